Background: an optimization exercise with open tools, aiming at small area. Do not read the settings as production practice. RTL that was checked went through simulation tests only; none was proved equivalent to the original. Order is by start time. A run may have started before the one above it ended, and the first run may already hold edits. Not every run is shown, and edits may drop behaviour that the tests do not exercise. For run 6, only the layout was checked, not whether the RTL still works.

==> flow/design.v <==
package dsp_pkg;
	localparam int data_width = 16;
	localparam int n_blocks = 16;
	localparam int n_block_regs = 2;
	localparam int n_channels = 16;
	localparam int skid_depth = 2;
	localparam int skid_ptr_width = $clog2(skid_depth);
	typedef logic signed [data_width - 1 : 0] sample_t;
	typedef logic signed [2 * data_width - 1 : 0] product_t;
	typedef logic [$clog2(n_blocks) - 1 : 0] block_addr_t;
	typedef logic [$clog2(n_blocks) : 0] block_count_t;
	typedef logic [$clog2(n_channels) - 1 : 0] channel_addr_t;
	typedef logic [4 : 0] shift_t;
	typedef logic [31 : 0] instr_t;
	localparam channel_addr_t input_channel = 1;
	localparam channel_addr_t output_channel = 0;
	localparam product_t sample_max = 32'sd32767;
	localparam product_t sample_min = -32'sd32768;
	localparam int src_a_lsb = 0;
	localparam int src_b_lsb = 4;
	localparam int src_c_lsb = 8;
	localparam int dest_lsb = 12;
	localparam int shift_lsb = 16;
	localparam int src_b_reg_bit = 21;
	localparam int src_c_reg_bit = 22;
	localparam int saturate_disable_bit = 23;
	typedef struct packed {
		logic instr_write;
		logic reg_write;
		block_addr_t block_target;
		logic reg_target;
		instr_t instr_val;
		sample_t reg_val;
	} command_t;
	typedef struct packed {
		channel_addr_t dest;
		sample_t arg_a;
		sample_t arg_b;
		sample_t arg_c;
		shift_t shift;
		logic saturate_disable;
	} madd_op_t;
	typedef struct packed {
		channel_addr_t dest;
		sample_t value;
	} madd_result_t;
endpackage
`timescale 1ns/10ps
module block_sequencer (
	input logic clk,
	input logic reset,
	input logic tick,
	input dsp_pkg::command_t command,
	output dsp_pkg::madd_op_t op,
	output logic op_valid,
	input logic op_ready,
	output dsp_pkg::channel_addr_t rd_addr_a,
	output dsp_pkg::channel_addr_t rd_addr_b,
	output dsp_pkg::channel_addr_t rd_addr_c,
	input dsp_pkg::sample_t rd_val_a,
	input dsp_pkg::sample_t rd_val_b,
	input dsp_pkg::sample_t rd_val_c,
	input logic commit,
	input dsp_pkg::channel_addr_t commit_dest,
	output logic ready,
	output dsp_pkg::block_count_t n_blocks_running
);
	typedef enum logic {
		seq_idle,
		seq_issue
	} seq_state_t;
	seq_state_t state;
	dsp_pkg::instr_t instrs [dsp_pkg::n_blocks];
	dsp_pkg::instr_t instr_q;
	dsp_pkg::sample_t block_regs [dsp_pkg::n_blocks][dsp_pkg::n_block_regs];
	dsp_pkg::block_addr_t cur_block;
	dsp_pkg::block_addr_t fetch_addr;
	dsp_pkg::block_count_t write_count;
	dsp_pkg::channel_addr_t dest;
	logic [dsp_pkg::n_channels - 1 : 0] pending;
	logic b_reg;
	logic c_reg;
	logic hazard;
	logic fire;
	logic last;
	always_comb begin
		if (state == seq_idle)
			fetch_addr = '0;
		else if (fire)
			fetch_addr = cur_block + 1'b1;
		else
			fetch_addr = cur_block;
	end
	always_ff @(posedge clk) begin
		instr_q <= instrs[fetch_addr];
		if (command.instr_write) begin
			instrs[command.block_target] <= command.instr_val;
		end
	end
	assign write_count = dsp_pkg::block_count_t'(command.block_target) + 1'b1;
	always_ff @(posedge clk) begin
		if (reset) begin
			n_blocks_running <= '0;
			for (int b = 0; b < dsp_pkg::n_blocks; b++) begin
				for (int r = 0; r < dsp_pkg::n_block_regs; r++) begin
					block_regs[b][r] <= '0;
				end
			end
		end else begin
			if (command.reg_write) begin
				block_regs[command.block_target][command.reg_target] <= command.reg_val;
			end
			if (command.instr_write && write_count >= n_blocks_running) begin
				n_blocks_running <= write_count;
			end
		end
	end
	assign b_reg = instr_q[dsp_pkg::src_b_reg_bit];
	assign c_reg = instr_q[dsp_pkg::src_c_reg_bit];
	assign dest = dsp_pkg::channel_addr_t'(instr_q >> dsp_pkg::dest_lsb);
	assign rd_addr_a = dsp_pkg::channel_addr_t'(instr_q >> dsp_pkg::src_a_lsb);
	assign rd_addr_b = dsp_pkg::channel_addr_t'(instr_q >> dsp_pkg::src_b_lsb);
	assign rd_addr_c = dsp_pkg::channel_addr_t'(instr_q >> dsp_pkg::src_c_lsb);
	assign hazard = pending[rd_addr_a] | (!b_reg & pending[rd_addr_b])
		| (!c_reg & pending[rd_addr_c]) | pending[dest];
	assign op_valid = state == seq_issue && n_blocks_running != '0 && !hazard;
	assign fire = op_valid && op_ready;
	assign last = dsp_pkg::block_count_t'(cur_block) + 1'b1 == n_blocks_running;
	always_comb begin
		op.dest = dest;
		op.arg_a = rd_val_a;
		op.arg_b = b_reg ? block_regs[cur_block][0] : rd_val_b;
		op.arg_c = c_reg ? block_regs[cur_block][1] : rd_val_c;
		op.shift = dsp_pkg::shift_t'(instr_q >> dsp_pkg::shift_lsb);
		op.saturate_disable = instr_q[dsp_pkg::saturate_disable_bit];
	end
	always_ff @(posedge clk) begin
		if (reset) begin
			state <= seq_idle;
			cur_block <= '0;
		end else begin
			case (state)
				seq_idle: begin
					if (tick) begin
						state <= seq_issue;
						cur_block <= '0;
					end
				end
				seq_issue: begin
					if (n_blocks_running == '0 || (fire && last))
						state <= seq_idle;
					else if (fire)
						cur_block <= cur_block + 1'b1;
				end
				default: state <= seq_idle;
			endcase
		end
	end
	always_ff @(posedge clk) begin
		if (reset) begin
			pending <= '0;
		end else begin
			if (commit)
				pending[commit_dest] <= 1'b0;
			if (fire)
				pending[dest] <= 1'b1;
		end
	end
	assign ready = state == seq_idle && pending == '0;
endmodule
`timescale 1ns/10ps
module madd_unit (
	input logic clk,
	input logic reset,
	input dsp_pkg::madd_op_t op,
	input logic op_valid,
	output logic op_ready,
	output dsp_pkg::madd_result_t result,
	output logic res_valid,
	input logic res_ready
);
	logic s1_valid;
	dsp_pkg::product_t s1_product;
	dsp_pkg::sample_t s1_arg_c;
	dsp_pkg::channel_addr_t s1_dest;
	dsp_pkg::shift_t s1_shift;
	logic s1_sat_disable;
	dsp_pkg::product_t sum;
	dsp_pkg::sample_t clamped;
	assign op_ready = res_ready;
	always_ff @(posedge clk) begin
		if (reset)
			s1_valid <= 1'b0;
		else if (res_ready)
			s1_valid <= op_valid;
	end
	always_ff @(posedge clk) begin
		if (res_ready) begin
			s1_product <= dsp_pkg::product_t'(op.arg_a) * dsp_pkg::product_t'(op.arg_b);
			s1_arg_c <= op.arg_c;
			s1_dest <= op.dest;
			s1_shift <= op.shift;
			s1_sat_disable <= op.saturate_disable;
		end
	end
	always_comb begin
		sum = (s1_product >>> s1_shift) + dsp_pkg::product_t'(s1_arg_c);
		if (s1_sat_disable)
			clamped = dsp_pkg::sample_t'(sum);
		else if (sum > dsp_pkg::sample_max)
			clamped = dsp_pkg::sample_t'(dsp_pkg::sample_max);
		else if (sum < dsp_pkg::sample_min)
			clamped = dsp_pkg::sample_t'(dsp_pkg::sample_min);
		else
			clamped = dsp_pkg::sample_t'(sum);
	end
	always_ff @(posedge clk) begin
		if (reset)
			res_valid <= 1'b0;
		else if (res_ready)
			res_valid <= s1_valid;
	end
	always_ff @(posedge clk) begin
		if (res_ready) begin
			result.dest <= s1_dest;
			result.value <= clamped;
		end
	end
endmodule
`timescale 1ns/10ps
module commit_skid (
	input logic clk,
	input logic reset,
	input dsp_pkg::madd_result_t in_data,
	input logic in_valid,
	output logic in_ready,
	output dsp_pkg::madd_result_t out_data,
	output logic out_valid,
	input logic out_ready
);
	logic [$clog2(dsp_pkg::n_channels) + dsp_pkg::data_width - 1 : 0] entries [dsp_pkg::skid_depth];
	logic [dsp_pkg::skid_ptr_width - 1 : 0] wr_ptr;
	logic [dsp_pkg::skid_ptr_width - 1 : 0] rd_ptr;
	logic [dsp_pkg::skid_ptr_width : 0] count;
	logic push;
	logic pop;
	assign in_ready = count != dsp_pkg::skid_depth;
	assign out_valid = count != '0;
	assign out_data = entries[rd_ptr];
	assign push = in_valid && in_ready;
	assign pop = out_valid && out_ready;
	always_ff @(posedge clk) begin
		if (push)
			entries[wr_ptr] <= in_data;
	end
	always_ff @(posedge clk) begin
		if (reset) begin
			wr_ptr <= '0;
			rd_ptr <= '0;
			count <= '0;
		end else begin
			if (push)
				wr_ptr <= wr_ptr + 1'b1;
			if (pop)
				rd_ptr <= rd_ptr + 1'b1;
			case ({push, pop})
				2'b10: count <= count + 1'b1;
				2'b01: count <= count - 1'b1;
				default: count <= count;
			endcase
		end
	end
endmodule
`timescale 1ns/10ps
module channel_commit (
	input logic clk,
	input logic reset,
	input logic tick,
	input dsp_pkg::sample_t sample_in,
	input dsp_pkg::madd_result_t in_data,
	input logic in_valid,
	output logic in_ready,
	input dsp_pkg::channel_addr_t rd_addr_a,
	input dsp_pkg::channel_addr_t rd_addr_b,
	input dsp_pkg::channel_addr_t rd_addr_c,
	output dsp_pkg::sample_t rd_val_a,
	output dsp_pkg::sample_t rd_val_b,
	output dsp_pkg::sample_t rd_val_c,
	output logic commit,
	output dsp_pkg::channel_addr_t commit_dest,
	output dsp_pkg::sample_t sample_out,
	output logic [31 : 0] commits_accepted
);
	dsp_pkg::sample_t channels [dsp_pkg::n_channels];
	assign in_ready = !tick;
	assign commit = in_valid && in_ready;
	assign commit_dest = in_data.dest;
	assign rd_val_a = channels[rd_addr_a];
	assign rd_val_b = channels[rd_addr_b];
	assign rd_val_c = channels[rd_addr_c];
	always_ff @(posedge clk) begin
		if (reset) begin
			sample_out <= '0;
			commits_accepted <= '0;
			for (int i = 0; i < dsp_pkg::n_channels; i++) begin
				channels[i] <= '0;
			end
		end else begin
			if (tick) begin
				sample_out <= channels[dsp_pkg::output_channel];
				channels[dsp_pkg::input_channel] <= sample_in;
			end
			if (commit) begin
				channels[in_data.dest] <= in_data.value;
				commits_accepted <= commits_accepted + 1'b1;
			end
		end
	end
endmodule
`timescale 1ns/10ps
module dsp_core (
	input logic clk,
	input logic reset,
	input logic tick,
	input dsp_pkg::sample_t sample_in,
	input dsp_pkg::command_t command,
	output dsp_pkg::sample_t sample_out,
	output logic ready,
	output dsp_pkg::block_count_t n_blocks_running,
	output logic [31 : 0] commits_accepted
);
	dsp_pkg::madd_op_t op;
	logic op_valid;
	logic op_ready;
	dsp_pkg::madd_result_t result;
	logic res_valid;
	logic res_ready;
	dsp_pkg::madd_result_t skid_out;
	logic skid_valid;
	logic skid_ready;
	dsp_pkg::channel_addr_t rd_addr_a;
	dsp_pkg::channel_addr_t rd_addr_b;
	dsp_pkg::channel_addr_t rd_addr_c;
	dsp_pkg::sample_t rd_val_a;
	dsp_pkg::sample_t rd_val_b;
	dsp_pkg::sample_t rd_val_c;
	logic commit;
	dsp_pkg::channel_addr_t commit_dest;
	block_sequencer sequencer (
		.clk(clk),
		.reset(reset),
		.tick(tick),
		.command(command),
		.op(op),
		.op_valid(op_valid),
		.op_ready(op_ready),
		.rd_addr_a(rd_addr_a),
		.rd_addr_b(rd_addr_b),
		.rd_addr_c(rd_addr_c),
		.rd_val_a(rd_val_a),
		.rd_val_b(rd_val_b),
		.rd_val_c(rd_val_c),
		.commit(commit),
		.commit_dest(commit_dest),
		.ready(ready),
		.n_blocks_running(n_blocks_running)
	);
	madd_unit madd (
		.clk(clk),
		.reset(reset),
		.op(op),
		.op_valid(op_valid),
		.op_ready(op_ready),
		.result(result),
		.res_valid(res_valid),
		.res_ready(res_ready)
	);
	commit_skid skid (
		.clk(clk),
		.reset(reset),
		.in_data(result),
		.in_valid(res_valid),
		.in_ready(res_ready),
		.out_data(skid_out),
		.out_valid(skid_valid),
		.out_ready(skid_ready)
	);
	channel_commit channel_file (
		.clk(clk),
		.reset(reset),
		.tick(tick),
		.sample_in(sample_in),
		.in_data(skid_out),
		.in_valid(skid_valid),
		.in_ready(skid_ready),
		.rd_addr_a(rd_addr_a),
		.rd_addr_b(rd_addr_b),
		.rd_addr_c(rd_addr_c),
		.rd_val_a(rd_val_a),
		.rd_val_b(rd_val_b),
		.rd_val_c(rd_val_c),
		.commit(commit),
		.commit_dest(commit_dest),
		.sample_out(sample_out),
		.commits_accepted(commits_accepted)
	);
endmodule
==> flow/run.sh <==
#!/bin/bash
# synth_recipe.tcl (not shown) runs the flow's synth.tcl, then flattens the netlist and writes it again
# the make line also repeats each setting of config.mk as NAME=value (left out here)
make -C /OpenROAD-flow-scripts/flow DESIGN_CONFIG=/design/flow/config.mk WORK_HOME=/design/flow/orfs CLKGATE_MAP_FILE= SYNTH_SCRIPT=/design/flow/synth_recipe.tcl finish
==> flow/config.mk <==
export PLATFORM = sky130hd
export DESIGN_NAME = dsp_core
export DESIGN_NICKNAME = dsp_core
export VERILOG_FILES = /design/flow/design.v
export SDC_FILE = /design/flow/constraint.sdc
export NUM_CORES = 4
export LEC_CHECK = 0
export CAP_MARGIN = 20
export CORE_MARGIN = 2
export CORE_UTILIZATION = 40
export SLEW_MARGIN = 20
==> flow/constraint.sdc <==
create_clock -name core_clock -period 10.0 [get_ports {clk}]
set_input_delay 2.0000 -clock core_clock [delete_from_list [all_inputs] [get_ports {clk}]]
set_output_delay 2.0000 -clock core_clock [all_outputs]
set_load 0.01 [all_outputs]
==> impl_metrics.ini, run 1 <==
[synthesis]
async_flop_share_pct = 0
synth_cell_type_count = 72
synth_common_cells = edfxtp_1 (1,270), and2_1 (531), nor2_1 (509)
ys.warnings.count = 4
syn-cell-area_um2 = 74970
yosysTopAreaCell = edfxtp_1
synth_area_per_cell_um2 = 13.87
synth_nets = 5877
syn_inst = 5405
synth_area_leaders = edfxtp_1 (51%), mux4_2 (13%), fa_1 (7.0%), and2_1 (4.4%), mux2i_1 (4.0%)
synth_seq_area_share_pct = 53.78
yosysMostFrequentCell = edfxtp_1
synth-main-ff-cell = edfxtp_1
synth_edf_count = 1270
ys_ff_latch = 1379
yosys.area.top_type_share_pct = 50.87

[layout]
layout.nets = 5956
drive_gt1_share_pct = 16.56
largestRegisters = sequencer.block_regs: 512 flops, sequencer.instrs: 384 flops, channel_file.channels: 256 flops
syn_to_final_growth_pct = 12.22
fill_cells = 16499
multi_input_area_um2 = 32200
largest_register = sequencer.block_regs
seq_area_um2 = 40360
largest_reg_flops = 512

[critical_path]
crit_path_end_kind = flip-flop
r2r_slack_ps = 980
r2r-end = madd.s1_product[31]
cp.arrival_ps = 9520
reg2reg_from = sequencer.instr_q[4]
rr_worst_depth = 25
path_max_fanout = 44
cpMostUsedCell = fa_1
slowest_stage = dfxtp_4
slowest_delay_ps = 690
crit_path_start_kind = flip-flop
crit_required_ps = 10500
path_class = flip-flop to flip-flop

[route]
first_pass_iters = 5
via_per_inst = 5.635
drcViolationCount = 0
num_vias = 45534
wl_per_cell_um = 26.12
routed_wl_um = 211000
drt_first_iter_violations = 4499
antenna_left = 0

[min_path]
worstHoldStart = sequencer.instr_q[17]
hold_path.class = flip-flop to flip-flop
hold_depth = 0
min_to = madd.s1_shift[1]

[floorplan]
fp.dieW_um = 436.9
ioPinCount = 128
fp-row-count = 158
die_area_um2 = 190900
start_util_pct = 40.34
core_area_um2 = 185800
die_y_um = 436.9

[sta]
rsz0062_at_grt = no
maxSlewHeadroom_pct = 24.58
max_freq_ghz = 0.1108
tightestPinTransition_ps = 1131
fin_crit_sh_pct = 90.23
finalHoldViolCount = 0
skew_ps = 71.11
setup_viol = 0
fin_crit_ps = 9023
slew_violations = 0
finalSetupTns_ps = 0

[placement]
port_buffers = 119
gp_congestion = 0.8740
dp_hpwl_um = 137900

[clocking]
hold_buffers = 0
cts_made_buffers = 147
cts_setup_buffers = 0
cts_tree = built
clkTransAtPathRegs_ps = 60
post_cts_resized = 0
clk_path_buf_depth = 3
clock-root-buffer = clkbuf_16
cts_num_sinks = 1379
worstSkewPairLatency_ps = 800
htreeDepth = 4

[grt]
grt_usage_pct = 21.98
grt_max_degree = 91
grt.overflow.total = 0
grt_pass1_vias = 45542
grt_pass1_wl_um = 308900
antenna_found_initial = 8

[status]
status = timing/DRC/antenna clean

[flow_run]
max_cap_violations = 0
[metrics by stage]
| stage | hold WS, ps | setup WS [ps] | cells | utilization, % | instance area [um2] |
|---|---|---|---|---|---|
| after floorplan | 385.5 | 1700 | 5405 | - | 74970 |
| after global placement | 402.6 | 1069 | 7808 | 42.71 | 79370 |
| after detailed placement | 388.7 | 1089 | 7811 | 42.74 | 79430 |
| after CTS | 405.1 | 1000 | 8075 | 45.21 | 84020 |
| after global routing | 418.4 | 532.2 | 8079 | 45.27 | 84130 |
| final | 405.5 | 977.4 | 8081 | 45.28 | 84130 |
[logic make-up after synthesis]
logic type                 share of synthesized area [%]
AOI/OAI and AO/OA                                  4.092
xor gates and xnor gates                           1.273
adders and majority gates                          9.276
buffers and inverters                              3.538
DFF                                                53.78
muxes                                              17.12
and+or+nand+nor                                    10.92
[layer usage]
metal,GRT usage (%),wire length [um]
met1,29.65,86220
met2,36.61,103600
met3,2.967,14270
met4,7.453,6962
met5,0,19
[worst max-delay path: cells and delay by family, from the launching register on]
family	cells	cell delay, ps
fa+ha+maj	7	3250
mux	3	1510
xor+xnor	1	100
flops	1	690
buf+inv	4	860
simple gates	2	330
compound gates	8	1900
[worst max path at each step]
stage                                      to  slack (ps)            startpoint
after floorplan           madd.s1_product[31]        1700  sequencer.instr_q[4]
after global placement    madd.s1_product[31]        1070             flip-flop
after detailed placement  madd.s1_product[31]        1090             flip-flop
after CTS                 madd.s1_product[31]        1000  sequencer.instr_q[4]
after global routing      madd.s1_product[31]         530  sequencer.instr_q[4]
final                     madd.s1_product[31]         980  sequencer.instr_q[4]
[area by class of cell]
| type | count | area share [%] |
|---|---|---|
| Antenna cell | 2 | 0.005949 |
| Clock buffer | 195 | 4.671 |
| Clock inverter | 69 | 0.7867 |
| Inverter | 329 | 1.468 |
| Multi-Input combinational cell | 3334 | 38.27 |
| Sequential cell | 1379 | 47.97 |
| Tap cell | 2480 | 3.688 |
| Timing Repair Buffer | 293 | 3.144 |
[layout by cell type, fill, tap and decap left out, types with 14 or more instances in the layout]
cell | Yosys | final
clkinv_1 | 2 | 33
xor2_1 | 47 | 47
nor3_1 | 28 | 24
mux4_2 | 417 | 417
a211oi_1 | 18 | 18
nand2b_1 | 80 | 79
nand3_1 | 36 | 36
or3_1 | 31 | 31
nand2_1 | 223 | 221
clkinv_2 | 0 | 16
a21o_1 | 27 | 27
inv_1 | 325 | 325
edfxtp_1 | 1270 | 1270
clkbuf_16 | 0 | 148
nor2b_1 | 58 | 57
clkdlybuf4s50_1 | 0 | 117
fa_1 | 263 | 263
dfxtp_1 | 109 | 95
o32ai_1 | 47 | 47
a21oi_1 | 108 | 108
mux2i_1 | 296 | 289
or2_2 | 46 | 46
mux2_2 | 43 | 43
nor2_1 | 509 | 496
o221ai_1 | 25 | 25
clkbuf_1 | 265 | 42
o21ai_0 | 117 | 112
o21a_1 | 15 | 15
and2_1 | 531 | 531
ha_1 | 135 | 135
xnor2_1 | 62 | 62
buf_4 | 3 | 164
o22a_1 | 23 | 23
and3_1 | 22 | 22
nand4_1 | 14 | 14
Power of run 1 is not shown: the default activity estimate is doubtful for this run.
==> run 2: changes to the inputs <==
==> flow/design.v (replaced) <==
package dsp_pkg;
	localparam int data_width = 16;
	localparam int n_blocks = 16;
	localparam int n_block_regs = 2;
	localparam int n_channels = 16;
	localparam int skid_depth = 2;
	localparam int skid_ptr_width = $clog2(skid_depth);
	typedef logic signed [data_width - 1 : 0] sample_t;
	typedef logic signed [2 * data_width - 1 : 0] product_t;
	typedef logic [$clog2(n_blocks) - 1 : 0] block_addr_t;
	typedef logic [$clog2(n_blocks) : 0] block_count_t;
	typedef logic [$clog2(n_channels) - 1 : 0] channel_addr_t;
	typedef logic [4 : 0] shift_t;
	typedef logic [31 : 0] instr_t;
	localparam channel_addr_t input_channel = 1;
	localparam channel_addr_t output_channel = 0;
	localparam product_t sample_max = 32'sd32767;
	localparam product_t sample_min = -32'sd32768;
	localparam int src_a_lsb = 0;
	localparam int src_b_lsb = 4;
	localparam int src_c_lsb = 8;
	localparam int dest_lsb = 12;
	localparam int shift_lsb = 16;
	localparam int src_b_reg_bit = 21;
	localparam int src_c_reg_bit = 22;
	localparam int saturate_disable_bit = 23;
	typedef struct packed {
		logic instr_write;
		logic reg_write;
		block_addr_t block_target;
		logic reg_target;
		instr_t instr_val;
		sample_t reg_val;
	} command_t;
	typedef struct packed {
		channel_addr_t dest;
		sample_t arg_a;
		sample_t arg_b;
		sample_t arg_c;
		shift_t shift;
		logic saturate_disable;
	} madd_op_t;
	typedef struct packed {
		channel_addr_t dest;
		sample_t value;
	} madd_result_t;
endpackage
`timescale 1ns/10ps
module dsp_core (
	input logic clk,
	input logic reset,
	input logic tick,
	input dsp_pkg::sample_t sample_in,
	input dsp_pkg::command_t command,
	output dsp_pkg::sample_t sample_out,
	output logic ready,
	output dsp_pkg::block_count_t n_blocks_running,
	output logic [31 : 0] commits_accepted
);
	logic [4 : 0] ph5;
	logic [3 : 0] ph;
	logic half;
	assign ph = ph5[3 : 0];
	assign half = ph5[4];
	logic flush;
	logic in_pass;
	logic fixlast;
	logic samp;
	logic [1 : 0] fr;
	logic [3 : 0] k;
	logic pend_i;
	logic pend_r;
	logic rt;
	logic f0, f1, f2, fixf;
	assign f0 = in_pass && fr == 2'd0;
	assign f1 = in_pass && fr == 2'd1;
	assign f2 = in_pass && fr == 2'd2;
	assign fixf = fixlast || (f0 && !samp);
	assign ready = ph5 == 5'd31 && !in_pass && !fixlast;
	logic acc_tick, acc_cmd, cmd_iw, cmd_rw;
	assign cmd_iw = ready && command.instr_write;
	assign cmd_rw = ready && command.reg_write;
	assign acc_tick = ready && tick;
	assign acc_cmd = cmd_iw || cmd_rw;
	logic [3 : 0] f_src_a, f_src_b, f_src_c, f_dest;
	logic [4 : 0] f_shift;
	logic f_breg, f_creg, f_satdis;
	logic [15 : 0] chr [16];
	logic [31 : 0] cfr [16];
	logic [23 : 0] ir [16];
	logic [15 : 0] clo, chi;
	logic [15 : 0] a_reg;
	logic [15 : 0] p_hi, p_lo;
	logic [31 : 0] p_full;
	assign p_full = {p_hi, p_lo};
	logic cy, s_last, c_last, ovf, sat_q, sign_q, ccy;
	logic we;
	logic [3 : 0] wtarget;
	logic wbit;
	logic sum_bit;
	logic sat_now, sign_now, sat_w, sign_w;
	assign sat_w = ph == 4'd0 ? sat_now : sat_q;
	assign sign_w = ph == 4'd0 ? sign_now : sign_q;
	assign we = samp || f2 || (fixf && sat_w);
	assign wtarget = samp ? 4'd1 : f_dest;
	logic fwd_we, fwd_bit;
	assign fwd_we = samp || (fixf && sat_w);
	assign fwd_bit = samp ? p_lo[0] : (ph == 4'd15 ? sign_w : !sign_w);
	assign wbit = f2 ? sum_bit : fwd_bit;
	logic [3 : 0] rsel;
	logic chv, cv, opbit;
	assign rsel = f0 ? f_src_a : (f1 ? f_src_b : f_src_c);
	assign chv = chr[rsel][0];
	assign cv = cfr[k][0];
	always_comb begin
		if (f0)
			opbit = (fwd_we && wtarget == f_src_a) ? fwd_bit : chv;
		else if (f1)
			opbit = f_breg ? cv : chv;
		else
			opbit = f_creg ? cv : chv;
	end
	always_ff @(posedge clk) begin
		for (int x = 0; x < 16; x++) begin
			logic bi;
			if (flush)
				bi = 1'b0;
			else if (we && wtarget == 4'(x))
				bi = wbit;
			else
				bi = chr[x][0];
			chr[x] <= {bi, chr[x][15 : 1]};
		end
	end
	logic cins;
	assign cins = pend_r && (half == !(k[0] ^ rt));
	always_ff @(posedge clk) begin
		for (int b = 0; b < 16; b++) begin
			logic bi;
			if (flush)
				bi = 1'b0;
			else if (cins && k == 4'(b))
				bi = p_lo[0];
			else
				bi = cfr[b][0];
			cfr[b] <= {bi, cfr[b][31 : 1]};
		end
	end
	logic ins;
	logic [23 : 0] ir_in;
	assign ins = pend_i && !half && ph == k;
	assign ir_in = ins ? {f_satdis, f_creg, f_breg, f_shift, f_dest, f_src_c, f_src_b, f_src_a} : ir[0];
	always_ff @(posedge clk) begin
		for (int s = 0; s < 15; s++)
			ir[s] <= ir[s + 1];
		ir[15] <= ir_in;
	end
	logic ld_a, ld_bc, ld_d;
	assign ld_a = (f2 && ph == k + 4'd1) || (!in_pass && !fixlast && half && ph == 4'd0);
	assign ld_bc = f0 && ph == k;
	assign ld_d = f1 && ph == k;
	always_ff @(posedge clk) begin
		if (cmd_iw) begin
			f_src_a <= command.instr_val[3 : 0];
			f_src_b <= command.instr_val[7 : 4];
			f_src_c <= command.instr_val[11 : 8];
			f_dest <= command.instr_val[15 : 12];
			f_shift <= command.instr_val[20 : 16];
			f_breg <= command.instr_val[21];
			f_creg <= command.instr_val[22];
			f_satdis <= command.instr_val[23];
		end else begin
			if (ld_a)
				f_src_a <= ir[0][3 : 0];
			if (ld_bc) begin
				f_src_b <= ir[0][7 : 4];
				f_src_c <= ir[0][11 : 8];
				f_shift <= ir[0][20 : 16];
				f_breg <= ir[0][21];
				f_creg <= ir[0][22];
				f_satdis <= ir[0][23];
			end
			if (ld_d)
				f_dest <= ir[0][15 : 12];
		end
	end
	logic mul, sub;
	logic [15 : 0] addend;
	logic [16 : 0] t;
	assign mul = f1 && opbit;
	assign sub = ph == 4'd15;
	assign addend = mul ? (sub ? ~a_reg : a_reg) : 16'd0;
	assign t = {p_hi[15], p_hi} + {addend[15], addend} + {16'd0, mul && sub};
	logic rot;
	assign rot = !in_pass || samp;
	always_ff @(posedge clk) begin
		if (f0)
			a_reg <= {opbit, a_reg[15 : 1]};
		p_hi <= {f0 ? 1'b0 : t[16], t[15 : 1]};
		if (acc_tick)
			p_lo <= sample_in;
		else if (cmd_rw)
			p_lo <= command.reg_val;
		else
			p_lo <= {rot ? p_lo[0] : t[0], p_lo[15 : 1]};
	end
	logic q, cy_in;
	assign q = p_full[f_shift];
	assign cy_in = ph == 4'd0 ? 1'b0 : cy;
	assign sum_bit = q ^ opbit ^ cy_in;
	logic s16, cy17, s17;
	assign s16 = q ^ c_last ^ cy;
	assign cy17 = (q & c_last) | (q & cy) | (c_last & cy);
	assign s17 = q ^ c_last ^ cy17;
	assign sat_now = !f_satdis && (ovf || s_last != s16 || s16 != s17);
	assign sign_now = ovf ? p_full[31] : s17;
	always_ff @(posedge clk) begin
		cy <= (q & opbit) | (q & cy_in) | (opbit & cy_in);
		s_last <= sum_bit;
		c_last <= opbit;
		ovf <= (ph == 4'd0 ? 1'b0 : ovf)
			| (!f_shift[4] && ph >= f_shift[3 : 0] && (p_full[16] ^ p_full[31]));
		if (ph == 4'd0) begin
			sat_q <= sat_now;
			sign_q <= sign_now;
		end
	end
	always_ff @(posedge clk) begin
		if (reset) begin
			ph5 <= '0;
			flush <= 1'b1;
			in_pass <= 1'b0;
			fixlast <= 1'b0;
			samp <= 1'b0;
			pend_i <= 1'b0;
			pend_r <= 1'b0;
			n_blocks_running <= '0;
		end else begin
			ph5 <= ph5 + 1'b1;
			if (ph5 == 5'd31)
				flush <= 1'b0;
			if (ph5 == 5'd15)
				pend_i <= 1'b0;
			if (ph5 == 5'd31)
				pend_r <= 1'b0;
			if (acc_tick) begin
				in_pass <= 1'b1;
				samp <= 1'b1;
				fr <= 2'd0;
				k <= 4'd0;
			end else if (acc_cmd) begin
				k <= command.block_target;
				rt <= command.reg_target;
				pend_i <= command.instr_write;
				pend_r <= command.reg_write;
				if (command.instr_write
					&& {1'b0, command.block_target} + 5'd1 > n_blocks_running)
					n_blocks_running <= {1'b0, command.block_target} + 5'd1;
			end else if (ph == 4'd15) begin
				if (fixlast)
					fixlast <= 1'b0;
				if (in_pass) begin
					samp <= 1'b0;
					case (fr)
						2'd0: begin
							if (n_blocks_running == '0)
								in_pass <= 1'b0;
							else
								fr <= 2'd1;
						end
						2'd1: fr <= 2'd2;
						default: begin
							if ({1'b0, k} + 5'd1 == n_blocks_running) begin
								in_pass <= 1'b0;
								fixlast <= 1'b1;
							end else begin
								k <= k + 4'd1;
								fr <= 2'd0;
							end
						end
					endcase
				end
			end
		end
	end
	logic cadd_lo, cadd_hi, nb, ccy_in, lo_in, hi_in;
	assign cadd_lo = samp;
	assign cadd_hi = f1 && k == 4'd0;
	assign nb = ph < 4'd5 ? n_blocks_running[ph[2 : 0]] : 1'b0;
	assign ccy_in = ph == 4'd0 ? 1'b0 : ccy;
	assign lo_in = cadd_lo ? clo[0] ^ nb ^ ccy_in : clo[0];
	assign hi_in = cadd_hi ? chi[0] ^ ccy : chi[0];
	always_ff @(posedge clk) begin
		if (cadd_lo)
			ccy <= (clo[0] & nb) | (clo[0] & ccy_in) | (nb & ccy_in);
		else if (cadd_hi)
			ccy <= chi[0] & ccy;
		if (reset) begin
			clo <= '0;
			chi <= '0;
		end else begin
			clo <= {lo_in, clo[15 : 1]};
			chi <= {hi_in, chi[15 : 1]};
		end
	end
	always_comb begin
		for (int j = 0; j < 16; j++) begin
			commits_accepted[j] = clo[(j + 1) % 16];
			commits_accepted[16 + j] = chi[(j + 1) % 16];
		end
	end
	always_ff @(posedge clk) begin
		if (reset)
			sample_out <= '0;
		else if (acc_tick) begin
			for (int j = 0; j < 16; j++)
				sample_out[j] <= chr[0][(j + 1) % 16];
		end
	end
endmodule
==> run 2 against run 1 <==
  * Still clean
  * Clock skew fell by 42 ps
  * Sequential share of layout area is 22 points higher
  * Critical path depth shrank 4
  * Setup slack improved by 2100 ps
  * Hold slack lost 110 ps
  * Flip-flop and latch count shrank 77
  * Utilization grew 3.1 points
  * Critical endpoint is now p_hi[13]
  * Via count decreased by 68%
==> impl_metrics.ini, run 2 <==
[status]
status = timing/DRC/antenna clean

[synthesis]
synth_edf_count = 48
synth_area_per_cell_um2 = 15.27
yosysTopAreaCell = dfxtp_1
syn-cell-area_um2 = 31740
ys_ff_latch = 1302
synth_seq_area_share_pct = 83.63
ys.warnings.count = 4
synth-main-ff-cell = dfxtp_1
synth_area_leaders = dfxtp_1 (79%), edfxtp_1 (4.5%), mux2i_1 (2.0%), nand2_1 (1.9%), ha_1 (1.3%)
yosysMostFrequentCell = dfxtp_1
syn_inst = 2079
yosys.area.top_type_share_pct = 79.09
async_flop_share_pct = 0
synth_nets = 2193
synth_cell_type_count = 68
synth_common_cells = dfxtp_1 (1,254), nand2_1 (164), nor2_1 (79)

[sta]
finalSetupTns_ps = 0
max_freq_ghz = 0.1445
finalHoldViolCount = 0
setup_viol = 0
fin_crit_ps = 6920
rsz0062_at_grt = no
slew_violations = 0
fin_crit_sh_pct = 69.20
skew_ps = 29.43
tightestPinTransition_ps = 997.6
maxSlewHeadroom_pct = 33.33

[route]
wl_per_cell_um = 14.42
first_pass_iters = 4
via_per_inst = 4.220
num_vias = 14428
drcViolationCount = 0
antenna_left = 0
drt_first_iter_violations = 838
routed_wl_um = 49290

[grt]
grt_usage_pct = 12.25
grt_pass1_wl_um = 79050
grt.overflow.total = 0
antenna_found_initial = 4
grt_max_degree = 68
grt_pass1_vias = 14828

[critical_path]
path_max_fanout = 17
r2r_slack_ps = 3080
rr_worst_depth = 21
slowest_delay_ps = 810
cp.arrival_ps = 7490
crit_family = compound AO/OA/AOI/OAI gates
startpoint = f_shift[0]
worstPathCellList = mux4_2, mux4_2, mux2_2, fa_1, or3_1, a21oi_1, o31ai_4, o2111ai_1, nand2_1, o311ai_4, nor2_1, fa_1, inv_1, fa_1, nor2b_1, o21ai_0, a21oi_1, nor3_1, o31ai_1, a31oi_1, xnor2_1
reg2reg_from = f_shift[0]
slowest_stage = edfxtp_1
worst-path-buf-inv = 1
crit_path_start_kind = flip-flop
cpMostUsedCell = fa_1
crit_cells = 21
path_class = flip-flop to flip-flop
crit_required_ps = 10570
crit_path_end_kind = flip-flop

[floorplan]
die_y_um = 285.7
core_area_um2 = 78740
fp.dieW_um = 285.7
fp-row-count = 103
die_area_um2 = 81630
start_util_pct = 40.31
ioPinCount = 128

[placement]
gp_congestion = 0.8204
port_buffers = 119
dp_hpwl_um = 31320

[clocking]
clk_path_buf_depth = 3
cts_made_buffers = 116
cts_setup_buffers = 0
hold_buffers = 0
clock-root-buffer = clkbuf_16
cts_tree = built
htreeDepth = 3
clkTransAtPathRegs_ps = 60
cts_num_sinks = 1302
post_cts_resized = 0
worstSkewPairLatency_ps = 670

[layout]
layout.nets = 2386
largestRegisters = cfr: 512 flops, ir: 384 flops, chr: 256 flops
syn_to_final_growth_pct = 20.01
largest_reg_flops = 512
fill_cells = 6617
multi_input_area_um2 = 4871
final_cell_mix = dfxtp_1 (1,254), nand2_1 (164), clkbuf_16 (118), clkdlybuf4s50_1 (118), nor2_1 (79)
final_common_cell = dfxtp_1
drive_gt1_share_pct = 11.02
seq_area_um2 = 26550
largest_register = cfr

[min_path]
hold_path.class = flip-flop to flip-flop
worstHoldStart = ir[1][1]
hold_depth = 0

[flow_run]
max_cap_violations = 0
-- run 2: cell count changes after synthesis, sizes merged, moves of 77 or more --
cell    delta
edfxtp  -1222
dfxtp   +1145
and2     -527
nor2     -431
mux4     -406
inv      -303
fa       -257
clkbuf   -231
mux2i    -230
ha       -101
o21ai     -92
buf       -77
-- run 2: cell type report --
| class | count | share of cell area (%) |
|---|---|---|
| sequential | 1302 | 69.68 |
| multi-input combinational | 698 | 12.79 |
| clock buffer | 159 | 8.707 |
| tap | 1050 | 3.449 |
| timing repair buffer | 130 | 3.330 |
| clock inverter | 55 | 1.803 |
| inverter | 24 | 0.2365 |
| antenna | 1 | 0.006569 |
-- run 2: kinds of logic after synthesis --
kind of cell	share of synthesized area, %
simple gates	5.361
compound gates	2.771
fa+ha+maj	1.719
buf+inv	1.088
mux	4.001
flops	83.63
xor+xnor	1.435
-- run 2: path summary, 6_finish.rpt --
check | to
setup / recovery | p_hi[13]
setup reg to reg | p_hi[13]
hold reg to reg | ir[0][1]
hold / removal | ir[0][1]
-- run 2: stage by stage --
step / cell area, um2 / util [%] / setup slack (ps) / hold slack (ps) / instances
floorplan: 31740 / - / 3999 / 309.6 / 2079
global placement: 34090 / 43.29 / 3152 / 309.6 / 3204
detailed placement: 34090 / 43.29 / 3096 / 312.1 / 3204
CTS: 38090 / 48.38 / 2997 / 300.2 / 3418
global route: 38090 / 48.38 / 2541 / 303.3 / 3418
finish: 38100 / 48.38 / 3080 / 296.4 / 3419
-- run 2: routing by layer --
| layer | vias to the layer above | wire [um] | global-route usage [%] |
|---|---|---|---|
| met5 | - | 13 | 0 |
| met4 | 2 | 1381 | 5.039 |
| met3 | 107 | 2551 | 2.974 |
| met2 | 282 | 21200 | 18.71 |
| met1 | 6844 | 24150 | 16.72 |
| li1 | 7193 | - | - |
Power of run 2 is not shown: the default activity estimate is doubtful for this run.
==> run 3: changes to the inputs <==
--- a/flow/config.mk
+++ b/flow/config.mk
@@ -8,4 +8,7 @@
 export CAP_MARGIN = 20
 export CORE_MARGIN = 2
 export CORE_UTILIZATION = 40
+export CTS_BUF_LIST = sky130_fd_sc_hd__clkbuf_16
+export CTS_CLUSTER_DIAMETER = 100
+export CTS_CLUSTER_SIZE = 32
 export SLEW_MARGIN = 20
==> run 3 against run 2 <==
  * Still clean on timing, DRC and antenna
  * Die area stayed put
  * Setup slack better by 41 ps
  * Count of clock-buffer cells in the layout is 108 lower
  * Critical endpoint unchanged
==> impl_metrics.ini, run 3 <==
[synthesis]
synth_seq_area_share_pct = 83.63
synth_nets = 2193
synth_area_per_cell_um2 = 15.27
synth_area_leaders = dfxtp_1 (79%), edfxtp_1 (4.5%), mux2i_1 (2.0%), nand2_1 (1.9%), ha_1 (1.3%)
synth_cell_type_count = 68
async_flop_share_pct = 0
yosysMostFrequentCell = dfxtp_1
synth-main-ff-cell = dfxtp_1
synth_edf_count = 48
syn_inst = 2079
syn-cell-area_um2 = 31740
yosysTopAreaCell = dfxtp_1
synth_common_cells = dfxtp_1 (1,254), nand2_1 (164), nor2_1 (79)
yosys.area.top_type_share_pct = 79.09
ys.warnings.count = 4
ys_ff_latch = 1302

[clocking]
post_cts_resized = 0
htreeDepth = 2
cts_tree = built
clk_path_buf_depth = 3
cts_made_buffers = 49
clkTransAtPathRegs_ps = 110
worstSkewPairLatency_ps = 630
clock-root-buffer = clkbuf_16
hold_buffers = 0
cts_num_sinks = 1302
cts_setup_buffers = 0

[route]
drcViolationCount = 0
via_per_inst = 4.253
antenna_left = 0
first_pass_iters = 5
routed_wl_um = 47480
wl_per_cell_um = 14.50
num_vias = 13927
drt_first_iter_violations = 789

[critical_path]
cp.arrival_ps = 7440
slowest_stage = edfxtp_1
worst-path-buf-inv = 1
crit_required_ps = 10560
path_class = flip-flop to flip-flop
worstPathCellList = mux4_2, mux4_2, mux2_2, fa_1, or3_1, a21oi_1, o31ai_4, o2111ai_1, nand2_1, o311ai_4, nor2_1, fa_1, inv_1, fa_1, nor2b_1, o21ai_0, a21oi_1, nor3_1, o31ai_1, a31oi_1, xnor2_1
cpMostUsedCell = fa_1
crit_path_end_kind = flip-flop
crit_path_start_kind = flip-flop
crit_family = compound AO/OA/AOI/OAI gates
path_max_fanout = 17
slowest_delay_ps = 830

[layout]
drive_gt1_share_pct = 5.800
final_cell_mix = dfxtp_1 (1,254), nand2_1 (164), clkdlybuf4s50_1 (118), nor2_1 (79), mux2i_1 (65)
final_common_cell = dfxtp_1
syn_to_final_growth_pct = 11.96
largest_reg_flops = 512
largestRegisters = cfr: 512 flops, ir: 384 flops, chr: 256 flops
layout.nets = 2319
final_util_pct = 45.13
largest_register = cfr

[floorplan]
start_util_pct = 40.31
fp-row-count = 103
ioPinCount = 128
fp.dieW_um = 285.7
core_area_um2 = 78740
die_area_um2 = 81630
die_y_um = 285.7

[grt]
grt.busiest_layer = met2
grt_use_met2_pct = 18.19
antenna_found_initial = 3
gr-usage-met3_pct = 2.105
grt.overflow.total = 0
grt_max_degree = 68
use_met1_pct = 16.56
grt_pass1_wl_um = 75580
grt_pass1_vias = 13937
grt_usage_pct = 11.62

[sta]
finalHoldViolCount = 0
setup_viol = 0
fin_crit_ps = 6879
maxSlewHeadroom_pct = 33.65
slew_violations = 0
tightestPinTransition_ps = 992.9
fin_crit_sh_pct = 68.79
rsz0062_at_grt = no
finalSetupTns_ps = 0
skew_ps = 35.87
max_freq_ghz = 0.1454

[flow_run]
max_cap_violations = 0

[status]
status = timing/DRC/antenna clean

[placement]
port_buffers = 119
dp_hpwl_um = 31320
gp_congestion = 0.8204

[min_path]
hold_path.class = flip-flop to flip-flop
run 3: layout make-up:
type	instances	area, um2
tap	1050	1314
sequential	1302	26550
clock buffer	51	1276
multi-input combinational	698	4871
timing repair buffer	130	1269
antenna	1	2.502
fill	6845	43200
inverter	24	90.09
clock inverter	19	171.4
run 3: metrics by stage:
step / instance area (um2) / hold slack, ps / setup slack (ps) / cells
2_1_floorplan: 31740 / 309.6 / 3999 / 2079
3_3_place_gp: 34090 / 309.6 / 3152 / 3204
3_5_place_dp: 34090 / 312.1 / 3096 / 3204
4_1_cts: 35540 / 317.0 / 3017 / 3274
5_1_grt: 35540 / 317.4 / 2559 / 3274
6_report: 35540 / 315.7 / 3121 / 3275
run 3: kinds of logic (layout without fill, tap and decap cells):
family | Yosys count | count (layout) | synth area share, %
muxes | 108 | 108 | 4.001
buffers and inverters | 79 | 224 | 1.088
DFF | 1302 | 1302 | 83.63
other | 0 | 1 | 0
xor gates and xnor gates | 52 | 52 | 1.435
adders and majority gates | 40 | 40 | 1.719
AOI/OAI and AO/OA | 130 | 130 | 2.771
and+or+nand+nor | 368 | 368 | 5.361
run 3: path summary, 6_finish.rpt:
| kind | start | end | slack (ps) | depth (start not counted) |
|---|---|---|---|---|
| worst min-delay path | chr[10][11] | chr[10][10] | 320 | 0 |
| worst max-delay path | f_shift[0] | p_hi[13] | 3120 | 21 |
| worst min register to register | chr[10][11] | chr[10][10] | 320 | 0 |
| worst max register to register | f_shift[0] | p_hi[13] | 3120 | 21 |
run 3: routing by layer:
metal  up-vias  wire [um]
met3        73       1859
li1       6968          -
met5         -         13
met1      6682      24190
met2       202      20340
met4         2       1078
Power of run 3 is not shown: the default activity estimate is doubtful for this run.
==> run 4: changes to the inputs <==
--- a/flow/config.mk
+++ b/flow/config.mk
@@ -8,7 +8,7 @@
 export CAP_MARGIN = 20
 export CORE_MARGIN = 2
 export CORE_UTILIZATION = 40
-export CTS_BUF_LIST = sky130_fd_sc_hd__clkbuf_16
-export CTS_CLUSTER_DIAMETER = 100
-export CTS_CLUSTER_SIZE = 32
+export CTS_BUF_LIST = sky130_fd_sc_hd__clkbuf_8
+export CTS_CLUSTER_DIAMETER = 80
+export CTS_CLUSTER_SIZE = 18
 export SLEW_MARGIN = 20
==> run 4 against run 3 <==
  * Still clean
  * First-iteration DRC count down 4.1%
  * Utilization is essentially flat
  * Global-route usage up 0.32 points
  * Die area unchanged
  * Final cell count rose by 1.5%
  * Sequential share of layout area is 0.055 points higher
  * Clock skew up 17 ps
  * Synthesized cell count unchanged
  * Design area barely moved
  * Critical path type unchanged
==> impl_metrics.ini, run 4 <==
[sta]
fin_crit_sh_pct = 68.90
rsz0062_at_grt = no
maxSlewHeadroom_pct = 30.30
setup_viol = 0
finalSetupTns_ps = 0
fin_crit_ps = 6890
slew_violations = 0
tightestPinTransition_ps = 1043
max_freq_ghz = 0.1451
finalHoldViolCount = 0
skew_ps = 52.60

[route]
first_pass_iters = 5
via_per_inst = 4.262
wl_per_cell_um = 14.53
routed_wl_um = 48290
drt_first_iter_violations = 757
num_vias = 14161
drcViolationCount = 0
antenna_left = 0

[floorplan]
core_area_um2 = 78740
start_util_pct = 40.31
ioPinCount = 128
fp.dieW_um = 285.7
die_y_um = 285.7
die_area_um2 = 81630
fp-row-count = 103

[layout]
largest_reg_flops = 512
largest_register = cfr
layout.nets = 2355
largestRegisters = cfr: 512 flops, ir: 384 flops, chr: 256 flops
syn_to_final_growth_pct = 11.88
fill_cells = 6870
drive_gt1_share_pct = 7.489
final_area_um2 = 35510
final_cell_mix = dfxtp_1 (1,254), nand2_1 (164), clkdlybuf4s50_1 (118), clkbuf_8 (87), nor2_1 (79)
final_common_cell = dfxtp_1

[critical_path]
crit_path_end_kind = flip-flop
r2r-end = p_hi[13]
cpMostUsedCell = fa_1
r2r_slack_ps = 3110
reg2reg_from = f_shift[0]
rr_worst_depth = 21
worstPathCellList = mux4_2, mux4_2, mux2_2, fa_1, or3_1, a21oi_1, o31ai_4, o2111ai_1, nand2_1, o311ai_4, nor2_1, fa_1, inv_1, fa_1, nor2b_1, o21ai_0, a21oi_1, nor3_1, o31ai_1, a31oi_1, xnor2_1
crit_path_start_kind = flip-flop
slowest_delay_ps = 820
slowest_stage = edfxtp_1
path_max_fanout = 17
crit_family = compound AO/OA/AOI/OAI gates
path_class = flip-flop to flip-flop
crit_required_ps = 10630
cp.arrival_ps = 7510
startpoint = f_shift[0]
worst-path-buf-inv = 1

[synthesis]
yosysMostFrequentCell = dfxtp_1
synth_cell_type_count = 68
syn-cell-area_um2 = 31740
ys.warnings.count = 4
yosysTopAreaCell = dfxtp_1
async_flop_share_pct = 0
syn_inst = 2079
synth_seq_area_share_pct = 83.63
synth-main-ff-cell = dfxtp_1
synth_edf_count = 48
synth_area_per_cell_um2 = 15.27
synth_common_cells = dfxtp_1 (1,254), nand2_1 (164), nor2_1 (79)
yosys.area.top_type_share_pct = 79.09
synth_nets = 2193
ys_ff_latch = 1302
synth_area_leaders = dfxtp_1 (79%), edfxtp_1 (4.5%), mux2i_1 (2.0%), nand2_1 (1.9%), ha_1 (1.3%)

[clocking]
post_cts_resized = 0
clk_path_buf_depth = 3
clkTransAtPathRegs_ps = 110
htreeDepth = 3
cts_made_buffers = 85
worstSkewPairLatency_ps = 700
cts_tree = built
hold_buffers = 0
cts_setup_buffers = 0
cts_num_sinks = 1302
clock-root-buffer = clkbuf_8

[placement]
place_area_um2 = 34090
gp_congestion = 0.8204
dp_hpwl_um = 31320
port_buffers = 119

[grt]
grt_pass1_vias = 14326
grt.overflow.total = 0
grt_usage_pct = 11.95
grt_pass1_wl_um = 77080
grt_max_degree = 68
antenna_found_initial = 3

[min_path]
hold_path.class = flip-flop to flip-flop
hold_depth = 0
min_to = cfr[10][9]
worstHoldStart = cfr[10][10]

[status]
status = timing/DRC/antenna clean

[flow_run]
max_cap_violations = 0
[run 4: cell counts after synthesis]
No cell type changed its count.
[run 4: layer usage]
| metal | part of all wire, % | global-route usage [%] | vias up |
|---|---|---|---|
| met5 | 0.027 | 0 | - |
| met4 | 2.9 | 4.437 | 2 |
| met3 | 4.7 | 2.751 | 108 |
| met2 | 43 | 18.28 | 267 |
| met1 | 50 | 16.57 | 6739 |
| li1 | - | - | 7045 |
[run 4: through the flow]
step / std cells / setup WS (ps) / hold WS, ps / utilization, %
after floorplan: 2079 / 3999 / 309.6 / -
after global placement: 3204 / 3152 / 309.6 / 43.29
after detailed placement: 3204 / 3096 / 312.1 / 43.29
after CTS: 3320 / 3002 / 304.7 / 45.09
after global routing: 3322 / 2556 / 307.5 / 45.10
final: 3323 / 3110 / 303.8 / 45.10
[run 4: cell type report]
cell class	count	area, um2	area share, %
repair buffers	130	1269	3.573
well taps	1050	1314	3.699
inverters	24	90.09	0.2537
diodes	3	7.507	0.02114
clock inverters	29	219.0	0.6166
multi-input cells	698	4871	13.72
clock buffers	87	1197	3.372
flip-flops and latches	1302	26550	74.75
[run 4: logic make-up after synthesis]
kind of cell / Yosys count / synth area share, %
fa+ha+maj: 40 / 1.719
xor+xnor: 52 / 1.435
flops: 1302 / 83.63
mux: 108 / 4.001
simple gates: 368 / 5.361
compound gates: 130 / 2.771
buf+inv: 79 / 1.088
[run 4: worst max path at each step]
stage / endpoint / slack (ps) / cells past startpoint
global route: p_hi[13] / 2560 / 21
floorplan: p_hi[13] / 4000 / 23
finish: p_hi[13] / 3110 / 21
CTS: p_hi[13] / 3000 / 21
detailed placement: p_hi[13] / 3100 / 21
global placement: p_hi[13] / 3150 / 21
[run 4: worst register-to-register path, cell delays in order, from the launching register on]
cell       delay, ps
edfxtp_1         820
mux4_2           650
mux4_2           490
mux2_2           330
fa_1             470
or3_1            380
a21oi_1          260
o31ai_4          120
o2111ai_1        240
nand2_1          140
o311ai_4         680
nor2_1           170
fa_1             480
inv_1            100
fa_1             220
nor2b_1           60
o21ai_0          220
a21oi_1          130
nor3_1           250
o31ai_1          200
a31oi_1          260
xnor2_1          150
Power of run 4 is not shown: the default activity estimate is doubtful for this run.
==> run 5: changes to the inputs <==
==> flow/flow/run.sh (new file) <==
#!/bin/bash
# The standard ORFS layout (standard.sh, which also runs the standard synthesis), with two
# arguments changed: ports are buffered with the smallest buffer, and clock tree synthesis
# inserts no dummy loads. Each tool's output is kept in the ORFS logs under orfs/logs/.
set -euo pipefail
export BUFFER_PORTS_ARGS="-buffer_cell sky130_fd_sc_hd__buf_1"
export CTS_ARGS="-sink_clustering_enable -repair_clock_nets -sink_clustering_size 18 -sink_clustering_max_diameter 80 -buf_list sky130_fd_sc_hd__clkbuf_8 -dont_use_dummy_load"
bash standard.sh finish > standard_flow.log 2>&1
==> flow/standard.sh (new file) <==
#!/bin/bash
# synth_recipe.tcl (not shown) runs the flow's synth.tcl, then flattens the netlist and writes it again
# the make line also repeats each setting of config.mk as NAME=value (left out here)
make -C /OpenROAD-flow-scripts/flow DESIGN_CONFIG=/design/flow/config.mk WORK_HOME=/design/flow/orfs CLKGATE_MAP_FILE= SYNTH_SCRIPT=/design/flow/synth_recipe.tcl "${@:-finish}"
removed: flow/run.sh
==> run 5 against run 4 <==
  * First-iteration DRC count fell by 4.8%
  * Critical path depth stayed put
  * Final cell count fell by 0.90%
  * Still clean
==> impl_metrics.ini, run 5 <==
[min_path]
min_to = cfr[6][28]
hold_path.class = flip-flop to flip-flop
worstHoldStart = cfr[6][29]
hold_depth = 0

[route]
via_per_inst = 4.301
first_pass_iters = 5
routed_wl_um = 48150
maxUsedRoutingLayer = met5
drt_first_iter_violations = 721
antenna_left = 0
wl_per_cell_um = 14.62
wl_met1_um = 23820
drcViolationCount = 0
met2WireLength_um = 20460
num_vias = 14162
routed-wl-met3_um = 2291

[grt]
antenna_found_initial = 5
grt_pass1_vias = 14045
grt_usage_pct = 11.83
grt_pass1_wl_um = 75780
grt_max_degree = 68
grt.overflow.total = 0

[critical_path]
path_class = flip-flop to flip-flop
reg2reg_from = f_shift[0]
worstPathCellList = mux4_2, mux4_2, mux2_2, fa_1, or3_1, a21oi_1, o31ai_4, o2111ai_1, nand2_1, o311ai_4, nor2_1, fa_1, inv_1, fa_1, nor2b_1, o21ai_0, a21oi_1, nor3_1, o31ai_1, a31oi_1, xnor2_1
rr_worst_depth = 21
r2r_slack_ps = 3040
path_max_fanout = 17
slowest_delay_ps = 860
r2r-end = p_hi[13]
cpMostUsedCell = fa_1
crit_path_start_kind = flip-flop
slowest_stage = edfxtp_1
crit_required_ps = 10590
crit_path_end_kind = flip-flop
cp.arrival_ps = 7550

[clocking]
cts_num_sinks = 1302
cts_made_buffers = 85
htreeDepth = 3
clkTransAtPathRegs_ps = 100
clock-root-buffer = clkbuf_8
cts_setup_buffers = 0
worstSkewPairLatency_ps = 690
post_cts_resized = 0
cts_tree = built
clk_path_buf_depth = 3
hold_buffers = 0

[synthesis]
synth_seq_area_share_pct = 83.63
yosys.area.top_type_share_pct = 79.09
yosysTopAreaCell = dfxtp_1
synth_common_cells = dfxtp_1 (1,254), nand2_1 (164), nor2_1 (79)
ys.warnings.count = 4
syn_inst = 2079
synth_cell_type_count = 68
synth_nets = 2193
synth_edf_count = 48
synth_area_per_cell_um2 = 15.27
syn-cell-area_um2 = 31740
yosysMostFrequentCell = dfxtp_1
async_flop_share_pct = 0
ys_ff_latch = 1302
synth_area_leaders = dfxtp_1 (79%), edfxtp_1 (4.5%), mux2i_1 (2.0%), nand2_1 (1.9%), ha_1 (1.3%)
synth-main-ff-cell = dfxtp_1

[floorplan]
core_area_um2 = 78740
fp.dieW_um = 285.7
die_y_um = 285.7
start_util_pct = 40.31
ioPinCount = 128
fp-row-count = 103
die_area_um2 = 81630

[placement]
dp_hpwl_um = 31370
place_area_um2 = 33340
gp_congestion = 0.8169
port_buffers = 119

[layout]
syn_to_final_growth_pct = 8.766
fill_cells = 6985
largestRegisters = cfr: 512 flops, ir: 384 flops, chr: 256 flops
largest_reg_flops = 512
final_cell_mix = dfxtp_1 (1,254), nand2_1 (164), buf_1 (118), clkbuf_8 (85), nor2_1 (79)
drive_gt1_share_pct = 6.836
final_area_um2 = 34530
largest_register = cfr
multi_input_area_um2 = 4871
final_util_pct = 43.85
layout.nets = 2354
seq_area_um2 = 26550
final_common_cell = dfxtp_1

[sta]
maxSlewHeadroom_pct = 34.70
finalSetupTns_ps = 0
fin_crit_sh_pct = 69.61
tightestPinTransition_ps = 977.1
setup_viol = 0
fin_crit_ps = 6961
skew_ps = 64.13
finalHoldViolCount = 0
max_freq_ghz = 0.1437
rsz0062_at_grt = no
slew_violations = 0

[flow_run]
max_cap_violations = 0

[status]
status = timing/DRC/antenna clean
==> run 5: through the flow <==
stage | setup slack, ps | instances | hold WS, ps
floorplan | 3999 | 2079 | 309.6
global placement | 3132 | 3203 | 310.0
detailed placement | 3073 | 3203 | 312.1
CTS | 2965 | 3288 | 256.1
global route | 2519 | 3291 | 255.8
finish | 3039 | 3293 | 258.6
==> run 5: final cells by class <==
type | instances | area share (%)
inverter | 24 | 0.2609
timing repair buffer | 129 | 1.515
sequential | 1302 | 76.89
tap | 1050 | 3.805
antenna | 5 | 0.03624
clock buffer | 85 | 3.388
multi-input combinational | 698 | 14.11
==> run 5: worst max path at each step <==
| stage | startpoint | end | cells past startpoint |
|---|---|---|---|
| finish | f_shift[0] | p_hi[13] | 21 |
| global route | f_shift[0] | p_hi[13] | 21 |
| CTS | f_shift[0] | p_hi[13] | 21 |
| detailed placement | f_shift[0] | p_hi[13] | 21 |
| global placement | f_shift[0] | p_hi[13] | 21 |
| floorplan | f_shift[0] | p_hi[13] | 23 |
==> run 5: logic make-up (layout without fill, tap and decap cells) <==
logic type                 Yosys count  count (layout)  share of synthesized area, %
xor gates and xnor gates            52              52                         1.435
adders and majority gates           40              40                         1.719
AOI/OAI and AO/OA                  130             130                         2.771
muxes                              108             108                         4.001
buffers and inverters               79             238                         1.088
DFF                               1302            1302                         83.63
other                                0               5                             0
and+or+nand+nor                    368             368                         5.361
==> run 5: layer usage <==
layer / vias up / track usage, %
li1: 7004 / -
met1: 6789 / 16.36
met2: 253 / 17.97
met3: 112 / 2.943
met4: 4 / 4.476
met5: - / 0
==> run 5: worst max-delay path: cells and delay by family (launching register included) <==
family                     cells  cell delay, ps
muxes                          3            1470
AOI/OAI and AO/OA              8            2150
buffers and inverters          1              90
and+or+nand+nor                5            1000
DFF                            1             860
adders and majority gates      3            1140
xor gates and xnor gates       1             140
Power of run 5 is not shown: the default activity estimate is doubtful for this run.
==> run 6: changes to the inputs <==
--- a/flow/design.v
+++ b/flow/design.v
@@ -57,11 +57,11 @@
 	output dsp_pkg::block_count_t n_blocks_running,
 	output logic [31 : 0] commits_accepted
 );
-	logic [4 : 0] ph5;
+	logic [6 : 0] ph7;
 	logic [3 : 0] ph;
-	logic half;
-	assign ph = ph5[3 : 0];
-	assign half = ph5[4];
+	logic [2 : 0] pfr;
+	assign ph = ph7[3 : 0];
+	assign pfr = ph7[6 : 4];
 	logic flush;
 	logic in_pass;
 	logic fixlast;
@@ -76,7 +76,7 @@
 	assign f1 = in_pass && fr == 2'd1;
 	assign f2 = in_pass && fr == 2'd2;
 	assign fixf = fixlast || (f0 && !samp);
-	assign ready = ph5 == 5'd31 && !in_pass && !fixlast;
+	assign ready = ph7 == 7'd127 && !in_pass && !fixlast;
 	logic acc_tick, acc_cmd, cmd_iw, cmd_rw;
 	assign cmd_iw = ready && command.instr_write;
 	assign cmd_rw = ready && command.reg_write;
@@ -86,7 +86,7 @@
 	logic [4 : 0] f_shift;
 	logic f_breg, f_creg, f_satdis;
 	logic [15 : 0] chr [16];
-	logic [31 : 0] cfr [16];
+	logic [127 : 0] cfr [4];
 	logic [23 : 0] ir [16];
 	logic [15 : 0] clo, chi;
 	logic [15 : 0] a_reg;
@@ -111,7 +111,7 @@
 	logic chv, cv, opbit;
 	assign rsel = f0 ? f_src_a : (f1 ? f_src_b : f_src_c);
 	assign chv = chr[rsel][0];
-	assign cv = cfr[k][0];
+	assign cv = cfr[{k[3], k[0]}][0];
 	always_comb begin
 		if (f0)
 			opbit = (fwd_we && wtarget == f_src_a) ? fwd_bit : chv;
@@ -133,22 +133,24 @@
 		end
 	end
 	logic cins;
-	assign cins = pend_r && (half == !(k[0] ^ rt));
+	logic [2 : 0] cslot;
+	assign cslot = {k[1 : 0], 1'b0} + k[2 : 0] + 3'd1 + {2'd0, rt};
+	assign cins = pend_r && pfr == cslot;
 	always_ff @(posedge clk) begin
-		for (int b = 0; b < 16; b++) begin
+		for (int b = 0; b < 4; b++) begin
 			logic bi;
 			if (flush)
 				bi = 1'b0;
-			else if (cins && k == 4'(b))
+			else if (cins && {k[3], k[0]} == 2'(b))
 				bi = p_lo[0];
 			else
 				bi = cfr[b][0];
-			cfr[b] <= {bi, cfr[b][31 : 1]};
+			cfr[b] <= {bi, cfr[b][127 : 1]};
 		end
 	end
 	logic ins;
 	logic [23 : 0] ir_in;
-	assign ins = pend_i && !half && ph == k;
+	assign ins = pend_i && pfr == 3'd0 && ph == k;
 	assign ir_in = ins ? {f_satdis, f_creg, f_breg, f_shift, f_dest, f_src_c, f_src_b, f_src_a} : ir[0];
 	always_ff @(posedge clk) begin
 		for (int s = 0; s < 15; s++)
@@ -156,7 +158,7 @@
 		ir[15] <= ir_in;
 	end
 	logic ld_a, ld_bc, ld_d;
-	assign ld_a = (f2 && ph == k + 4'd1) || (!in_pass && !fixlast && half && ph == 4'd0);
+	assign ld_a = (f2 && ph == k + 4'd1) || (!in_pass && !fixlast && pfr == 3'd7 && ph == 4'd0);
 	assign ld_bc = f0 && ph == k;
 	assign ld_d = f1 && ph == k;
 	always_ff @(posedge clk) begin
@@ -227,7 +229,7 @@
 	end
 	always_ff @(posedge clk) begin
 		if (reset) begin
-			ph5 <= '0;
+			ph7 <= '0;
 			flush <= 1'b1;
 			in_pass <= 1'b0;
 			fixlast <= 1'b0;
@@ -236,12 +238,12 @@
 			pend_r <= 1'b0;
 			n_blocks_running <= '0;
 		end else begin
-			ph5 <= ph5 + 1'b1;
-			if (ph5 == 5'd31)
+			ph7 <= ph7 + 1'b1;
+			if (ph7 == 7'd127)
 				flush <= 1'b0;
-			if (ph5 == 5'd15)
+			if (ph7 == 7'd15)
 				pend_i <= 1'b0;
-			if (ph5 == 5'd31)
+			if (ph7 == 7'd127)
 				pend_r <= 1'b0;
 			if (acc_tick) begin
 				in_pass <= 1'b1;
--- a/flow/config.mk
+++ b/flow/config.mk
@@ -5,6 +5,7 @@
 export SDC_FILE = /design/flow/constraint.sdc
 export NUM_CORES = 4
 export LEC_CHECK = 0
+export ABC_AREA = 1
 export CAP_MARGIN = 20
 export CORE_MARGIN = 2
 export CORE_UTILIZATION = 40
==> run 6 against run 5 <==
  * Non-clock buffer count is 3 lower
  * Utilization is 0.12 points lower
  * Synthesized cell count increased by 8.3%
  * Highest routed layer is now met4
  * Setup slack better by 420 ps
  * Still clean
  * First-iteration DRC count grew 12%
  * Wire length rose by 2.1%
  * Clock skew up 11 ps
  * Flip-flop and latch count grew 2
  * Fmax grew 6.4%
  * Count of clock-buffer cells in the layout fell by 1
  * Design area decreased by 0.45%
==> impl_metrics.ini, run 6 <==
[synthesis]
synth_nets = 2365
syn_inst = 2252
synth_edf_count = 48
synth-simple-area-share_pct = 6.391
ys.warnings.count = 4
yosysTopAreaCell = dfxtp_1
synth_cell_type_count = 54
synth-main-ff-cell = dfxtp_1
synth.area.mux_share_pct = 0.2100
synth_seq_area_share_pct = 84.18
synthAdderAreaFrac_pct = 1.712
synth_common_cells = dfxtp_1 (1,256), nand2_1 (205), nor2_1 (159)
yosysMostFrequentCell = dfxtp_1
synth-xor-area-share_pct = 1.331
synth_area_per_cell_um2 = 14.02
synth_area_leaders = dfxtp_1 (80%), edfxtp_1 (4.6%), nand2_1 (2.4%), nor2_1 (1.9%), o21ai_0 (1.4%)
synth_compound_area_share_pct = 4.089
async_flop_share_pct = 0
syn-cell-area_um2 = 31580
yosys.area.top_type_share_pct = 79.62
synth_comb_area_leader = simple AND/OR/NAND/NOR gates
ys_ff_latch = 1304

[route]
drcViolationCount = 0
drt_first_iter_violations = 810
num_vias = 14827
first_pass_iters = 5
routed_wl_um = 49160
wl_per_cell_um = 14.15
antenna_left = 0
via_per_inst = 4.267

[layout]
largestRegisters = cfr: 512 flops, ir: 384 flops, chr: 256 flops
final_cell_mix = dfxtp_1 (1,256), nand2_1 (205), nor2_1 (159), buf_1 (118), inv_1 (115)
fill_cells = 7090
final_common_cell = dfxtp_1
drive_gt1_share_pct = 6.106
largest_reg_flops = 512
syn_to_final_growth_pct = 8.839
final_area_um2 = 34370
layout.nets = 2539
largest_register = cfr

[clocking]
cts_setup_buffers = 0
cts_num_sinks = 1304
post_cts_resized = 0
htreeDepth = 3
clk_path_buf_depth = 3
hold_buffers = 0
clkTransAtPathRegs_ps = 110
clock-root-buffer = clkbuf_8
cts_tree = built
worstSkewPairLatency_ps = 680
cts_made_buffers = 84

[floorplan]
start_util_pct = 40.17
fp.dieW_um = 285.0
core_area_um2 = 78610
ioPinCount = 128
fp-row-count = 103
die_area_um2 = 81210
die_y_um = 285.0

[critical_path]
path_max_fanout = 18
slowest_delay_ps = 670
crit_path_end_kind = flip-flop
crit_path_start_kind = flip-flop
r2r_slack_ps = 3460
path_class = flip-flop to flip-flop
slowest_stage = edfxtp_1
crit_required_ps = 10590
cp.arrival_ps = 7130
rr_worst_depth = 29

[grt]
grt_usage_pct = 12.17
grt_max_degree = 44
antenna_found_initial = 1
grt_pass1_wl_um = 78250
grt.overflow.total = 0
grt_pass1_vias = 14536

[sta]
finalSetupTns_ps = 0
slew_violations = 0
fin_ws_ps = 3461
tightestPinTransition_ps = 1049
rsz0062_at_grt = no
fin_crit_ps = 6539
maxSlewHeadroom_pct = 29.43
fin_crit_sh_pct = 65.39
finalHoldViolCount = 0
max_freq_ghz = 0.1529
skew_ps = 75.23
setup_viol = 0

[status]
status = timing/DRC/antenna clean

[placement]
dp_slack_ps = 3453
port_buffers = 119
gp_congestion = 0.8614
dp_hpwl_um = 31400
place_area_um2 = 33210

[min_path]
hold_path.class = flip-flop to flip-flop
hold_depth = 0

[flow_run]
max_cap_violations = 0
## run 6: cell types whose count changed after synthesis, moves of 30 or more
| cell | delta |
|---|---|
| a21oi_1 | +48 |
| nor2_1 | +80 |
| inv_1 | +92 |
| nand3_1 | +30 |
| o21ai_0 | +54 |
| mux2i_1 | -64 |
| nand2_1 | +41 |
| nor2b_1 | -43 |
## run 6: cell families after synthesis
group,count (synthesis)
XOR/XNOR,48
adder cells (fa/ha/maj),39
AND/OR/NAND/NOR,465
AO/OA/AOI/OAI,225
flip-flops,1304
multiplexers,6
buffers and inverters,165
## run 6: worst paths after layout
check / from / to
worst max-delay path: f_shift[0] / p_hi[13]
worst min-delay path: ir[12][2] / ir[11][2]
worst min register to register: ir[12][2] / ir[11][2]
worst max register to register: f_shift[0] / p_hi[13]
## run 6: final cells by class
class | instances | area (um2) | share of cell area, %
multi-input combinational | 783 | 4337 | 12.62
timing repair buffer | 126 | 500.5 | 1.456
inverter | 127 | 476.7 | 1.387
clock buffer | 84 | 1156 | 3.364
antenna | 1 | 2.502 | 0.007280
sequential | 1304 | 26590 | 77.35
tap | 1050 | 1314 | 3.822
## run 6: per-stage QoR
stage / util [%] / cells / hold WS, ps
6_report: 43.72 / 3475 / 260.2
4_1_cts: 43.72 / 3474 / 256.7
2_1_floorplan: - / 2252 / 309.6
3_5_place_dp: 42.25 / 3390 / 312.1
3_3_place_gp: 42.25 / 3390 / 309.8
5_1_grt: 43.72 / 3475 / 261.1
## run 6: worst max-delay path, delay by kind of cell, from the launching register on
family	cells	cell delay [ps]
compound gates	10	2080
simple gates	14	1540
fa+ha+maj	3	1410
flops	1	670
buf+inv	1	530
xor+xnor	1	140
## run 6: layer usage
metal / part of all wire (%) / wire, um / GRT usage (%) / vias to the layer above
met2: 41 / 20110 / 17.71 / 328
met3: 5.1 / 2520 / 2.368 / 101
met4: 3.0 / 1486 / 5.196 / 0
met5: 0 / 0 / 0 / -
li1: - / - / - / 7433
met1: 51 / 25050 / 17.67 / 6965
Power of run 6 is not shown: the default activity estimate is doubtful for this run.
==> run 7: changes to the inputs <==
--- a/flow/design.v
+++ b/flow/design.v
@@ -57,6 +57,30 @@
 	output dsp_pkg::block_count_t n_blocks_running,
 	output logic [31 : 0] commits_accepted
 );
+	function automatic logic [6 : 0] inc7(input logic [6 : 0] v);
+		logic c;
+		c = 1'b1;
+		for (int i = 0; i < 7; i++) begin
+			inc7[i] = v[i] ^ c;
+			c = c & v[i];
+		end
+	endfunction
+	function automatic logic [4 : 0] inc4(input logic [3 : 0] v);
+		logic c;
+		c = 1'b1;
+		for (int i = 0; i < 4; i++) begin
+			inc4[i] = v[i] ^ c;
+			c = c & v[i];
+		end
+		inc4[4] = c;
+	endfunction
+	function automatic logic ge5(input logic [4 : 0] a, input logic [4 : 0] b);
+		logic g;
+		g = 1'b1;
+		for (int i = 0; i < 5; i++)
+			g = (a[i] & !b[i]) | (!(a[i] ^ b[i]) & g);
+		ge5 = g;
+	endfunction
 	logic [6 : 0] ph7;
 	logic [3 : 0] ph;
 	logic [2 : 0] pfr;
@@ -134,7 +158,20 @@
 	end
 	logic cins;
 	logic [2 : 0] cslot;
-	assign cslot = {k[1 : 0], 1'b0} + k[2 : 0] + 3'd1 + {2'd0, rt};
+	always_comb begin
+		case (k[2 : 0])
+			3'd0: cslot = 3'd1;
+			3'd1: cslot = 3'd4;
+			3'd2: cslot = 3'd7;
+			3'd3: cslot = 3'd2;
+			3'd4: cslot = 3'd5;
+			3'd5: cslot = 3'd0;
+			3'd6: cslot = 3'd3;
+			default: cslot = 3'd6;
+		endcase
+		if (rt)
+			cslot = {cslot[2] ^ (cslot[1] & cslot[0]), cslot[1] ^ cslot[0], !cslot[0]};
+	end
 	assign cins = pend_r && pfr == cslot;
 	always_ff @(posedge clk) begin
 		for (int b = 0; b < 4; b++) begin
@@ -150,7 +187,7 @@
 	end
 	logic ins;
 	logic [23 : 0] ir_in;
-	assign ins = pend_i && pfr == 3'd0 && ph == k;
+	assign ins = pend_i && pfr == 3'd0 && k_match;
 	assign ir_in = ins ? {f_satdis, f_creg, f_breg, f_shift, f_dest, f_src_c, f_src_b, f_src_a} : ir[0];
 	always_ff @(posedge clk) begin
 		for (int s = 0; s < 15; s++)
@@ -158,9 +195,15 @@
 		ir[15] <= ir_in;
 	end
 	logic ld_a, ld_bc, ld_d;
-	assign ld_a = (f2 && ph == k + 4'd1) || (!in_pass && !fixlast && pfr == 3'd7 && ph == 4'd0);
-	assign ld_bc = f0 && ph == k;
-	assign ld_d = f1 && ph == k;
+	logic k_match, k_match_q;
+	logic [4 : 0] k_inc;
+	assign k_inc = inc4(k);
+	assign k_match = ph == k;
+	always_ff @(posedge clk)
+		k_match_q <= k_match;
+	assign ld_a = (f2 && k_match_q) || (!in_pass && !fixlast && pfr == 3'd7 && ph == 4'd0);
+	assign ld_bc = f0 && k_match;
+	assign ld_d = f1 && k_match;
 	always_ff @(posedge clk) begin
 		if (cmd_iw) begin
 			f_src_a <= command.instr_val[3 : 0];
@@ -192,7 +235,15 @@
 	assign mul = f1 && opbit;
 	assign sub = ph == 4'd15;
 	assign addend = mul ? (sub ? ~a_reg : a_reg) : 16'd0;
-	assign t = {p_hi[15], p_hi} + {addend[15], addend} + {16'd0, mul && sub};
+	always_comb begin
+		logic c;
+		c = mul && sub;
+		for (int i = 0; i < 16; i++) begin
+			t[i] = p_hi[i] ^ addend[i] ^ c;
+			c = (p_hi[i] & addend[i]) | (c & (p_hi[i] ^ addend[i]));
+		end
+		t[16] = p_hi[15] ^ addend[15] ^ c;
+	end
 	logic rot;
 	assign rot = !in_pass || samp;
 	always_ff @(posedge clk) begin
@@ -221,7 +272,7 @@
 		s_last <= sum_bit;
 		c_last <= opbit;
 		ovf <= (ph == 4'd0 ? 1'b0 : ovf)
-			| (!f_shift[4] && ph >= f_shift[3 : 0] && (p_full[16] ^ p_full[31]));
+			| (!f_shift[4] && ge5({1'b0, ph}, {1'b0, f_shift[3 : 0]}) && (p_full[16] ^ p_full[31]));
 		if (ph == 4'd0) begin
 			sat_q <= sat_now;
 			sign_q <= sign_now;
@@ -238,7 +289,7 @@
 			pend_r <= 1'b0;
 			n_blocks_running <= '0;
 		end else begin
-			ph7 <= ph7 + 1'b1;
+			ph7 <= inc7(ph7);
 			if (ph7 == 7'd127)
 				flush <= 1'b0;
 			if (ph7 == 7'd15)
@@ -256,8 +307,8 @@
 				pend_i <= command.instr_write;
 				pend_r <= command.reg_write;
 				if (command.instr_write
-					&& {1'b0, command.block_target} + 5'd1 > n_blocks_running)
-					n_blocks_running <= {1'b0, command.block_target} + 5'd1;
+					&& ge5({1'b0, command.block_target}, n_blocks_running))
+					n_blocks_running <= inc4(command.block_target);
 			end else if (ph == 4'd15) begin
 				if (fixlast)
 					fixlast <= 1'b0;
@@ -272,11 +323,11 @@
 						end
 						2'd1: fr <= 2'd2;
 						default: begin
-							if ({1'b0, k} + 5'd1 == n_blocks_running) begin
+							if (k_inc == n_blocks_running) begin
 								in_pass <= 1'b0;
 								fixlast <= 1'b1;
 							end else begin
-								k <= k + 4'd1;
+								k <= k_inc[3 : 0];
 								fr <= 2'd0;
 							end
 						end
@@ -288,7 +339,7 @@
 	logic cadd_lo, cadd_hi, nb, ccy_in, lo_in, hi_in;
 	assign cadd_lo = samp;
 	assign cadd_hi = f1 && k == 4'd0;
-	assign nb = ph < 4'd5 ? n_blocks_running[ph[2 : 0]] : 1'b0;
+	assign nb = !(ph[3] | (ph[2] & (ph[1] | ph[0]))) & n_blocks_running[ph[2 : 0]];
 	assign ccy_in = ph == 4'd0 ? 1'b0 : ccy;
 	assign lo_in = cadd_lo ? clo[0] ^ nb ^ ccy_in : clo[0];
 	assign hi_in = cadd_hi ? chi[0] ^ ccy : chi[0];
--- a/flow/config.mk
+++ b/flow/config.mk
@@ -5,7 +5,6 @@
 export SDC_FILE = /design/flow/constraint.sdc
 export NUM_CORES = 4
 export LEC_CHECK = 0
-export ABC_AREA = 1
 export CAP_MARGIN = 20
 export CORE_MARGIN = 2
 export CORE_UTILIZATION = 40
==> run 7 against run 6 <==
  * First-iteration DRC count is 27% lower
  * Critical path depth fell by 4
  * Utilization grew 0.24 points
  * Register-to-register slack lost 2600 ps
  * Largest cell class unchanged
  * Setup slack got worse by 2600 ps
  * Count of clock-buffer cells in the layout decreased by 1
  * Synthesized cell count shrank 15%
  * Fmax is 29% lower
  * Sequential share of layout area rose by 0.78 points
==> impl_metrics.ini, run 7 <==
[status]
status = timing/DRC/antenna clean

[sta]
maxSlewHeadroom_pct = 29.38
tightestPinTransition_ps = 1048
setup_viol = 0
finalSetupTns_ps = 0
fin_crit_ps = 9175
max_freq_ghz = 0.1090
rsz0062_at_grt = no
slew_violations = 0
skew_ps = 64.41
fin_crit_sh_pct = 91.75
hold_ws_ps = 270.8
finalHoldViolCount = 0

[synthesis]
synth_area_per_cell_um2 = 16.29
synth-main-ff-cell = dfxtp_1
synth_compound_area_share_pct = 1.822
yosysMostFrequentCell = dfxtp_1
synth_common_cells = dfxtp_1 (1,257), nand2_1 (76), mux2i_1 (53), nor2_1 (53)
synth_cell_type_count = 68
async_flop_share_pct = 0
synth_edf_count = 48
synth-xor-area-share_pct = 0.9788
ys_ff_latch = 1305
synth_seq_area_share_pct = 84.95
yosys.area.top_type_share_pct = 80.35
synth_comb_area_leader = multiplexers
synth_area_leaders = dfxtp_1 (80%), edfxtp_1 (4.6%), mux2_2 (1.7%), mux2i_1 (1.7%), fa_1 (1.3%)
yosysTopAreaCell = dfxtp_1
synth.area.mux_share_pct = 4.614
synthAdderAreaFrac_pct = 2.261
syn-cell-area_um2 = 31320
syn_inst = 1922
synth_nets = 2040
synth-simple-area-share_pct = 4.399
ys.warnings.count = 4

[clocking]
clk_path_buf_depth = 3
worstSkewPairLatency_ps = 700
cts_setup_buffers = 0
clock-root-buffer = clkbuf_8
hold_buffers = 0
cts_tree = built
cts_num_sinks = 1305
clkTransAtPathRegs_ps = 120
htreeDepth = 3
cts_made_buffers = 83
post_cts_resized = 0

[layout]
largestRegisters = cfr: 512 flops, ir: 384 flops, chr: 256 flops
final_common_cell = dfxtp_1
layout.nets = 2209
final_cell_count_no_fill = 3132
largest_register = cfr
largest_reg_flops = 512
drive_gt1_share_pct = 8.712
final_util_pct = 43.96
syn_to_final_growth_pct = 8.734
final_cell_mix = dfxtp_1 (1,257), buf_1 (118), clkbuf_8 (83), nand2_1 (76)

[route]
drt_first_iter_violations = 591
antenna_left = 0
num_vias = 13130
first_pass_iters = 5
routed_wl_um = 44390
wl_per_cell_um = 14.17
drcViolationCount = 0
via_per_inst = 4.192

[grt]
grt_usage_pct = 11.22
grt_max_degree = 70
antenna_found_initial = 5
grt.overflow.total = 0
grt_pass1_vias = 13358
grt_pass1_wl_um = 71930

[placement]
dp_hpwl_um = 28520
gp_congestion = 0.8044
placed_cells = 3046
port_buffers = 119

[critical_path]
crit_required_ps = 10550
path_max_fanout = 19
startpoint = in_pass
crit_path_end_kind = flip-flop
crit_path_start_kind = flip-flop
reg2reg_from = in_pass
r2r-end = p_hi[14]
r2r_slack_ps = 820
cp.arrival_ps = 9730
path_class = flip-flop to flip-flop
rr_worst_depth = 25

[min_path]
hold_path.class = flip-flop to flip-flop
worstHoldStart = cfr[1][83]
min_to = cfr[1][82]
hold_depth = 0

[floorplan]
die_y_um = 283.8
ioPinCount = 128
fp.dieW_um = 283.8
die_area_um2 = 80550
core_area_um2 = 77470
start_util_pct = 40.43
fp-row-count = 102

[flow_run]
max_cap_violations = 0
-- run 7: cell types whose count changed after synthesis, sizes merged, moves of 12 or more --
cell and delta:
a21oi -49, mux4 +12, nor2b +37, o21ai -60, inv -102, xor2 -22, mux2i +55, mux2 +46
a311oi -12, nand2 -142, nor2 -112, fa +14, nand3 -20
-- run 7: cell type report --
class                      count  area, um2
timing repair buffer         124      485.5
fill                        6900      43410
tap                         1040       1301
sequential                  1305      26610
inverter                      24      90.09
multi-input combinational    553       4420
antenna                        3      7.507
clock buffer                  83       1142
-- run 7: worst max path at each step --
stage,endpoint,depth (start not counted),slack (ps)
final,p_hi[14],25,820
after global routing,p_hi[15],26,530
after CTS,p_hi[14],25,800
after detailed placement,p_hi[14],25,830
after global placement,p_hi[15],26,1060
after floorplan,p_hi[14],25,1740
-- run 7: worst max-delay path: stages, from the launching register on --
cell	delay, ps
dfxtp_1	570
nor2b_4	500
mux2i_4	400
mux2_2	380
nor3_2	180
nor4_4	100
o31ai_4	170
buf_4	310
nand2b_1	180
fa_1	180
inv_1	50
fa_1	390
fa_1	400
fa_1	400
fa_1	400
fa_1	400
fa_1	400
fa_1	390
fa_1	390
fa_1	400
fa_1	390
fa_1	400
fa_1	390
fa_1	390
fa_1	430
fa_1	460
-- run 7: logic make-up after synthesis --
group           Yosys count
flops                  1305
simple gates            261
mux                     119
compound gates           94
buf+inv                  64
fa+ha+maj                44
xor+xnor                 35
-- run 7: per-stage QoR --
stage / instance area (um2) / setup slack, ps
2_1_floorplan: 31320 / 1735
3_3_place_gp: 32900 / 1064
3_5_place_dp: 32900 / 827.0
4_1_cts: 34050 / 800.5
5_1_grt: 34050 / 526.8
6_report: 34050 / 824.5
-- run 7: metal layers --
layer,vias to the layer above,GRT usage (%),wire length (um)
met5,-,0,0
li1,6501,-,-
met3,90,2.645,1868
met2,217,16.42,18810
met4,0,4.101,1243
met1,6322,16.15,22470
Power of run 7 is not shown: the default activity estimate is doubtful for this run.

## static timing again, ports no longer ideal
How much do the figures lean on ideal ports? The routed layouts below were timed once more, with nothing changed but the port constraints.
Step 1 assumes that a clkbuf_16 drives the clock port and a buf_2 every other input.
Step 2 also shifts input and output timing later by t, the mid clock arrival at the registers, as if the neighbouring blocks saw the same clock.
Three values: no drivers, after step 1, after step 2; two values: the first two.
| run | t, ns | setup WS [ns] | worst register clock-pin slew, ns | worst data-port slew with drivers (ns) |
|---|---|---|---|---|
| run 1 | 0.843 | 0.977 / 0.977 / 0.977 | 0.06 / 0.06 | 0.10 |
| run 2 | 0.716 | 3.080 / 3.080 / 3.080 | 0.07 / 0.07 | 0.12 |
| run 3 | 0.668 | 3.121 / 3.121 / 3.121 | 0.11 / 0.11 | 0.12 |
| run 4 | 0.738 | 3.110 / 3.110 / 3.110 | 0.12 / 0.12 | 0.11 |
| run 5 | 0.713 | 3.039 / 3.039 / 3.039 | 0.11 / 0.11 | 0.12 |
| run 6 | 0.707 | 3.461 / 3.461 / 3.461 | 0.11 / 0.11 | 0.06 |
| run 7 | 0.704 | 0.825 / 0.825 / 0.825 | 0.12 / 0.12 | 0.10 |
After both steps setup and hold are still met in every run listed.
